This design comes from an exercise in tuning for small area, a short achievable clock period and few clock cycles per item on the open sky130 flow, not from production work. Function was checked by simulation only, so behaviour that the tests miss may differ from the original. The runs stand in the order in which they began. Some may have run side by side, so a run need not build on the results above it, and the first need not be the original design. Not every run is shown, and edits may drop behaviour that the tests do not exercise. Power is estimated from default activity; no workload was simulated.

$ cat design/flow/config.mk
export PLATFORM = sky130hd
export DESIGN_NAME = dirty_tracked_field_store_core
export DESIGN_NICKNAME = dirty_tracked_field_store_core
export VERILOG_FILES = /design/flow/design.v
export SDC_FILE = /design/flow/constraint.sdc
export NUM_CORES = 4
export LEC_CHECK = 0
export CAP_MARGIN = 20
export CORE_MARGIN = 2
export CORE_UTILIZATION = 40
export SLEW_MARGIN = 20
$ cat design/flow/constraint.sdc
create_clock -name core_clock -period 8.0 [get_ports {clock}]
set_input_delay 1.6000 -clock core_clock [delete_from_list [all_inputs] [get_ports {clock}]]
set_output_delay 1.6000 -clock core_clock [all_outputs]
set_load 0.01 [all_outputs]
$ cat design/flow/design.v
`default_nettype none
package dtfs_pkg;
   localparam int CMD_W   = 4;
   localparam int IDX_W   = 6;
   localparam int LANE_W  = 3;
   localparam int VAL_W   = 32;
   localparam int DATA_W  = 64;
   localparam int ST_W    = 2;
   localparam int BC_W    = 9;
   localparam int CNT_W   = 7;
   localparam int REQ_TDATA_W = 80;
   localparam int RSP_TDATA_W = 56;
   localparam logic [CMD_W-1:0] CMD_WORD  = 4'd0;
   localparam logic [CMD_W-1:0] CMD_PAIR  = 4'd1;
   localparam logic [CMD_W-1:0] CMD_BYTE  = 4'd2;
   localparam logic [CMD_W-1:0] CMD_HALF  = 4'd3;
   localparam logic [CMD_W-1:0] CMD_SETF  = 4'd4;
   localparam logic [CMD_W-1:0] CMD_CLRF  = 4'd5;
   localparam logic [CMD_W-1:0] CMD_READ  = 4'd6;
   localparam logic [CMD_W-1:0] CMD_CLRM  = 4'd7;
   localparam logic [CMD_W-1:0] CMD_DUMP  = 4'd8;
   localparam logic [ST_W-1:0] ST_OK        = 2'd0;
   localparam logic [ST_W-1:0] ST_BAD_INDEX = 2'd1;
   localparam logic [ST_W-1:0] ST_BAD_LANE  = 2'd2;
   localparam logic [0:0] CSR_FIELDS_IN_USE = 1'b0;
   localparam logic [0:0] CSR_IN_WORLD      = 1'b1;
   localparam logic [CNT_W-1:0] FIELDS_RESET = 7'd64;
   localparam logic [BC_W-1:0]  ENTRY_BYTES  = 9'd6;
   typedef struct packed {
      logic [ST_W-1:0]  status;
      logic [IDX_W-1:0] index;
      logic [VAL_W-1:0] value;
      logic             mark;
      logic             enlist;
      logic             delist;
      logic             pending;
      logic             entry_valid;
      logic [BC_W-1:0]  byte_count;
      logic             last;
   } rsp_type;
endpackage
`default_nettype wire
`default_nettype none
module dtfs_ram #(
   parameter int WIDTH = 32,
   parameter int DEPTH = 32
) (
   input  wire logic                     clock,
   input  wire logic                     wr_en,
   input  wire logic [$clog2(DEPTH)-1:0] wr_addr,
   input  wire logic [WIDTH-1:0]         wr_data,
   input  wire logic [$clog2(DEPTH)-1:0] rd_addr,
   output logic      [WIDTH-1:0]         rd_data
);
   logic [WIDTH-1:0] mem_ff [DEPTH];
   always_ff @(posedge clock) begin
      if (wr_en) begin
         mem_ff[wr_addr] <= wr_data;
      end
   end
   assign rd_data = mem_ff[rd_addr];
endmodule
`default_nettype wire
`default_nettype none
import dtfs_pkg::*;
module dtfs_rsp_reg
(
   input  wire logic    clock,
   input  wire logic    reset,
   input  wire logic    in_valid,
   input  dtfs_pkg::rsp_type in_data,
   output logic         held,         
   output logic         held_next,    
   output logic         out_valid,
   input  wire logic    out_ready,
   output dtfs_pkg::rsp_type out_data
);
   logic              out_valid_ff, skid_valid_ff;
   dtfs_pkg::rsp_type out_data_ff, skid_data_ff;
   logic              load_out;
   assign load_out  = !out_valid_ff || out_ready;
   assign held_next = out_valid_ff && !out_ready && (skid_valid_ff || in_valid);
   always_ff @(posedge clock) begin
      if (reset) begin
         out_valid_ff  <= 1'b0;
         skid_valid_ff <= 1'b0;
      end else begin
         if (load_out) begin
            out_valid_ff <= skid_valid_ff || in_valid;
         end
         skid_valid_ff <= held_next;
      end
   end
   always_ff @(posedge clock) begin
      if (load_out) begin
         out_data_ff <= skid_valid_ff ? skid_data_ff : in_data;
      end
      if (!skid_valid_ff) begin
         skid_data_ff <= in_data;
      end
   end
   assign held      = skid_valid_ff;
   assign out_valid = out_valid_ff;
   assign out_data  = out_data_ff;
endmodule
`default_nettype wire
`default_nettype none
import dtfs_pkg::*;
module dtfs_seq
(
   input  wire logic                 clock,
   input  wire logic                 reset,
   input  wire logic [CNT_W-1:0]     cnt,
   input  wire logic                 in_world,
   input  wire logic                 in_valid,
   output logic                      in_ready,
   input  wire logic [CMD_W-1:0]     in_cmd,
   input  wire logic [IDX_W-1:0]     in_idx,
   input  wire logic [LANE_W-1:0]    in_lane,
   input  wire logic [DATA_W-1:0]    in_data,
   input  wire logic                 in_drop,
   output logic                      out_valid,
   output dtfs_pkg::rsp_type         out_data,
   input  wire logic                 hold,
   input  wire logic                 hold_next
);
   localparam int RW = IDX_W - 1;    
   localparam int MAX_FIELDS_W = 64;  
   localparam logic [1:0] W_IDLE  = 2'd0;
   localparam logic [1:0] W_START = 2'd1;
   localparam logic [1:0] W_LOAD  = 2'd2;
   localparam logic [1:0] W_WALK  = 2'd3;
   localparam logic [CMD_W-1:0] CMD_EMPTY = 4'd15;
   logic adv;
   assign adv = !hold;
   logic [31:0]          nz_e_ff, nz_o_ff;       
   logic [31:0]          chg_e_ff, chg_o_ff;     
   logic                 pending_ff;
   logic                 ready_ff;
   logic [1:0]           w_state_ff;
   logic [MAX_FIELDS_W-1:0] w_rest_ff;           
   logic [BC_W-1:0]      w_bc_ff;
   logic                 q_v_ff;
   logic [CMD_W-1:0]     q_cmd_ff;
   logic [IDX_W-1:0]     q_idx_ff;
   logic [RW-1:0]        q_ea_ff;                
   logic [LANE_W-1:0]    q_lane_ff;
   logic [DATA_W-1:0]    q_data_ff;              
   logic                 q_drop_ff;
   logic                 q_de_ff;                
   logic                 b_v_ff;
   logic [CMD_W-1:0]     b_cmd_ff;
   logic [IDX_W-1:0]     b_idx_ff;
   logic [RW-1:0]        b_ea_ff;
   logic [1:0]           b_lane_ff;
   logic [DATA_W-1:0]    b_data_ff;
   logic                 b_drop_ff;
   logic                 b_de_ff;
   logic [ST_W-1:0]      b_st_ff;
   logic [VAL_W-1:0]     b_lo_ff, b_hi_ff;       
   logic             we_e, we_o;
   logic [RW-1:0]    wa_e, wa_o;
   logic [VAL_W-1:0] wd_e, wd_o;
   logic [VAL_W-1:0] rd_e, rd_o;
   dtfs_ram #(.WIDTH(VAL_W), .DEPTH(32)) u_bank_e (
      .clock(clock), .wr_en(we_e), .wr_addr(wa_e), .wr_data(wd_e),
      .rd_addr(q_ea_ff), .rd_data(rd_e));
   dtfs_ram #(.WIDTH(VAL_W), .DEPTH(32)) u_bank_o (
      .clock(clock), .wr_en(we_o), .wr_addr(wa_o), .wr_data(wd_o),
      .rd_addr(q_idx_ff[IDX_W-1:1]), .rd_data(rd_o));
   logic [VAL_W-1:0] a_e, a_o, a_lo, a_hi;
   logic             a_bad_idx, a_bad_lane;
   logic [ST_W-1:0]  a_st;
   always_comb begin
      if (we_e && (wa_e == q_ea_ff)) begin
         a_e = wd_e;
      end else begin
         a_e = rd_e & {VAL_W{nz_e_ff[q_ea_ff]}};
      end
      if (we_o && (wa_o == q_idx_ff[IDX_W-1:1])) begin
         a_o = wd_o;
      end else begin
         a_o = rd_o & {VAL_W{nz_o_ff[q_idx_ff[IDX_W-1:1]]}};
      end
      a_lo = q_idx_ff[0] ? a_o : a_e;
      a_hi = q_idx_ff[0] ? a_e : a_o;
   end
   always_comb begin
      a_bad_idx  = (q_cmd_ff == CMD_PAIR) ? ({1'b0, q_idx_ff} + 7'd1 >= cnt)
                                          : ({1'b0, q_idx_ff} >= cnt);
      a_bad_lane = ((q_cmd_ff == CMD_BYTE) && (q_lane_ff > 3'd3)) ||
                   ((q_cmd_ff == CMD_HALF) && (q_lane_ff > 3'd1));
      a_st = ST_OK;
      if (!q_de_ff && (q_cmd_ff <= CMD_READ)) begin
         if (a_bad_idx) begin
            a_st = ST_BAD_INDEX;
         end else if (a_bad_lane) begin
            a_st = ST_BAD_LANE;
         end
      end
   end
   logic [VAL_W-1:0] b_new_lo, b_new_hi;
   logic             b_ok, b_wr, b_pair, b_changed, b_enl, b_mark_old;
   dtfs_pkg::rsp_type b_res;
   assign b_ok   = b_v_ff && !b_de_ff && (b_st_ff == ST_OK);
   assign b_wr   = b_ok && (b_cmd_ff <= CMD_CLRF);
   assign b_pair = (b_cmd_ff == CMD_PAIR);
   assign b_new_hi = b_data_ff[DATA_W-1:VAL_W];
   always_comb begin
      b_new_lo = b_lo_ff;
      case (b_cmd_ff)
         CMD_WORD, CMD_PAIR: b_new_lo = b_data_ff[VAL_W-1:0];
         CMD_BYTE: b_new_lo[{b_lane_ff[1:0], 3'b000} +: 8] = b_data_ff[7:0];
         CMD_HALF: b_new_lo[{b_lane_ff[0], 4'b0000} +: 16] = b_data_ff[15:0];
         CMD_SETF: b_new_lo = b_lo_ff | b_data_ff[VAL_W-1:0];
         CMD_CLRF: b_new_lo = b_lo_ff & ~b_data_ff[VAL_W-1:0];
         default:  b_new_lo = b_lo_ff;
      endcase
   end
   assign b_changed = b_wr && ((b_new_lo != b_lo_ff) || (b_pair && (b_new_hi != b_hi_ff)));
   assign b_enl     = b_changed && in_world && !pending_ff;
   assign b_mark_old = b_idx_ff[0] ? chg_o_ff[b_idx_ff[IDX_W-1:1]]
                                   : chg_e_ff[b_idx_ff[IDX_W-1:1]];
   assign we_e = adv && b_wr && (!b_idx_ff[0] || b_pair);
   assign we_o = adv && b_wr && (b_idx_ff[0] || b_pair);
   assign wa_e = b_ea_ff;
   assign wa_o = b_idx_ff[IDX_W-1:1];
   assign wd_e = b_idx_ff[0] ? b_new_hi : b_new_lo;
   assign wd_o = b_idx_ff[0] ? b_new_lo : b_new_hi;
   always_comb begin
      b_res         = '0;
      b_res.pending = pending_ff;
      b_res.last    = 1'b1;
      if (b_de_ff) begin
         b_res.index       = b_idx_ff;
         b_res.value       = b_lo_ff;
         b_res.mark        = b_mark_old;
         b_res.entry_valid = 1'b1;
         b_res.byte_count  = b_data_ff[BC_W-1:0];
         b_res.last        = b_data_ff[BC_W];
      end else if (b_cmd_ff <= CMD_READ) begin
         b_res.status = b_st_ff;
         b_res.index  = b_idx_ff;
         if (b_st_ff == ST_OK) begin
            b_res.value   = b_new_lo;
            b_res.mark    = b_mark_old || b_changed;
            b_res.enlist  = b_enl;
            b_res.pending = pending_ff || b_enl;
         end
      end else if (b_cmd_ff == CMD_CLRM) begin
         b_res.index   = b_idx_ff;
         b_res.delist  = pending_ff && b_drop_ff;
         b_res.pending = 1'b0;
      end
   end
   assign out_valid = b_v_ff && adv;
   assign out_data  = b_res;
   logic [MAX_FIELDS_W-1:0] w_src, w_rest_next, cnt_mask;
   logic [IDX_W-1:0]        w_first;
   logic                    w_empty, w_done;
   always_comb begin
      for (int i = 0; i < MAX_FIELDS_W; i++) begin
         cnt_mask[i] = (CNT_W'(i) < cnt);
      end
   end
   always_comb begin
      w_src = w_rest_ff;
      if (w_state_ff == W_LOAD) begin
         for (int i = 0; i < MAX_FIELDS_W / 2; i++) begin
            w_src[2*i]   = nz_e_ff[i] & cnt_mask[2*i];
            w_src[2*i+1] = nz_o_ff[i] & cnt_mask[2*i+1];
         end
      end
      w_first = '0;
      for (int i = MAX_FIELDS_W - 1; i >= 0; i--) begin
         if (w_src[i]) begin
            w_first = IDX_W'(i);
         end
      end
      w_rest_next = w_src & (w_src - 1'b1);
      w_empty     = (w_src == '0);
      w_done      = (w_rest_next == '0);
   end
   logic accept;
   assign in_ready = ready_ff;
   assign accept   = in_valid && ready_ff;
   logic [1:0] w_state_next;
   always_comb begin
      w_state_next = w_state_ff;
      case (w_state_ff)
         W_IDLE:  if (accept && (in_cmd == CMD_DUMP)) w_state_next = W_START;
         W_START: if (adv) w_state_next = W_LOAD;
         default: begin
            if (adv) begin
               w_state_next = (w_empty || w_done) ? W_IDLE : W_WALK;
            end
         end
      endcase
   end
   always_ff @(posedge clock) begin
      if (reset) begin
         nz_e_ff    <= '0;
         nz_o_ff    <= '0;
         chg_e_ff   <= '0;
         chg_o_ff   <= '0;
         pending_ff <= 1'b0;
         ready_ff   <= 1'b1;
         w_state_ff <= W_IDLE;
         q_v_ff     <= 1'b0;
         b_v_ff     <= 1'b0;
      end else begin
         w_state_ff <= w_state_next;
         ready_ff   <= !hold_next && (w_state_next == W_IDLE);
         if (we_e) begin
            nz_e_ff[wa_e] <= (wd_e != '0);
         end
         if (we_o) begin
            nz_o_ff[wa_o] <= (wd_o != '0);
         end
         if (adv) begin
            if (b_v_ff && !b_de_ff && (b_cmd_ff == CMD_CLRM)) begin
               chg_e_ff   <= '0;
               chg_o_ff   <= '0;
               pending_ff <= 1'b0;
            end else begin
               if (b_changed && we_e) chg_e_ff[wa_e] <= 1'b1;
               if (b_changed && we_o) chg_o_ff[wa_o] <= 1'b1;
               pending_ff <= pending_ff || b_enl;
            end
            b_v_ff <= q_v_ff;
            q_v_ff <= (accept && (in_cmd != CMD_DUMP)) ||
                      (w_state_ff == W_LOAD) || (w_state_ff == W_WALK);
         end
      end
   end
   always_ff @(posedge clock) begin
      if (adv) begin
         w_rest_ff <= w_rest_next;
         if (w_state_ff == W_LOAD) begin
            w_bc_ff <= ENTRY_BYTES;
         end else begin
            w_bc_ff <= w_bc_ff + ENTRY_BYTES;
         end
         if (accept) begin
            q_cmd_ff  <= in_cmd;
            q_idx_ff  <= in_idx;
            q_ea_ff   <= in_idx[IDX_W-1:1] + RW'(in_idx[0]);
            q_lane_ff <= in_lane;
            q_data_ff <= in_data;
            q_drop_ff <= in_drop;
            q_de_ff   <= 1'b0;
         end else begin
            q_cmd_ff  <= w_empty ? CMD_EMPTY : CMD_DUMP;
            q_idx_ff  <= w_first;
            q_ea_ff   <= w_first[IDX_W-1:1];
            q_de_ff   <= !w_empty;
            q_data_ff[BC_W-1:0] <= (w_state_ff == W_LOAD) ? ENTRY_BYTES : (w_bc_ff + ENTRY_BYTES);
            q_data_ff[BC_W]     <= w_done;
         end
         b_cmd_ff  <= q_cmd_ff;
         b_idx_ff  <= q_idx_ff;
         b_ea_ff   <= q_ea_ff;
         b_lane_ff <= q_lane_ff[1:0];
         b_data_ff <= q_data_ff;
         b_drop_ff <= q_drop_ff;
         b_de_ff   <= q_de_ff;
         b_st_ff   <= a_st;
         b_lo_ff   <= a_lo;
         b_hi_ff   <= a_hi;
      end
   end
endmodule
`default_nettype wire
`default_nettype none
import dtfs_pkg::*;
module dirty_tracked_field_store_core
(
   input  wire logic                   clock,
   input  wire logic                   reset,
   input  wire logic                   req_tvalid,
   output logic                        req_tready,
   input  wire logic [REQ_TDATA_W-1:0] req_tdata,
   input  wire logic [CMD_W-1:0]       req_tuser,
   output logic                        rsp_tvalid,
   input  wire logic                   rsp_tready,
   output logic [RSP_TDATA_W-1:0]      rsp_tdata,
   output logic [ST_W-1:0]             rsp_tuser,
   output logic                        rsp_tlast,
   input  wire logic                   csr_valid,
   output logic                        csr_ready,
   input  wire logic [0:0]             csr_index,
   input  wire logic [CNT_W-1:0]       csr_data
);
   logic [CNT_W-1:0]  count_ff;
   logic              world_ff;
   logic [CNT_W-1:0]  eff_cnt;
   logic              seq_valid;
   logic              hold, hold_next;
   dtfs_pkg::rsp_type seq_data, out_data;
   assign csr_ready = 1'b1;
   always_ff @(posedge clock) begin
      if (reset) begin
         count_ff <= FIELDS_RESET;
         world_ff <= 1'b0;
      end else if (csr_valid) begin
         if (csr_index == CSR_FIELDS_IN_USE) begin
            count_ff <= csr_data;
         end else begin
            world_ff <= csr_data[0];
         end
      end
   end
   assign eff_cnt = count_ff[CNT_W-1] ? 7'd64 : count_ff;
   dtfs_seq u_seq (
      .clock     (clock),
      .reset     (reset),
      .cnt       (eff_cnt),
      .in_world  (world_ff),
      .in_valid  (req_tvalid),
      .in_ready  (req_tready),
      .in_cmd    (req_tuser),
      .in_idx    (req_tdata[5:0]),
      .in_lane   (req_tdata[8:6]),
      .in_data   (req_tdata[72:9]),
      .in_drop   (req_tdata[73]),
      .out_valid (seq_valid),
      .out_data  (seq_data),
      .hold      (hold),
      .hold_next (hold_next)
   );
   dtfs_rsp_reg u_rsp_reg (
      .clock     (clock),
      .reset     (reset),
      .in_valid  (seq_valid),
      .in_data   (seq_data),
      .held      (hold),
      .held_next (hold_next),
      .out_valid (rsp_tvalid),
      .out_ready (rsp_tready),
      .out_data  (out_data)
   );
   assign rsp_tdata = {4'b0000, out_data.byte_count, out_data.entry_valid, out_data.pending,
                       out_data.delist, out_data.enlist, out_data.mark, out_data.value,
                       out_data.index};
   assign rsp_tuser = out_data.status;
   assign rsp_tlast = out_data.last;
endmodule
`default_nettype wire
$ cat design/flow/run.sh
#!/bin/bash
# synth_recipe.tcl (not shown) runs the flow's synth.tcl, then flattens the netlist and writes it again
# the make line also repeats each setting of config.mk as NAME=value (left out here)
make -C /OpenROAD-flow-scripts/flow DESIGN_CONFIG=/design/flow/config.mk WORK_HOME=/design/flow/orfs CLKGATE_MAP_FILE= SYNTH_SCRIPT=/design/flow/synth_recipe.tcl finish
==> flow_summary_export.csv, run 1 <==
group,metric,value,unit
grt,grt_pass1_vias,58384,
hold_path,hold_end,"u_seq.b_data_ff[62]",
clock_tree,post_cts_buffers,0,
power,p_leak,39.28,nW
worst_setup_path,cp-start-kind,"flip-flop",
place,place.gp.congestion,0.9378,
finish,stdcell_count,9912,
logic_synthesis,synthCells,5868,
logic_synthesis,synth-seq-cells,2617,
worst_setup_path,cp_max_fo,34,
floorplanning,ios,159,
worst_setup_path,timing.rr.start,"u_seq.b_lane_ff[0]",
power,sw_frac_of_total,24.03,%
hold_path,min-delay-start,"u_seq.q_data_ff[62]",
finish,nets,6260,
sta,slew_headroom,15.07,%
routing,drc,0,
floorplanning,core_area,267200,um2
worst_setup_path,critical_path_class,"flip-flop to flip-flop",
sta,fmax,0.1704,GHz
power,finalPower,0.03142,W
routing,first_pass_iters,6,
logic_synthesis,synth_edf_count,2408,
grt,grt.total_usage,22.44,%
grt,antenna_found_initial,13,
clock_tree,cts-resized-gates,0,
finish,final_cell_mix,"edfxtp_1, mux4_2, clkbuf_16, nor2_1, nand2_1",
logic_synthesis,syn_area_per_cell,18.26,um2
routing,ant_nets,0,
logic_synthesis,ys_seq_area_share,71.39,%
floorplanning,initial_core_util,40.10,%
worst_setup_path,crit_chain,"buf_4 -> inv_1 -> ha_1 -> and3b_1 -> a22o_1 -> a2111oi_0 -> o21ai_0 -> o2bb2ai_1 -> mux2_2 -> or4_1 -> nor3_1 -> nand3_1 -> nand3_1 -> a21oi_1",
worst_setup_path,cp_data_required_time,8.65,ns
place,dp_hpwl,188100,um
finish,syn2layout_area_growth,14.67,%
run_status,outcome,"no timing/DRC/antenna violations",
floorplanning,row_count,190,
logic_synthesis,netlist_area,107100,um2
worst_setup_path,cp_common_cell,"nand3_1",
finish,fin_area,122900,um2
sta,setup_tns,0,ns
clock_tree,clk_pin_slew_worst_paths,0.06,ns
routing,via_count,58753,
clock_tree,clock_path_buffers,4,
logic_synthesis,synthArstFlopShare,0,%
sta,fin_crit,5.870,ns
sta,worst_slew_pin_slew,1.274,ns
clock_tree,cts_root_buffer,"clkbuf_16",
routing,drtIter0Drc,6965,
power,power.share.clock,40.7,%
logic_synthesis,ys_warn_count,4,
floorplanning,dieArea,272000,um2
clock_tree,cts.sinks,2617,
power,seq_power_share,49.7,%
grt,grt_max_degree,107,
finish,fillCellCount,22647,
sta,slew_viol_final,0,
finish,layout_commonest_cell,"edfxtp_1",
clock_tree,hold_buffers,0,
power,p_sw,0.007552,W
clock_tree,cts_tree,"built",
routing,postRouteWirelength,309400,um
routing,avgViaCountPerCell,5.927,
worst_setup_path,crit_arrival,6.52,ns
worst_setup_path,r2r_slack,2.13,ns
worst_setup_path,crit_slowest_cell,"nand3_1",
sta,rsz0062_at_grt,"false",
sta,finalHoldViolations,0,
hold_path,hold_path_class,"flip-flop to flip-flop",
worst_setup_path,critPathMaxStageDelay,0.66,ns
place,postPlaceCellArea,113600,um2
worst_setup_path,critical_path.endpoint_type,"flip-flop",
worst_setup_path,r2r-end,"u_seq.nz_e_ff[29]",
logic_synthesis,synthFlopType,"edfxtp_1",
clock_tree,cts_buffers,288,
finish,post_route_cells_drive_above_1_share,23.18,%
sta,post-route-period-util,73.38,%
sta,setup_viol,0,
place,dpl.cell_count,9390,
power,combPwrFrac,9.5,%
routing,wl_per_cell,31.22,um
power,power_density,255.7,nW/um2
floorplanning,die_h,521.6,um
power,ir_drop,198.4,uV
grt,gr-total-overflow,0,
clock_tree,clkLatencyLatePin,0.91,ns
power,internal-power,0.02387,W
run,cap_viol_max_count,0,
grt,grt_pass1_wl,436600,um
place,port_buffers,147,
floorplanning,fp.dieW,521.6,um
clock_tree,ctsHtreeMaxLevel,5,
hold_path,min_path_cells,0,
worst_setup_path,reg2reg_depth,14,
logic_synthesis,synth_cell_types,114,
sta,skew,0.1217,ns
==> sequential cells by signal, indices dropped and copies added (netlist names), 5 cells and up, named ones only <==
name / flops
count_ff: 7
u_rsp_reg.out_data_ff: 55
u_rsp_reg.skid_data_ff: 55
u_seq.b_data_ff: 64
u_seq.b_ea_ff: 5
u_seq.b_hi_ff: 32
u_seq.b_idx_ff: 6
u_seq.b_lo_ff: 32
u_seq.chg_e_ff: 32
u_seq.chg_o_ff: 32
u_seq.nz_e_ff: 32
u_seq.nz_o_ff: 32
u_seq.q_data_ff: 64
u_seq.q_ea_ff: 5
u_seq.q_idx_ff: 6
u_seq.u_bank_e.mem_ff: 1024
u_seq.u_bank_o.mem_ff: 1024
u_seq.w_bc_ff: 9
u_seq.w_rest_ff: 63
==> cells by family (layout without fill, tap and decap cells) <==
family	Yosys count	count (layout)	share of synthesized area (%)
AOI/OAI and AO/OA	825	825	5.121
xor gates and xnor gates	66	66	0.5395
adders and majority gates	29	29	0.3340
buffers and inverters	436	920	1.655
DFF	2617	2617	71.39
muxes	871	871	16.13
other	2	10	0.007009
and+or+nand+nor	1022	1022	4.823
==> metrics by stage <==
stage	setup slack, ns	util (%)	hold WS [ns]
after detailed placement	2.307	42.53	0.4045
after CTS	2.283	45.91	0.4167
after global placement	2.234	42.53	0.4049
final	2.130	45.98	0.4109
after floorplan	0.04033	-	0.4003
after global routing	1.900	45.98	0.4223
==> cell usage after synthesis (all sizes together) (12+ instances only) <==
library cell	number	share of area, %
ha	27	0.32
nand4	39	0.25
o21ai	195	0.91
edfxtp	2408	67
a311oi	35	0.29
and2	37	0.22
or4	12	0.084
mux2	35	0.37
or3	14	0.086
nor3	54	0.27
o31ai	12	0.084
xnor2	48	0.39
inv	90	0.32
o22ai	24	0.14
nor2b	30	0.18
nand2	259	0.91
a22oi	37	0.27
nor2	329	1.2
buf	116	0.53
nor4	30	0.24
a32oi	22	0.24
a22o	41	0.34
nand3b	22	0.15
a211oi	18	0.14
nand3	74	0.35
mux4	681	14
nand2b	20	0.12
mux2i	155	1.4
a21oi	235	1.1
xor2	18	0.15
a21o	26	0.18
dfxtp	209	3.9
a2111oi	12	0.10
o21a	17	0.12
and3	30	0.18
a31oi	38	0.22
clkbuf	226	0.79
==> critical path, delay by kind of cell (launching register included) <==
family,cells,cell delay (ns)
AOI/OAI and AO/OA,5,1.43
buffers and inverters,2,0.42
muxes,1,0.59
adders and majority gates,1,0.63
DFF,1,0.35
and+or+nand+nor,5,2.25
==> power groups by stage <==
stage / combinational (W) / sequential (W) / clock (W)
after global placement: 0.00294 / 0.0159 / 0
after detailed placement: 0.00299 / 0.0159 / 0
after floorplan: 0.00191 / 0.0157 / 0
final: 0.00300 / 0.0156 / 0.0128
after CTS: 0.00299 / 0.0156 / 0.0130
after global routing: 0.00318 / 0.0156 / 0.0135
==> worst max-delay path by stage <==
stage | start | to | slack (ns) | cells past startpoint
5_1_grt | u_seq.b_lane_ff[0] | u_seq.nz_e_ff[27] | 1.90 | 14
4_1_cts | u_seq.b_lane_ff[0] | u_seq.chg_o_ff[23] | 2.28 | 14
3_5_place_dp | u_seq.b_lane_ff[0] | u_seq.chg_o_ff[23] | 2.31 | 14
6_report | u_seq.b_lane_ff[0] | u_seq.nz_e_ff[29] | 2.13 | 14
3_3_place_gp | u_seq.b_lane_ff[0] | u_seq.chg_o_ff[29] | 2.23 | 14
2_1_floorplan | u_rsp_reg.skid_valid_ff | u_rsp_reg.out_data_ff[11] | 0.04 | 5
==> per-layer routing <==
layer  GRT usage [%]  vias up  share of wire [%]
met4           8.987        2                4.4
met2           37.08     2446                 49
li1                -    24562                  -
met1           30.15    31179                 40
met3           2.988      564                6.3
met5               0        -             0.0042
==> final cells by class <==
cell class / count / area (um2) / area share, %
Antenna cell: 5 / 12.51 / 0.01018
Clock buffer: 351 / 7640 / 6.218
Clock inverter: 158 / 1388 / 1.129
Inverter: 94 / 360.3 / 0.2933
Multi-Input combinational cell: 2818 / 29540 / 24.05
Sequential cell: 2617 / 76530 / 62.29
Tap cell: 3552 / 4444 / 3.617
Timing Repair Buffer: 317 / 2945 / 2.397
Testbench counts, summed over its fixed seeds: cycles 20,626, items 12,000.
==> run 2: changes to the inputs <==
--- a/design/flow/design.v
+++ b/design/flow/design.v
@@ -51,3 +51,3 @@
    input  wire logic [WIDTH-1:0]         wr_data,
-   input  wire logic [$clog2(DEPTH)-1:0] rd_addr,
+   input  wire logic [DEPTH-1:0]         rd_sel,
    output logic      [WIDTH-1:0]         rd_data
@@ -60,3 +60,8 @@
    end
-   assign rd_data = mem_ff[rd_addr];
+   always_comb begin
+      rd_data = '0;
+      for (int r = 0; r < DEPTH; r++) begin
+         rd_data = rd_data | (mem_ff[r] & {WIDTH{rd_sel[r]}});
+      end
+   end
 endmodule
@@ -126,8 +131,9 @@
 );
-   localparam int RW = IDX_W - 1;    
-   localparam int MAX_FIELDS_W = 64;  
+   localparam int RW = IDX_W - 1;      
+   localparam int NR = 32;             
+   localparam int NF = 2 * NR;         
    localparam logic [1:0] W_IDLE  = 2'd0;
-   localparam logic [1:0] W_START = 2'd1;
-   localparam logic [1:0] W_LOAD  = 2'd2;
-   localparam logic [1:0] W_WALK  = 2'd3;
+   localparam logic [1:0] W_START = 2'd1;    
+   localparam logic [1:0] W_LOAD  = 2'd2;    
+   localparam logic [1:0] W_WALK  = 2'd3;    
    localparam logic [CMD_W-1:0] CMD_EMPTY = 4'd15;
@@ -135,4 +141,4 @@
    assign adv = !hold;
-   logic [31:0]          nz_e_ff, nz_o_ff;       
-   logic [31:0]          chg_e_ff, chg_o_ff;     
+   logic [NR-1:0]        nz_e_ff, nz_o_ff;       
+   logic [NR-1:0]        chg_e_ff, chg_o_ff;     
    logic                 pending_ff;
@@ -140,12 +146,4 @@
    logic [1:0]           w_state_ff;
-   logic [MAX_FIELDS_W-1:0] w_rest_ff;           
-   logic [BC_W-1:0]      w_bc_ff;
-   logic                 q_v_ff;
-   logic [CMD_W-1:0]     q_cmd_ff;
-   logic [IDX_W-1:0]     q_idx_ff;
-   logic [RW-1:0]        q_ea_ff;                
-   logic [LANE_W-1:0]    q_lane_ff;
-   logic [DATA_W-1:0]    q_data_ff;              
-   logic                 q_drop_ff;
-   logic                 q_de_ff;                
+   logic [IDX_W-1:0]     w_ptr_ff;               
+   logic [BC_W-1:0]      w_bc_ff;                
    logic                 b_v_ff;
@@ -153,43 +151,109 @@
    logic [IDX_W-1:0]     b_idx_ff;
-   logic [RW-1:0]        b_ea_ff;
-   logic [1:0]           b_lane_ff;
-   logic [DATA_W-1:0]    b_data_ff;
+   logic [RW-1:0]        b_ea_ff;                
    logic                 b_drop_ff;
-   logic                 b_de_ff;
+   logic                 b_de_ff;                
+   logic                 b_last_ff;              
    logic [ST_W-1:0]      b_st_ff;
-   logic [VAL_W-1:0]     b_lo_ff, b_hi_ff;       
+   logic                 b_we_e_ff, b_we_o_ff;   
+   logic [VAL_W-1:0]     b_new_e_ff, b_new_o_ff;  
+   logic [VAL_W-1:0]     b_old_e_ff, b_old_o_ff;  
+   logic [IDX_W-1:0] a_idx;
+   logic [RW-1:0]    a_row;
+   logic [NR-1:0]    a_dec, a_sel_e, a_sel_o;
    logic             we_e, we_o;
-   logic [RW-1:0]    wa_e, wa_o;
+   logic [RW-1:0]    wa_e, wa_o, wa_e_m1;
    logic [VAL_W-1:0] wd_e, wd_o;
    logic [VAL_W-1:0] rd_e, rd_o;
-   dtfs_ram #(.WIDTH(VAL_W), .DEPTH(32)) u_bank_e (
-      .clock(clock), .wr_en(we_e), .wr_addr(wa_e), .wr_data(wd_e),
-      .rd_addr(q_ea_ff), .rd_data(rd_e));
-   dtfs_ram #(.WIDTH(VAL_W), .DEPTH(32)) u_bank_o (
-      .clock(clock), .wr_en(we_o), .wr_addr(wa_o), .wr_data(wd_o),
-      .rd_addr(q_idx_ff[IDX_W-1:1]), .rd_data(rd_o));
-   logic [VAL_W-1:0] a_e, a_o, a_lo, a_hi;
+   logic             a_fwd_e, a_fwd_o;
+   logic [VAL_W-1:0] a_e, a_o;
+   logic [VAL_W-1:0] a_keep, a_set, a_mask;
+   logic [VAL_W-1:0] a_keep_e, a_set_e, a_keep_o, a_set_o, a_new_e, a_new_o;
+   logic             a_walk;
    logic             a_bad_idx, a_bad_lane;
    logic [ST_W-1:0]  a_st;
+   logic             a_wr;                   
+   assign a_walk = (w_state_ff != W_IDLE);
+   assign a_idx  = a_walk ? w_ptr_ff : in_idx;
+   assign a_row = a_idx[IDX_W-1:1];
    always_comb begin
-      if (we_e && (wa_e == q_ea_ff)) begin
-         a_e = wd_e;
-      end else begin
-         a_e = rd_e & {VAL_W{nz_e_ff[q_ea_ff]}};
+      for (int r = 0; r < NR; r++) begin
+         a_dec[r] = (a_row == RW'(r));
       end
-      if (we_o && (wa_o == q_idx_ff[IDX_W-1:1])) begin
-         a_o = wd_o;
+      a_sel_o = a_dec & nz_o_ff;
+      a_sel_e = (a_idx[0] ? {a_dec[NR-2:0], 1'b0} : a_dec) & nz_e_ff;
+   end
+   dtfs_ram #(.WIDTH(VAL_W), .DEPTH(NR)) u_bank_e (
+      .clock(clock), .wr_en(we_e), .wr_addr(wa_e), .wr_data(wd_e),
+      .rd_sel(a_sel_e), .rd_data(rd_e));
+   dtfs_ram #(.WIDTH(VAL_W), .DEPTH(NR)) u_bank_o (
+      .clock(clock), .wr_en(we_o), .wr_addr(wa_o), .wr_data(wd_o),
+      .rd_sel(a_sel_o), .rd_data(rd_o));
+   always_comb begin
+      a_fwd_e = we_e && (a_idx[0] ? (wa_e_m1 == a_row) : (wa_e == a_row));
+      a_fwd_o = we_o && (wa_o == a_row);
+      a_e  = a_fwd_e ? wd_e : rd_e;
+      a_o  = a_fwd_o ? wd_o : rd_o;
+   end
+   always_comb begin
+      a_mask = '0;
+      a_keep = '1;
+      a_set  = '0;
+      case (in_cmd)
+         CMD_WORD, CMD_PAIR: begin
+            a_keep = '0;
+            a_set  = in_data[VAL_W-1:0];
+         end
+         CMD_BYTE: begin
+            a_mask[{in_lane[1:0], 3'b000} +: 8] = 8'hFF;
+            a_keep = ~a_mask;
+            a_set  = {4{in_data[7:0]}} & a_mask;
+         end
+         CMD_HALF: begin
+            a_mask[{in_lane[0], 4'b0000} +: 16] = 16'hFFFF;
+            a_keep = ~a_mask;
+            a_set  = {2{in_data[15:0]}} & a_mask;
+         end
+         CMD_SETF: begin
+            a_set  = in_data[VAL_W-1:0];
+         end
+         CMD_CLRF: begin
+            a_keep = ~in_data[VAL_W-1:0];
+         end
+         default: begin
+         end
+      endcase
+      if (a_walk) begin
+         a_keep = '1;
+         a_set  = '0;
+      end
+      a_keep_e = '1;
+      a_set_e  = '0;
+      a_keep_o = '1;
+      a_set_o  = '0;
+      if (a_idx[0]) begin
+         a_keep_o = a_keep;
+         a_set_o  = a_set;
+         if (!a_walk && (in_cmd == CMD_PAIR)) begin
+            a_keep_e = '0;
+            a_set_e  = in_data[DATA_W-1:VAL_W];
+         end
       end else begin
-         a_o = rd_o & {VAL_W{nz_o_ff[q_idx_ff[IDX_W-1:1]]}};
+         a_keep_e = a_keep;
+         a_set_e  = a_set;
+         if (!a_walk && (in_cmd == CMD_PAIR)) begin
+            a_keep_o = '0;
+            a_set_o  = in_data[DATA_W-1:VAL_W];
+         end
       end
-      a_lo = q_idx_ff[0] ? a_o : a_e;
-      a_hi = q_idx_ff[0] ? a_e : a_o;
+      a_new_e = (a_e & a_keep_e) | a_set_e;
+      a_new_o = (a_o & a_keep_o) | a_set_o;
    end
    always_comb begin
-      a_bad_idx  = (q_cmd_ff == CMD_PAIR) ? ({1'b0, q_idx_ff} + 7'd1 >= cnt)
-                                          : ({1'b0, q_idx_ff} >= cnt);
-      a_bad_lane = ((q_cmd_ff == CMD_BYTE) && (q_lane_ff > 3'd3)) ||
-                   ((q_cmd_ff == CMD_HALF) && (q_lane_ff > 3'd1));
+      a_bad_idx  = (in_cmd == CMD_PAIR) ? ({1'b0, in_idx} + 7'd1 >= cnt)
+                                        : ({1'b0, in_idx} >= cnt);
+      a_bad_lane = ((in_cmd == CMD_BYTE) && (in_lane > 3'd3)) ||
+                   ((in_cmd == CMD_HALF) && (in_lane > 3'd1));
       a_st = ST_OK;
-      if (!q_de_ff && (q_cmd_ff <= CMD_READ)) begin
+      a_wr = (in_cmd <= CMD_CLRF) && !a_bad_idx && !a_bad_lane;
+      if (in_cmd <= CMD_READ) begin
          if (a_bad_idx) begin
@@ -201,21 +265,9 @@
    end
-   logic [VAL_W-1:0] b_new_lo, b_new_hi;
-   logic             b_ok, b_wr, b_pair, b_changed, b_enl, b_mark_old;
+   logic             b_ok, b_changed, b_enl, b_mark_old;
    dtfs_pkg::rsp_type b_res;
+   logic [VAL_W-1:0] b_new;
    assign b_ok   = b_v_ff && !b_de_ff && (b_st_ff == ST_OK);
-   assign b_wr   = b_ok && (b_cmd_ff <= CMD_CLRF);
-   assign b_pair = (b_cmd_ff == CMD_PAIR);
-   assign b_new_hi = b_data_ff[DATA_W-1:VAL_W];
-   always_comb begin
-      b_new_lo = b_lo_ff;
-      case (b_cmd_ff)
-         CMD_WORD, CMD_PAIR: b_new_lo = b_data_ff[VAL_W-1:0];
-         CMD_BYTE: b_new_lo[{b_lane_ff[1:0], 3'b000} +: 8] = b_data_ff[7:0];
-         CMD_HALF: b_new_lo[{b_lane_ff[0], 4'b0000} +: 16] = b_data_ff[15:0];
-         CMD_SETF: b_new_lo = b_lo_ff | b_data_ff[VAL_W-1:0];
-         CMD_CLRF: b_new_lo = b_lo_ff & ~b_data_ff[VAL_W-1:0];
-         default:  b_new_lo = b_lo_ff;
-      endcase
-   end
-   assign b_changed = b_wr && ((b_new_lo != b_lo_ff) || (b_pair && (b_new_hi != b_hi_ff)));
+   assign b_new  = b_idx_ff[0] ? b_new_o_ff : b_new_e_ff;
+   assign b_changed = (b_we_e_ff && (b_new_e_ff != b_old_e_ff)) ||
+                      (b_we_o_ff && (b_new_o_ff != b_old_o_ff));
    assign b_enl     = b_changed && in_world && !pending_ff;
@@ -223,8 +275,9 @@
                                    : chg_e_ff[b_idx_ff[IDX_W-1:1]];
-   assign we_e = adv && b_wr && (!b_idx_ff[0] || b_pair);
-   assign we_o = adv && b_wr && (b_idx_ff[0] || b_pair);
-   assign wa_e = b_ea_ff;
-   assign wa_o = b_idx_ff[IDX_W-1:1];
-   assign wd_e = b_idx_ff[0] ? b_new_hi : b_new_lo;
-   assign wd_o = b_idx_ff[0] ? b_new_lo : b_new_hi;
+   assign we_e    = adv && b_we_e_ff;
+   assign we_o    = adv && b_we_o_ff;
+   assign wa_e    = b_ea_ff;
+   assign wa_e_m1 = b_ea_ff - 1'b1;
+   assign wa_o    = b_idx_ff[IDX_W-1:1];
+   assign wd_e    = b_new_e_ff;
+   assign wd_o    = b_new_o_ff;
    always_comb begin
@@ -235,7 +288,7 @@
          b_res.index       = b_idx_ff;
-         b_res.value       = b_lo_ff;
+         b_res.value       = b_new;
          b_res.mark        = b_mark_old;
          b_res.entry_valid = 1'b1;
-         b_res.byte_count  = b_data_ff[BC_W-1:0];
-         b_res.last        = b_data_ff[BC_W];
+         b_res.byte_count  = b_old_o_ff[BC_W-1:0];
+         b_res.last        = b_last_ff;
       end else if (b_cmd_ff <= CMD_READ) begin
@@ -244,3 +297,3 @@
          if (b_st_ff == ST_OK) begin
-            b_res.value   = b_new_lo;
+            b_res.value   = b_new;
             b_res.mark    = b_mark_old || b_changed;
@@ -257,7 +310,7 @@
    assign out_data  = b_res;
-   logic [MAX_FIELDS_W-1:0] w_src, w_rest_next, cnt_mask;
-   logic [IDX_W-1:0]        w_first;
-   logic                    w_empty, w_done;
+   logic [NF-1:0]    w_src, cnt_mask;
+   logic [IDX_W-1:0] w_first;
+   logic             w_empty;
    always_comb begin
-      for (int i = 0; i < MAX_FIELDS_W; i++) begin
+      for (int i = 0; i < NF; i++) begin
          cnt_mask[i] = (CNT_W'(i) < cnt);
@@ -266,7 +319,11 @@
    always_comb begin
-      w_src = w_rest_ff;
-      if (w_state_ff == W_LOAD) begin
-         for (int i = 0; i < MAX_FIELDS_W / 2; i++) begin
-            w_src[2*i]   = nz_e_ff[i] & cnt_mask[2*i];
-            w_src[2*i+1] = nz_o_ff[i] & cnt_mask[2*i+1];
+      for (int i = 0; i < NR; i++) begin
+         w_src[2*i]   = nz_e_ff[i] & cnt_mask[2*i];
+         w_src[2*i+1] = nz_o_ff[i] & cnt_mask[2*i+1];
+      end
+      if (w_state_ff != W_LOAD) begin
+         for (int i = 0; i < NF; i++) begin
+            if (IDX_W'(i) <= w_ptr_ff) begin
+               w_src[i] = 1'b0;
+            end
          end
@@ -274,3 +331,3 @@
       w_first = '0;
-      for (int i = MAX_FIELDS_W - 1; i >= 0; i--) begin
+      for (int i = NF - 1; i >= 0; i--) begin
          if (w_src[i]) begin
@@ -279,5 +336,3 @@
       end
-      w_rest_next = w_src & (w_src - 1'b1);
-      w_empty     = (w_src == '0);
-      w_done      = (w_rest_next == '0);
+      w_empty = (w_src == '0);
    end
@@ -292,7 +347,3 @@
          W_START: if (adv) w_state_next = W_LOAD;
-         default: begin
-            if (adv) begin
-               w_state_next = (w_empty || w_done) ? W_IDLE : W_WALK;
-            end
-         end
+         default: if (adv) w_state_next = w_empty ? W_IDLE : W_WALK;
       endcase
@@ -308,4 +359,5 @@
          w_state_ff <= W_IDLE;
-         q_v_ff     <= 1'b0;
          b_v_ff     <= 1'b0;
+         b_we_e_ff  <= 1'b0;
+         b_we_o_ff  <= 1'b0;
       end else begin
@@ -329,5 +381,11 @@
             end
-            b_v_ff <= q_v_ff;
-            q_v_ff <= (accept && (in_cmd != CMD_DUMP)) ||
-                      (w_state_ff == W_LOAD) || (w_state_ff == W_WALK);
+            if (!a_walk) begin
+               b_v_ff    <= in_valid && (in_cmd != CMD_DUMP);
+               b_we_e_ff <= in_valid && a_wr && (!in_idx[0] || (in_cmd == CMD_PAIR));
+               b_we_o_ff <= in_valid && a_wr && (in_idx[0] || (in_cmd == CMD_PAIR));
+            end else begin
+               b_v_ff    <= (w_state_ff == W_WALK) || ((w_state_ff == W_LOAD) && w_empty);
+               b_we_e_ff <= 1'b0;
+               b_we_o_ff <= 1'b0;
+            end
          end
@@ -337,34 +395,28 @@
       if (adv) begin
-         w_rest_ff <= w_rest_next;
-         if (w_state_ff == W_LOAD) begin
-            w_bc_ff <= ENTRY_BYTES;
+         b_idx_ff  <= a_idx;
+         b_ea_ff   <= a_row + RW'(a_idx[0]);
+         b_new_e_ff <= a_new_e;
+         b_new_o_ff <= a_new_o;
+         b_old_e_ff <= a_e;
+         b_last_ff  <= w_empty;
+         if (!a_walk) begin
+            b_cmd_ff   <= in_cmd;
+            b_drop_ff  <= in_drop;
+            b_de_ff    <= 1'b0;
+            b_st_ff    <= a_st;
+            b_old_o_ff <= a_o;
          end else begin
+            b_cmd_ff   <= (w_state_ff == W_WALK) ? CMD_DUMP : CMD_EMPTY;
+            b_de_ff    <= (w_state_ff == W_WALK);
+            b_st_ff    <= ST_OK;
+            b_old_o_ff <= VAL_W'(w_bc_ff + ENTRY_BYTES);
+         end
+         if (w_state_ff == W_LOAD) begin
+            w_bc_ff <= '0;
+         end else if (w_state_ff == W_WALK) begin
             w_bc_ff <= w_bc_ff + ENTRY_BYTES;
          end
-         if (accept) begin
-            q_cmd_ff  <= in_cmd;
-            q_idx_ff  <= in_idx;
-            q_ea_ff   <= in_idx[IDX_W-1:1] + RW'(in_idx[0]);
-            q_lane_ff <= in_lane;
-            q_data_ff <= in_data;
-            q_drop_ff <= in_drop;
-            q_de_ff   <= 1'b0;
-         end else begin
-            q_cmd_ff  <= w_empty ? CMD_EMPTY : CMD_DUMP;
-            q_idx_ff  <= w_first;
-            q_ea_ff   <= w_first[IDX_W-1:1];
-            q_de_ff   <= !w_empty;
-            q_data_ff[BC_W-1:0] <= (w_state_ff == W_LOAD) ? ENTRY_BYTES : (w_bc_ff + ENTRY_BYTES);
-            q_data_ff[BC_W]     <= w_done;
-         end
-         b_cmd_ff  <= q_cmd_ff;
-         b_idx_ff  <= q_idx_ff;
-         b_ea_ff   <= q_ea_ff;
-         b_lane_ff <= q_lane_ff[1:0];
-         b_data_ff <= q_data_ff;
-         b_drop_ff <= q_drop_ff;
-         b_de_ff   <= q_de_ff;
-         b_st_ff   <= a_st;
-         b_lo_ff   <= a_lo;
-         b_hi_ff   <= a_hi;
+         if (a_walk) begin
+            w_ptr_ff <= w_first;
+         end
       end
--- a/design/flow/config.mk
+++ b/design/flow/config.mk
@@ -7,2 +7,3 @@
 export LEC_CHECK = 0
+export ABC_CLOCK_PERIOD_IN_PS = 3000
 export CAP_MARGIN = 20
@@ -10,2 +11,4 @@
 export CORE_UTILIZATION = 40
+export SETUP_SLACK_MARGIN = 4.6
 export SLEW_MARGIN = 20
+export TNS_END_PERCENT = 5
==> flow_summary_export.csv, run 2 <==
group,metric,value,unit
run_status,outcome,"no timing/DRC/antenna violations",
sta,setup_slack,4.031,ns
place,port_buffers,147,
logic_synthesis,ys_seq_area_share,73.69,%
place,dp_hpwl,225100,um
logic_synthesis,ys_top_cells_by_area,"edfxtp_1, dfxtp_1, a22oi_1, a22o_1, nand2_1",
logic_synthesis,synth-xor-area-share,0.8513,%
power,ir_drop,259.2,uV
finish,syn2layout_area_growth,20.75,%
sta,setup_viol,0,
routing,ant_nets,0,
logic_synthesis,syn_area_per_cell,14.95,um2
sta,post-route-period-util,49.61,%
logic_synthesis,synthCells,6536,
finish,layout_commonest_cell,"edfxtp_1",
logic_synthesis,synth_top_area_share,69.59,%
floorplanning,ios,159,
routing,postRouteWirelength,397800,um
sta,fin_crit,3.969,ns
logic_synthesis,synth_comb_area_leader,"compound AO/OA/AOI/OAI gates",
power,p_leak,39.23,nW
logic_synthesis,netlist_top_cells_count,"edfxtp_1, a22oi_1, nand2_1",
clock_tree,cts_root_buffer,"clkbuf_16",
finish,reg_top3,"u_seq.u_bank_e.mem_ff (1024), u_seq.u_bank_o.mem_ff (1024)",
grt,grt_pass1_vias,64987,
clock_tree,clk_pin_slew_worst_paths,0.07,ns
grt,antenna_found_initial,39,
routing,drc,0,
routing,via_count,69961,
grt,grt_max_degree,74,
routing,drtIter0Drc,12867,
floorplanning,core_area,243000,um2
routing,wl_per_cell,37.69,um
worst_setup_path,crit_arrival,4.64,ns
worst_setup_path,critical_path_class,"input port to flip-flop",
logic_synthesis,synth_fa_ha_area_share,0.3200,%
clock_tree,cts_buffers,241,
hold_path,hold_path_class,"flip-flop to flip-flop",
logic_synthesis,netlist_area,97740,um2
sta,finalHoldViolations,0,
floorplanning,initial_core_util,40.22,%
place,place.gp.congestion,1.051,
logic_synthesis,synth_edf_count,2265,
grt,gr-total-overflow,0,
finish,regArea,72030,um2
finish,nets,7227,
finish,post_route_cells_drive_above_1_share,18.15,%
sta,fmax,0.2520,GHz
clock_tree,hold_buffers,0,
logic_synthesis,yosys.area.top_type,"edfxtp_1",
worst_setup_path,critical_path.endpoint_type,"flip-flop",
finish,multi_input_area,26090,um2
routing,first_pass_iters,6,
logic_synthesis,synthFlopType,"edfxtp_1",
logic_synthesis,synth_compound_area_share,13.54,%
logic_synthesis,muxShareOfSynthArea,1.224,%
logic_synthesis,synth_cell_types,101,
logic_synthesis,synth_most_common_cell,"edfxtp_1",
worst_setup_path,cp-start-kind,"input port",
floorplanning,fp.dieW,498.3,um
sta,slew_headroom,22.67,%
grt,grt_pass1_wl,535800,um
floorplanning,dieArea,248300,um2
finish,fillCellCount,20343,
worst_setup_path,cp_max_fo,6,
power,power_density,231.2,nW/um2
worst_setup_path,cp_data_required_time,8.67,ns
grt,grt.total_usage,30.93,%
run,cap_viol_max_count,0,
clock_tree,clock_path_buffers,3,
sta,slew_viol_final,0,
logic_synthesis,synth-seq-cells,2465,
place,postPlaceCellArea,105200,um2
routing,avgViaCountPerCell,6.629,
finish,fin_util,48.57,%
logic_synthesis,synthArstFlopShare,0,%
logic_synthesis,synthSimpleGateAreaFrac,8.403,%
finish,final_cell_mix,"edfxtp_1, a22oi_1, nand2_1, buf_4, nor2_1",
sta,rsz0062_at_grt,"true",
floorplanning,die_h,498.3,um
clock_tree,cts.sinks,2465,
floorplanning,row_count,181,
sta,worst_slew_pin_slew,1.154,ns
place,pre_cts_slack,1.216,ns
sta,skew,0.1183,ns
clock_tree,cts_tree,"built",
logic_synthesis,ys_warn_count,4,
clock_tree,ctsHtreeMaxLevel,4,
clock_tree,clkLatencyLatePin,0.95,ns
sta,setup_tns,0,ns
finish,fin_area,118000,um2
sta,worst_hold_slack,0.4612,ns
run 2: report_power, final:
group	internal (W)	switching (W)	total [W]
clock network	0.00653	0.00510	0.0116
logic	0.000361	0.000978	0.00134
registers	0.0142	0.0000683	0.0143
run 2: worst paths after layout:
kind | to | slack, ns | start | cells after the start
setup / recovery | u_seq.b_new_e_ff[10] | 4.03 | req_tdata[0] | 13
hold / removal | u_rsp_reg.skid_data_ff[10] | 0.46 | u_rsp_reg.skid_data_ff[10] | 1
hold reg to reg | u_rsp_reg.skid_data_ff[10] | 0.46 | u_rsp_reg.skid_data_ff[10] | 1
setup reg to reg | u_seq.b_new_o_ff[12] | 4.11 | u_seq.w_state_ff[0] | 16
run 2: per-layer routing:
layer	wire length (um)	up-vias	GRT usage, %	share of wire [%]
li1	-	27729	-	-
met3	52520	1027	8.099	13
met1	144500	35567	40.71	36
met2	176000	5624	47.16	44
met4	24680	14	16.05	6.2
met5	86	-	0	0.022
run 2: final cells by class:
type | instances | area share, %
sequential | 2465 | 61.04
multi-input combinational | 3620 | 22.11
timing repair buffer | 729 | 6.310
clock buffer | 328 | 5.601
tap | 3202 | 3.395
clock inverter | 132 | 1.319
inverter | 48 | 0.1707
antenna | 30 | 0.06361
run 2: timing repair:
item                                    CTS  global route
endpoints found under the setup margin  350           415
setup buffers                           211            22
hold endpoints to repair                  0             0
pin swaps                               126            32
gates cloned                             16             4
gates resized for setup                 411           112
run 2: per-stage QoR:
step | power (W) | cells
finish | 0.02728 | 10554
CTS | 0.02721 | 10498
detailed placement | 0.01573 | 9811
global placement | 0.01571 | 9811
floorplan | 0.01510 | 6539
global route | 0.02783 | 10543
run 2: worst max-delay path, cell delays in order:
cell,delay (ns)
buf_12,0.09
or3b_4,0.41
a221oi_4,0.32
buf_12,0.17
buf_8,0.12
a2111oi_4,0.04
bufbuf_16,0.32
a22o_1,0.25
a221oi_2,0.19
nand4_1,0.19
or4b_4,0.65
o211ai_1,0.13
a32oi_1,0.13
run 2: cell families (layout without fill, tap and decap cells):
logic type,count (synthesis),count (layout)
and+or+nand+nor,1604,1604
adders and majority gates,25,25
muxes,93,93
AOI/OAI and AO/OA,1798,1798
other,2,35
DFF,2465,2465
xor gates and xnor gates,95,95
buffers and inverters,454,1237
Testbench counts for the RTL of run 2, summed over its fixed seeds: cycles 20,799, items 12,000.
==> run 3: changes to the inputs <==
--- a/design/flow/design.v
+++ b/design/flow/design.v
@@ -134,6 +134,2 @@
    localparam int NF = 2 * NR;         
-   localparam logic [1:0] W_IDLE  = 2'd0;
-   localparam logic [1:0] W_START = 2'd1;    
-   localparam logic [1:0] W_LOAD  = 2'd2;    
-   localparam logic [1:0] W_WALK  = 2'd3;    
    localparam logic [CMD_W-1:0] CMD_EMPTY = 4'd15;
@@ -143,7 +139,23 @@
    logic [NR-1:0]        chg_e_ff, chg_o_ff;     
+   logic                 c_set_e_ff, c_set_o_ff;
+   logic [RW-1:0]        c_wa_e_ff, c_wa_o_ff;
    logic                 pending_ff;
    logic                 ready_ff;
-   logic [1:0]           w_state_ff;
-   logic [IDX_W-1:0]     w_ptr_ff;               
+   logic                 w_start_ff;             
+   logic                 w_load_ff;              
+   logic                 w_walk_ff;              
+   logic [NF-1:0]        w_rest_ff;              
    logic [BC_W-1:0]      w_bc_ff;                
+   logic                 q_v_ff;
+   logic                 q_de_ff;                
+   logic                 q_last_ff;              
+   logic [CMD_W-1:0]     q_cmd_ff;
+   logic [IDX_W-1:0]     q_idx_ff;
+   logic [LANE_W-1:0]    q_lane_ff;
+   logic [DATA_W-1:0]    q_data_ff;              
+   logic                 q_drop_ff;
+   logic                 q_bad_idx_ff, q_bad_lane_ff;
+   logic [NR-1:0]        q_sel_e_ff;             
+   logic [NR-1:0]        q_sel_o_ff;             
+   logic                 q_fwd_e_ff, q_fwd_o_ff;  
    logic                 b_v_ff;
@@ -153,16 +165,14 @@
    logic                 b_drop_ff;
-   logic                 b_de_ff;                
-   logic                 b_last_ff;              
+   logic                 b_de_ff;
+   logic                 b_last_ff;
    logic [ST_W-1:0]      b_st_ff;
    logic                 b_we_e_ff, b_we_o_ff;   
+   logic                 we_e_ff, we_o_ff;       
    logic [VAL_W-1:0]     b_new_e_ff, b_new_o_ff;  
    logic [VAL_W-1:0]     b_old_e_ff, b_old_o_ff;  
-   logic [IDX_W-1:0] a_idx;
-   logic [RW-1:0]    a_row;
-   logic [NR-1:0]    a_dec, a_sel_e, a_sel_o;
    logic             we_e, we_o;
-   logic [RW-1:0]    wa_e, wa_o, wa_e_m1;
+   logic [RW-1:0]    wa_e, wa_o;
    logic [VAL_W-1:0] wd_e, wd_o;
    logic [VAL_W-1:0] rd_e, rd_o;
-   logic             a_fwd_e, a_fwd_o;
+   logic             a_we_e, a_we_o;         
    logic [VAL_W-1:0] a_e, a_o;
@@ -170,3 +180,2 @@
    logic [VAL_W-1:0] a_keep_e, a_set_e, a_keep_o, a_set_o, a_new_e, a_new_o;
-   logic             a_walk;
    logic             a_bad_idx, a_bad_lane;
@@ -174,23 +183,11 @@
    logic             a_wr;                   
-   assign a_walk = (w_state_ff != W_IDLE);
-   assign a_idx  = a_walk ? w_ptr_ff : in_idx;
-   assign a_row = a_idx[IDX_W-1:1];
-   always_comb begin
-      for (int r = 0; r < NR; r++) begin
-         a_dec[r] = (a_row == RW'(r));
-      end
-      a_sel_o = a_dec & nz_o_ff;
-      a_sel_e = (a_idx[0] ? {a_dec[NR-2:0], 1'b0} : a_dec) & nz_e_ff;
-   end
    dtfs_ram #(.WIDTH(VAL_W), .DEPTH(NR)) u_bank_e (
       .clock(clock), .wr_en(we_e), .wr_addr(wa_e), .wr_data(wd_e),
-      .rd_sel(a_sel_e), .rd_data(rd_e));
+      .rd_sel(q_sel_e_ff & nz_e_ff), .rd_data(rd_e));
    dtfs_ram #(.WIDTH(VAL_W), .DEPTH(NR)) u_bank_o (
       .clock(clock), .wr_en(we_o), .wr_addr(wa_o), .wr_data(wd_o),
-      .rd_sel(a_sel_o), .rd_data(rd_o));
+      .rd_sel(q_sel_o_ff & nz_o_ff), .rd_data(rd_o));
    always_comb begin
-      a_fwd_e = we_e && (a_idx[0] ? (wa_e_m1 == a_row) : (wa_e == a_row));
-      a_fwd_o = we_o && (wa_o == a_row);
-      a_e  = a_fwd_e ? wd_e : rd_e;
-      a_o  = a_fwd_o ? wd_o : rd_o;
+      a_e = q_fwd_e_ff ? wd_e : rd_e;
+      a_o = q_fwd_o_ff ? wd_o : rd_o;
    end
@@ -200,22 +197,22 @@
       a_set  = '0;
-      case (in_cmd)
+      case (q_cmd_ff)
          CMD_WORD, CMD_PAIR: begin
             a_keep = '0;
-            a_set  = in_data[VAL_W-1:0];
+            a_set  = q_data_ff[VAL_W-1:0];
          end
          CMD_BYTE: begin
-            a_mask[{in_lane[1:0], 3'b000} +: 8] = 8'hFF;
+            a_mask[{q_lane_ff[1:0], 3'b000} +: 8] = 8'hFF;
             a_keep = ~a_mask;
-            a_set  = {4{in_data[7:0]}} & a_mask;
+            a_set  = {4{q_data_ff[7:0]}} & a_mask;
          end
          CMD_HALF: begin
-            a_mask[{in_lane[0], 4'b0000} +: 16] = 16'hFFFF;
+            a_mask[{q_lane_ff[0], 4'b0000} +: 16] = 16'hFFFF;
             a_keep = ~a_mask;
-            a_set  = {2{in_data[15:0]}} & a_mask;
+            a_set  = {2{q_data_ff[15:0]}} & a_mask;
          end
          CMD_SETF: begin
-            a_set  = in_data[VAL_W-1:0];
+            a_set  = q_data_ff[VAL_W-1:0];
          end
          CMD_CLRF: begin
-            a_keep = ~in_data[VAL_W-1:0];
+            a_keep = ~q_data_ff[VAL_W-1:0];
          end
@@ -224,3 +221,3 @@
       endcase
-      if (a_walk) begin
+      if (q_de_ff) begin
          a_keep = '1;
@@ -232,8 +229,8 @@
       a_set_o  = '0;
-      if (a_idx[0]) begin
+      if (q_idx_ff[0]) begin
          a_keep_o = a_keep;
          a_set_o  = a_set;
-         if (!a_walk && (in_cmd == CMD_PAIR)) begin
+         if (q_de_ff || (q_cmd_ff == CMD_PAIR)) begin
             a_keep_e = '0;
-            a_set_e  = in_data[DATA_W-1:VAL_W];
+            a_set_e  = q_data_ff[DATA_W-1:VAL_W];
          end
@@ -242,5 +239,5 @@
          a_set_e  = a_set;
-         if (!a_walk && (in_cmd == CMD_PAIR)) begin
+         if (q_de_ff || (q_cmd_ff == CMD_PAIR)) begin
             a_keep_o = '0;
-            a_set_o  = in_data[DATA_W-1:VAL_W];
+            a_set_o  = q_data_ff[DATA_W-1:VAL_W];
          end
@@ -251,9 +248,9 @@
    always_comb begin
-      a_bad_idx  = (in_cmd == CMD_PAIR) ? ({1'b0, in_idx} + 7'd1 >= cnt)
-                                        : ({1'b0, in_idx} >= cnt);
-      a_bad_lane = ((in_cmd == CMD_BYTE) && (in_lane > 3'd3)) ||
-                   ((in_cmd == CMD_HALF) && (in_lane > 3'd1));
+      a_bad_idx  = q_bad_idx_ff;
+      a_bad_lane = q_bad_lane_ff;
       a_st = ST_OK;
-      a_wr = (in_cmd <= CMD_CLRF) && !a_bad_idx && !a_bad_lane;
-      if (in_cmd <= CMD_READ) begin
+      a_wr = q_v_ff && !q_de_ff && (q_cmd_ff <= CMD_CLRF) && !a_bad_idx && !a_bad_lane;
+      a_we_e = a_wr && (!q_idx_ff[0] || (q_cmd_ff == CMD_PAIR));
+      a_we_o = a_wr && (q_idx_ff[0] || (q_cmd_ff == CMD_PAIR));
+      if (!q_de_ff && (q_cmd_ff <= CMD_READ)) begin
          if (a_bad_idx) begin
@@ -265,6 +262,5 @@
    end
-   logic             b_ok, b_changed, b_enl, b_mark_old;
-   dtfs_pkg::rsp_type b_res;
+   logic             b_changed, b_enl, b_mark_old;
    logic [VAL_W-1:0] b_new;
-   assign b_ok   = b_v_ff && !b_de_ff && (b_st_ff == ST_OK);
+   dtfs_pkg::rsp_type b_res;
    assign b_new  = b_idx_ff[0] ? b_new_o_ff : b_new_e_ff;
@@ -273,11 +269,13 @@
    assign b_enl     = b_changed && in_world && !pending_ff;
-   assign b_mark_old = b_idx_ff[0] ? chg_o_ff[b_idx_ff[IDX_W-1:1]]
-                                   : chg_e_ff[b_idx_ff[IDX_W-1:1]];
-   assign we_e    = adv && b_we_e_ff;
-   assign we_o    = adv && b_we_o_ff;
-   assign wa_e    = b_ea_ff;
-   assign wa_e_m1 = b_ea_ff - 1'b1;
-   assign wa_o    = b_idx_ff[IDX_W-1:1];
-   assign wd_e    = b_new_e_ff;
-   assign wd_o    = b_new_o_ff;
+   assign b_mark_old = b_idx_ff[0]
+                       ? (chg_o_ff[b_idx_ff[IDX_W-1:1]] ||
+                          (c_set_o_ff && (c_wa_o_ff == b_idx_ff[IDX_W-1:1])))
+                       : (chg_e_ff[b_idx_ff[IDX_W-1:1]] ||
+                          (c_set_e_ff && (c_wa_e_ff == b_idx_ff[IDX_W-1:1])));
+   assign we_e = we_e_ff;
+   assign we_o = we_o_ff;
+   assign wa_e = b_ea_ff;
+   assign wa_o = b_idx_ff[IDX_W-1:1];
+   assign wd_e = b_new_e_ff;
+   assign wd_o = b_new_o_ff;
    always_comb begin
@@ -291,3 +289,3 @@
          b_res.entry_valid = 1'b1;
-         b_res.byte_count  = b_old_o_ff[BC_W-1:0];
+         b_res.byte_count  = b_idx_ff[0] ? b_new_e_ff[BC_W-1:0] : b_new_o_ff[BC_W-1:0];
          b_res.last        = b_last_ff;
@@ -310,5 +308,35 @@
    assign out_data  = b_res;
-   logic [NF-1:0]    w_src, cnt_mask;
+   logic [NF-1:0]    w_src, w_one, w_rest, cnt_mask;
    logic [IDX_W-1:0] w_first;
-   logic             w_empty;
+   logic             w_empty, w_done, w_busy;
+   logic             w_many;                 
+   logic [NF/2-1:0]  w_any1, w_many1;
+   logic [NF/4-1:0]  w_any2, w_many2;
+   logic [NF/8-1:0]  w_any3, w_many3;
+   logic [NF/16-1:0] w_any4, w_many4;
+   logic [NF/32-1:0] w_any5, w_many5;
+   always_comb begin
+      for (int i = 0; i < NF / 2; i++) begin
+         w_any1[i]  = w_src[2*i] | w_src[2*i+1];
+         w_many1[i] = w_src[2*i] & w_src[2*i+1];
+      end
+      for (int i = 0; i < NF / 4; i++) begin
+         w_any2[i]  = w_any1[2*i] | w_any1[2*i+1];
+         w_many2[i] = w_many1[2*i] | w_many1[2*i+1] | (w_any1[2*i] & w_any1[2*i+1]);
+      end
+      for (int i = 0; i < NF / 8; i++) begin
+         w_any3[i]  = w_any2[2*i] | w_any2[2*i+1];
+         w_many3[i] = w_many2[2*i] | w_many2[2*i+1] | (w_any2[2*i] & w_any2[2*i+1]);
+      end
+      for (int i = 0; i < NF / 16; i++) begin
+         w_any4[i]  = w_any3[2*i] | w_any3[2*i+1];
+         w_many4[i] = w_many3[2*i] | w_many3[2*i+1] | (w_any3[2*i] & w_any3[2*i+1]);
+      end
+      for (int i = 0; i < NF / 32; i++) begin
+         w_any5[i]  = w_any4[2*i] | w_any4[2*i+1];
+         w_many5[i] = w_many4[2*i] | w_many4[2*i+1] | (w_any4[2*i] & w_any4[2*i+1]);
+      end
+      w_many = w_many5[0] | w_many5[1] | (w_any5[0] & w_any5[1]);
+   end
+   assign w_busy = w_start_ff || w_load_ff || w_walk_ff;
    always_comb begin
@@ -318,33 +346,47 @@
    end
+   logic [NR-1:0] nz_e_next, nz_o_next;
+   logic [NF-1:0] w_all;
    always_comb begin
-      for (int i = 0; i < NR; i++) begin
-         w_src[2*i]   = nz_e_ff[i] & cnt_mask[2*i];
-         w_src[2*i+1] = nz_o_ff[i] & cnt_mask[2*i+1];
+      nz_e_next = nz_e_ff;
+      nz_o_next = nz_o_ff;
+      if (we_e) begin
+         nz_e_next[wa_e] = (wd_e != '0);
       end
-      if (w_state_ff != W_LOAD) begin
-         for (int i = 0; i < NF; i++) begin
-            if (IDX_W'(i) <= w_ptr_ff) begin
-               w_src[i] = 1'b0;
-            end
-         end
+      if (we_o) begin
+         nz_o_next[wa_o] = (wd_o != '0);
+      end
+      for (int i = 0; i < NR; i++) begin
+         w_all[2*i]   = nz_e_next[i] & cnt_mask[2*i];
+         w_all[2*i+1] = nz_o_next[i] & cnt_mask[2*i+1];
       end
+   end
+   always_comb begin
+      w_src   = w_rest_ff;
+      w_rest  = w_src & (w_src - 1'b1);
+      w_one   = w_src & ~w_rest;
+      w_empty = (w_src == '0);
+      w_done  = !w_many;
       w_first = '0;
-      for (int i = NF - 1; i >= 0; i--) begin
-         if (w_src[i]) begin
-            w_first = IDX_W'(i);
+      for (int i = 0; i < NF; i++) begin
+         if (w_one[i]) begin
+            w_first = w_first | IDX_W'(i);
          end
       end
-      w_empty = (w_src == '0);
    end
-   logic accept;
-   assign in_ready = ready_ff;
-   assign accept   = in_valid && ready_ff;
-   logic [1:0] w_state_next;
+   logic accept, port_open;
+   assign in_ready  = ready_ff;
+   assign port_open = !w_busy;
+   assign accept    = in_valid && adv && port_open;
+   logic w_start_next, w_load_next, w_walk_next;
    always_comb begin
-      w_state_next = w_state_ff;
-      case (w_state_ff)
-         W_IDLE:  if (accept && (in_cmd == CMD_DUMP)) w_state_next = W_START;
-         W_START: if (adv) w_state_next = W_LOAD;
-         default: if (adv) w_state_next = w_empty ? W_IDLE : W_WALK;
-      endcase
+      w_start_next = w_start_ff;
+      w_load_next  = w_load_ff;
+      w_walk_next  = w_walk_ff;
+      if (!w_busy) begin
+         w_start_next = accept && (in_cmd == CMD_DUMP);
+      end else if (adv) begin
+         w_start_next = 1'b0;
+         w_load_next  = w_start_ff;
+         w_walk_next  = (w_load_ff || w_walk_ff) && !w_done;
+      end
    end
@@ -356,5 +398,10 @@
          chg_o_ff   <= '0;
+         c_set_e_ff <= 1'b0;
+         c_set_o_ff <= 1'b0;
          pending_ff <= 1'b0;
          ready_ff   <= 1'b1;
-         w_state_ff <= W_IDLE;
+         w_start_ff <= 1'b0;
+         w_load_ff  <= 1'b0;
+         w_walk_ff  <= 1'b0;
+         q_v_ff     <= 1'b0;
          b_v_ff     <= 1'b0;
@@ -362,10 +409,21 @@
          b_we_o_ff  <= 1'b0;
+         we_e_ff    <= 1'b0;
+         we_o_ff    <= 1'b0;
       end else begin
-         w_state_ff <= w_state_next;
-         ready_ff   <= !hold_next && (w_state_next == W_IDLE);
-         if (we_e) begin
-            nz_e_ff[wa_e] <= (wd_e != '0);
-         end
-         if (we_o) begin
-            nz_o_ff[wa_o] <= (wd_o != '0);
+         we_e_ff    <= !hold_next && (adv ? a_we_e : b_we_e_ff);
+         we_o_ff    <= !hold_next && (adv ? a_we_o : b_we_o_ff);
+         w_start_ff <= w_start_next;
+         w_load_ff  <= w_load_next;
+         w_walk_ff  <= w_walk_next;
+         ready_ff   <= !hold_next && !(w_start_next || w_load_next || w_walk_next);
+         nz_e_ff <= nz_e_next;
+         nz_o_ff <= nz_o_next;
+         c_set_e_ff <= b_changed && we_e;
+         c_set_o_ff <= b_changed && we_o;
+         if (adv && b_v_ff && !b_de_ff && (b_cmd_ff == CMD_CLRM)) begin
+            chg_e_ff <= '0;
+            chg_o_ff <= '0;
+         end else begin
+            if (c_set_e_ff) chg_e_ff[c_wa_e_ff] <= 1'b1;
+            if (c_set_o_ff) chg_o_ff[c_wa_o_ff] <= 1'b1;
          end
@@ -373,18 +431,13 @@
             if (b_v_ff && !b_de_ff && (b_cmd_ff == CMD_CLRM)) begin
-               chg_e_ff   <= '0;
-               chg_o_ff   <= '0;
                pending_ff <= 1'b0;
             end else begin
-               if (b_changed && we_e) chg_e_ff[wa_e] <= 1'b1;
-               if (b_changed && we_o) chg_o_ff[wa_o] <= 1'b1;
                pending_ff <= pending_ff || b_enl;
             end
-            if (!a_walk) begin
-               b_v_ff    <= in_valid && (in_cmd != CMD_DUMP);
-               b_we_e_ff <= in_valid && a_wr && (!in_idx[0] || (in_cmd == CMD_PAIR));
-               b_we_o_ff <= in_valid && a_wr && (in_idx[0] || (in_cmd == CMD_PAIR));
+            b_v_ff    <= q_v_ff;
+            b_we_e_ff <= a_we_e;
+            b_we_o_ff <= a_we_o;
+            if (port_open) begin
+               q_v_ff <= in_valid && (in_cmd != CMD_DUMP);
             end else begin
-               b_v_ff    <= (w_state_ff == W_WALK) || ((w_state_ff == W_LOAD) && w_empty);
-               b_we_e_ff <= 1'b0;
-               b_we_o_ff <= 1'b0;
+               q_v_ff <= w_load_ff || w_walk_ff;
             end
@@ -394,29 +447,55 @@
    always_ff @(posedge clock) begin
+      c_wa_e_ff <= wa_e;
+      c_wa_o_ff <= wa_o;
       if (adv) begin
-         b_idx_ff  <= a_idx;
-         b_ea_ff   <= a_row + RW'(a_idx[0]);
-         b_new_e_ff <= a_new_e;
-         b_new_o_ff <= a_new_o;
-         b_old_e_ff <= a_e;
-         b_last_ff  <= w_empty;
-         if (!a_walk) begin
-            b_cmd_ff   <= in_cmd;
-            b_drop_ff  <= in_drop;
-            b_de_ff    <= 1'b0;
-            b_st_ff    <= a_st;
-            b_old_o_ff <= a_o;
+         if (port_open) begin
+            q_de_ff   <= 1'b0;
+            q_cmd_ff  <= in_cmd;
+            q_idx_ff  <= in_idx;
+            q_lane_ff <= in_lane;
+            q_data_ff <= in_data;
+            q_drop_ff <= in_drop;
+            q_bad_idx_ff  <= (in_cmd == CMD_PAIR) ? ({1'b0, in_idx} + 7'd1 >= cnt)
+                                                  : ({1'b0, in_idx} >= cnt);
+            q_bad_lane_ff <= ((in_cmd == CMD_BYTE) && (in_lane > 3'd3)) ||
+                             ((in_cmd == CMD_HALF) && (in_lane > 3'd1));
+            for (int r = 0; r < NR; r++) begin
+               q_sel_o_ff[r] <= (in_idx[IDX_W-1:1] == RW'(r));
+               q_sel_e_ff[r] <= ((in_idx[IDX_W-1:1] + RW'(in_idx[0])) == RW'(r)) &&
+                               !(in_idx == 6'd63);
+            end
+            q_fwd_e_ff <= a_we_e && ((q_idx_ff[IDX_W-1:1] + RW'(q_idx_ff[0])) ==
+                                     (in_idx[IDX_W-1:1] + RW'(in_idx[0])));
+            q_fwd_o_ff <= a_we_o && (q_idx_ff[IDX_W-1:1] == in_idx[IDX_W-1:1]);
          end else begin
-            b_cmd_ff   <= (w_state_ff == W_WALK) ? CMD_DUMP : CMD_EMPTY;
-            b_de_ff    <= (w_state_ff == W_WALK);
-            b_st_ff    <= ST_OK;
-            b_old_o_ff <= VAL_W'(w_bc_ff + ENTRY_BYTES);
-         end
-         if (w_state_ff == W_LOAD) begin
-            w_bc_ff <= '0;
-         end else if (w_state_ff == W_WALK) begin
-            w_bc_ff <= w_bc_ff + ENTRY_BYTES;
+            q_de_ff   <= !w_empty;
+            q_last_ff <= w_done;
+            q_cmd_ff  <= w_empty ? CMD_EMPTY : CMD_DUMP;
+            q_idx_ff  <= w_first;
+            q_data_ff[DATA_W-1:VAL_W] <= VAL_W'(w_load_ff ? ENTRY_BYTES
+                                                          : (w_bc_ff + ENTRY_BYTES));
+            for (int r = 0; r < NR; r++) begin
+               q_sel_e_ff[r] <= w_one[2*r];
+               q_sel_o_ff[r] <= w_one[2*r+1];
+            end
+            q_fwd_e_ff <= 1'b0;
+            q_fwd_o_ff <= 1'b0;
+            w_rest_ff  <= w_start_ff ? w_all : w_rest;
          end
-         if (a_walk) begin
-            w_ptr_ff <= w_first;
+         if (w_load_ff) begin
+            w_bc_ff <= ENTRY_BYTES;
+         end else begin
+            w_bc_ff <= w_bc_ff + ENTRY_BYTES;
          end
+         b_cmd_ff   <= q_cmd_ff;
+         b_idx_ff   <= q_idx_ff;
+         b_ea_ff    <= q_idx_ff[IDX_W-1:1] + RW'(q_idx_ff[0]);
+         b_drop_ff  <= q_drop_ff;
+         b_de_ff    <= q_de_ff;
+         b_last_ff  <= q_last_ff;
+         b_st_ff    <= a_st;
+         b_new_e_ff <= a_new_e;
+         b_new_o_ff <= a_new_o;
+         b_old_e_ff <= a_e;
+         b_old_o_ff <= a_o;
       end
--- a/design/flow/config.mk
+++ b/design/flow/config.mk
@@ -11,4 +11,4 @@
 export CORE_UTILIZATION = 40
-export SETUP_SLACK_MARGIN = 4.6
+export SETUP_SLACK_MARGIN = 4.7
 export SLEW_MARGIN = 20
-export TNS_END_PERCENT = 5
+export TNS_END_PERCENT = 100
==> flow_summary_export.csv, run 3 <==
group,metric,value,unit
run_status,outcome,"no timing/DRC/antenna violations",
place,port_buffers,147,
routing,via_count,70918,
clock_tree,hold_buffers,0,
sta,finalHoldViolations,0,
clock_tree,cts_buffers,295,
clock_tree,cts_tree,"built",
finish,syn2layout_area_growth,16.36,%
logic_synthesis,synthCells,6832,
power,seq_power_share,52.6,%
logic_synthesis,yosys.area.top_type,"edfxtp_1",
hold_path,hold_end,"u_rsp_reg.skid_data_ff[10]",
routing,first_pass_iters,9,
place,dp_hpwl,219700,um
logic_synthesis,syn_area_per_cell,15.24,um2
logic_synthesis,ys_warn_count,4,
sta,skew,0.08521,ns
floorplanning,dieArea,264400,um2
worst_setup_path,cp-start-kind,"flip-flop",
finish,regArea,78500,um2
power,p_sw,0.006596,W
sta,setup_viol,0,
worst_setup_path,crit_chain,"buf_2",
routing,avgViaCountPerCell,6.554,
clock_tree,ctsHtreeMaxLevel,5,
clock_tree,cts_root_buffer,"clkbuf_16",
finish,fin_area,121200,um2
worst_setup_path,critPathMaxStageDelay,0.70,ns
sta,setup_tns,0,ns
sta,fmax,0.2883,GHz
floorplanning,fp.dieW,514.2,um
sta,post-route-period-util,43.36,%
grt,grt_pass1_vias,66447,
logic_synthesis,ys_seq_area_share,75.38,%
routing,drtIter0Drc,13525,
clock_tree,cts.sinks,2686,
floorplanning,initial_core_util,40.17,%
worst_setup_path,critical_path_class,"flip-flop to output port",
finish,final_cell_mix,"edfxtp_1, a22oi_1, nand2_1, buf_4, nor2_1",
clock_tree,clk_pin_slew_worst_paths,0.06,ns
worst_setup_path,r2r-end,"u_seq.q_idx_ff[2]",
worst_setup_path,crit_slowest_cell,"edfxtp_1",
power,power_density,248.5,nW/um2
worst_setup_path,startpoint,"u_rsp_reg.out_data_ff[30]",
sta,rsz0062_at_grt,"true",
worst_setup_path,reg2reg_depth,8,
run,cap_viol_max_count,0,
floorplanning,row_count,187,
worst_setup_path,critical_path.endpoint_type,"output port",
place,postPlaceCellArea,110600,um2
finish,fillCellCount,22254,
logic_synthesis,synth_cell_types,86,
power,sw_frac_of_total,21.91,%
clock_tree,clkLatencyLatePin,0.96,ns
logic_synthesis,netlist_top_cells_count,"edfxtp_1, a22oi_1, nand2_1",
power,p_leak,39.95,nW
sta,worst_slew_pin_slew,1.192,ns
worst_setup_path,path_buf_inv,1,
power,ir_drop,253.3,uV
logic_synthesis,netlist_area,104100,um2
grt,antenna_found_initial,15,
place,place.gp.congestion,0.9560,
worst_setup_path,cp_max_fo,1,
worst_setup_path,cp_data_required_time,6.40,ns
logic_synthesis,synth_top_area_share,71.23,%
grt,grt_pass1_wl,538300,um
logic_synthesis,synth-seq-cells,2686,
worst_setup_path,crit_family,"flip-flops",
sta,slew_viol_final,0,
grt,grt_max_degree,80,
finish,post_route_cells_drive_above_1_share,14.18,%
finish,reg_top3,"u_seq.u_bank_e.mem_ff (1024), u_seq.u_bank_o.mem_ff (1024)",
logic_synthesis,ys_top_cells_by_area,"edfxtp_1, a22oi_1, dfxtp_1, nand2_1, a221oi_1",
power,combPwrFrac,4.4,%
clock_tree,clock_path_buffers,4,
floorplanning,ios,159,
logic_synthesis,synthArstFlopShare,0,%
worst_setup_path,crit_arrival,1.87,ns
hold_path,min_path_cells,2,
floorplanning,core_area,259200,um2
finish,fin_util,46.74,%
routing,postRouteWirelength,398300,um
power,power.share.clock,43.0,%
sta,slew_headroom,19.68,%
hold_path,hold_path_class,"flip-flop to flip-flop",
routing,wl_per_cell,36.81,um
worst_setup_path,r2r_slack,4.70,ns
finish,layout_commonest_cell,"edfxtp_1",
logic_synthesis,synth_edf_count,2470,
finish,nets,7328,
logic_synthesis,synth_most_common_cell,"edfxtp_1",
routing,ant_nets,0,
floorplanning,die_h,514.2,um
hold_path,min-delay-start,"u_rsp_reg.skid_data_ff[10]",
finish,multi_input_area,24770,um2
routing,drc,0,
grt,gr-total-overflow,0,
logic_synthesis,synthFlopType,"edfxtp_1",
worst_setup_path,timing.rr.start,"u_seq.w_rest_ff[39]",
grt,grt.total_usage,29.25,%
power,internal-power,0.02351,W
sta,fin_crit,3.469,ns
power,finalPower,0.03011,W
==> run 3: cell count changes after synthesis, moves of 47 or more <==
cell	previous run	this run
edfxtp_1	2265	2470
xor2_1	73	24
a21oi_1	235	183
and2_1	32	99
clkbuf_1	240	335
a22oi_1	450	609
nor4_1	108	59
o21ai_0	246	199
o211ai_1	85	5
inv_1	44	101
buf_2	119	23
xnor2_1	22	89
buf_1	29	78
==> run 3: area by class of cell <==
| type | instances | area share (%) |
|---|---|---|
| Sequential cell | 2686 | 64.79 |
| Tap cell | 3402 | 3.513 |
| Multi-Input combinational cell | 3601 | 20.44 |
| Timing Repair Buffer | 513 | 3.503 |
| Clock inverter | 119 | 0.8003 |
| Antenna cell | 8 | 0.01652 |
| Inverter | 102 | 0.3222 |
| Clock buffer | 389 | 6.614 |
==> run 3: logic make-up (layout without fill, tap and decap cells) <==
family                   Yosys count  count (layout)  share of synthesized area (%)
other                              2              13                       0.007212
AO/OA/AOI/OAI                   1765            1765                          12.55
AND/OR/NAND/NOR                 1582            1582                          7.508
XOR/XNOR                         113             113                         0.9504
adder cells (fa/ha/maj)           34              34                         0.4037
multiplexers                     102             102                          1.151
flip-flops                      2686            2686                          75.38
buffers and inverters            548            1123                          2.045
==> run 3: routing by layer <==
metal | wire length [um] | GRT usage (%) | part of all wire [%] | vias up
met2 | 171400 | 42.92 | 43 | 5637
met3 | 50850 | 5.663 | 13 | 950
met5 | 40 | 0 | 0.010 | -
met4 | 24220 | 14.87 | 6.1 | 6
met1 | 151800 | 41.41 | 38 | 36154
li1 | - | - | - | 28171
==> run 3: what timing repair did <==
item	4_1_cts	5_1_grt
setup buffers	79	41
gates resized for setup	160	58
setup endpoints to repair	926	383
pin swaps	11	8
==> run 3: how the worst max path moves through the flow <==
stage,cells after the start,to
finish,1,rsp_tdata[21]
detailed placement,9,u_seq.q_bad_idx_ff
global placement,9,u_seq.q_bad_idx_ff
floorplan,7,u_seq.u_bank_o.mem_ff[0][0]
global route,1,rsp_tdata[21]
CTS,1,rsp_tdata[21]
==> run 3: power groups by stage <==
stage	combinational (W)	clock, W	sequential (W)
floorplan	0.000495	0	0.0162
global placement	0.00117	0	0.0161
detailed placement	0.00121	0	0.0161
CTS	0.00124	0.0130	0.0158
global route	0.00138	0.0135	0.0158
finish	0.00131	0.0130	0.0158
==> run 3: through the flow <==
step                setup slack [ns]  std cells  hold WS, ns
floorplan                      4.530       6835       0.3462
global placement               3.201      10180       0.4274
detailed placement             3.194      10183       0.4374
CTS                            4.471      10770       0.4527
global route                   4.503      10814       0.4827
finish                         4.531      10820       0.4552
Testbench counts for the RTL of run 3, summed over its fixed seeds: cycles 20,626, items 12,000.
==> run 4: changes to the inputs <==
--- a/design/flow/design.v
+++ b/design/flow/design.v
@@ -375,2 +375,13 @@
    end
+   logic [NR-1:0]    in_sel_e, in_sel_o;
+   logic [CNT_W-1:0] cnt_m1;
+   always_comb begin
+      for (int r = 0; r < NR; r++) begin
+         in_sel_o[r] = (in_idx[IDX_W-1:1] == RW'(r));
+      end
+      in_sel_e = in_idx[0] ? {in_sel_o[NR-2:0], 1'b0} : in_sel_o;
+   end
+   logic             cnt_zero;
+   assign cnt_m1   = cnt - 1'b1;    
+   assign cnt_zero = (cnt == '0);
    logic accept, port_open;
@@ -457,3 +468,3 @@
             q_drop_ff <= in_drop;
-            q_bad_idx_ff  <= (in_cmd == CMD_PAIR) ? ({1'b0, in_idx} + 7'd1 >= cnt)
+            q_bad_idx_ff  <= (in_cmd == CMD_PAIR) ? (cnt_zero || ({1'b0, in_idx} >= cnt_m1))
                                                   : ({1'b0, in_idx} >= cnt);
@@ -461,10 +472,6 @@
                              ((in_cmd == CMD_HALF) && (in_lane > 3'd1));
-            for (int r = 0; r < NR; r++) begin
-               q_sel_o_ff[r] <= (in_idx[IDX_W-1:1] == RW'(r));
-               q_sel_e_ff[r] <= ((in_idx[IDX_W-1:1] + RW'(in_idx[0])) == RW'(r)) &&
-                               !(in_idx == 6'd63);
-            end
-            q_fwd_e_ff <= a_we_e && ((q_idx_ff[IDX_W-1:1] + RW'(q_idx_ff[0])) ==
-                                     (in_idx[IDX_W-1:1] + RW'(in_idx[0])));
-            q_fwd_o_ff <= a_we_o && (q_idx_ff[IDX_W-1:1] == in_idx[IDX_W-1:1]);
+            q_sel_o_ff <= in_sel_o;
+            q_sel_e_ff <= in_sel_e;
+            q_fwd_e_ff <= a_we_e && ((q_sel_e_ff & in_sel_e) != '0);
+            q_fwd_o_ff <= a_we_o && ((q_sel_o_ff & in_sel_o) != '0);
          end else begin
--- a/design/flow/config.mk
+++ b/design/flow/config.mk
@@ -10,3 +10,6 @@
 export CORE_MARGIN = 2
-export CORE_UTILIZATION = 40
+export CORE_UTILIZATION = 55
+export CTS_CLUSTER_DIAMETER = 60
+export CTS_CLUSTER_SIZE = 30
+export PLACE_DENSITY = 0.65
 export SETUP_SLACK_MARGIN = 4.7
==> flow_summary_export.csv, run 4 <==
group,metric,value,unit
run_status,outcome,"no timing/DRC/antenna violations",
grt,antenna_found_initial,18,
clock_tree,clk_pin_slew_worst_paths,0.09,ns
logic_synthesis,synthFlopType,"edfxtp_1",
clock_tree,clock_path_buffers,3,
grt,grt_pass1_vias,64248,
worst_setup_path,critical_path_class,"flip-flop to flip-flop",
logic_synthesis,synthArstFlopShare,0,%
finish,regArea,78500,um2
worst_setup_path,cp_max_fo,36,
worst_setup_path,crit_chain,"buf_4 -> nor4_1 -> nand4_1 -> or2_2 -> and3_1 -> a22oi_2 -> o31ai_1",
power,ir_drop,191.1,uV
clock_tree,clkLatencyLatePin,0.87,ns
sta,finalHoldViolations,0,
routing,wl_per_cell,39.59,um
sta,post-route-period-util,42.82,%
worst_setup_path,cp_data_required_time,8.54,ns
floorplanning,dieArea,193900,um2
sta,fmax,0.2919,GHz
finish,multi_input_area,25360,um2
worst_setup_path,path_buf_inv,1,
logic_synthesis,synth_edf_count,2470,
routing,ant_nets,0,
power,finalPower,0.02674,W
finish,post_route_cells_drive_above_1_share,12.07,%
sta,skew,0.06307,ns
sta,worst_hold_slack,0.4257,ns
worst_setup_path,critical_path.endpoint_type,"flip-flop",
hold_path,hold_path_class,"flip-flop to flip-flop",
power,power_density,228.4,nW/um2
routing,via_count,69840,
logic_synthesis,synth-seq-cells,2686,
place,place.gp.congestion,1.006,
clock_tree,ctsHtreeMaxLevel,4,
sta,rsz0062_at_grt,"true",
finish,syn2layout_area_growth,11.79,%
logic_synthesis,netlist_top_cells_count,"edfxtp_1, nand2_1, clkbuf_1",
floorplanning,core_area,189600,um2
clock_tree,cts_root_buffer,"clkbuf_16",
clock_tree,cts_tree,"built",
sta,setup_viol,0,
logic_synthesis,yosys.area.top_type,"edfxtp_1",
floorplanning,fp.dieW,440.4,um
clock_tree,cts.sinks,2686,
logic_synthesis,synth_most_common_cell,"edfxtp_1",
finish,nets,7133,
floorplanning,row_count,160,
sta,worst_slew_pin_slew,1.090,ns
place,pre_cts_slack,3.160,ns
routing,drc,0,
logic_synthesis,netlist_area,104700,um2
worst_setup_path,cp-start-kind,"flip-flop",
place,port_buffers,147,
logic_synthesis,synth_cell_types,88,
grt,grt_pass1_wl,514200,um
worst_setup_path,crit_family,"simple AND/OR/NAND/NOR gates",
routing,postRouteWirelength,382200,um
finish,reg_top3,"u_seq.u_bank_e.mem_ff (1024), u_seq.u_bank_o.mem_ff (1024)",
routing,avgViaCountPerCell,7.233,
sta,slew_viol_final,0,
worst_setup_path,critPathMaxStageDelay,0.58,ns
finish,final_cell_mix,"edfxtp_1, nand2_1, a22oi_1, a221oi_1, a22o_1",
logic_synthesis,synthCells,6866,
worst_setup_path,crit_slowest_cell,"a22oi_2",
clock_tree,cts_buffers,159,
finish,layout_commonest_cell,"edfxtp_1",
floorplanning,initial_core_util,55.24,%
logic_synthesis,syn_area_per_cell,15.25,um2
routing,drtIter0Drc,13480,
grt,grt_max_degree,142,
floorplanning,ios,159,
logic_synthesis,ys_warn_count,4,
logic_synthesis,ys_seq_area_share,74.96,%
run,cap_viol_max_count,0,
routing,first_pass_iters,9,
sta,setup_tns,0,ns
power,p_leak,38.49,nW
finish,fillCellCount,14004,
place,dp_hpwl,210500,um
worst_setup_path,crit_arrival,3.96,ns
sta,fin_crit,3.426,ns
grt,gr-total-overflow,0,
sta,slew_headroom,27.20,%
logic_synthesis,synth_top_area_share,70.83,%
grt,grt.total_usage,38.73,%
logic_synthesis,ys_top_cells_by_area,"edfxtp_1, dfxtp_1, a22oi_1, a221oi_1, a22o_1",
floorplanning,die_h,440.4,um
sta,setup_slack,4.574,ns
## run 4: changes by cell type in the layout (fill, tap and decap cells not counted), sizes merged, moves of 26 or more
cell	previous run	this run
a221oi	182	313
a22o	178	309
a22oi	609	383
buf	376	293
clkbuf	389	180
clkinv	94	47
inv	108	154
nand3	152	178
nand4	144	102
xnor2	89	13
xor2	24	87
## run 4: worst paths after layout
check | from | end | slack (ns) | depth (start not counted)
setup / recovery | u_seq.b_new_o_ff[14] | u_seq.w_rest_ff[3] | 4.57 | 7
hold reg to reg | u_seq.q_last_ff | u_seq.b_last_ff | 0.43 | 0
hold / removal | u_seq.q_last_ff | u_seq.b_last_ff | 0.43 | 0
setup reg to reg | u_seq.b_new_o_ff[14] | u_seq.w_rest_ff[3] | 4.57 | 7
## run 4: report_power, final
group | internal (W) | switching (W)
clock network | 0.00438 | 0.00524
logic | 0.000353 | 0.000985
registers | 0.0156 | 0.000149
total | 0.0204 | 0.00638
## run 4: logic make-up (layout without fill, tap and decap cells)
family                     count (synthesis)  after routing  share of synthesized area [%]
and+or+nand+nor                         1590           1590                          7.551
muxes                                    102            102                          1.182
xor gates and xnor gates                  99            100                         0.8280
DFF                                     2686           2686                          74.96
other                                      2             14                       0.007171
adders and majority gates                 33             33                         0.3943
AOI/OAI and AO/OA                       1785           1785                          13.01
buffers and inverters                    569            835                          2.072
## run 4: layer usage
metal	routed length [um]	GRT usage, %	up-vias
met5	25	0	-
met4	23570	19.83	4
met3	51540	9.200	1083
met2	173500	60.12	5649
met1	133600	51.28	35165
li1	-	-	27939
## run 4: layout make-up
cell class,count,share of cell area (%)
multi-input combinational,3615,21.66
sequential,2686,67.06
tap,2511,2.684
clock buffer,179,3.616
antenna,9,0.01924
clock inverter,115,1.368
timing repair buffer,439,3.256
inverter,102,0.3409
## run 4: timing repair
item | CTS | global route
setup buffers | 28 | 23
hold endpoints to repair | 0 | 0
setup endpoints to repair | 422 | 240
pin swaps | 7 | 9
hold buffers | 0 | 0
gates cloned | 0 | 1
resized for setup | 118 | 78
## run 4: through the flow
step | cell area (um2) | instances | util, %
floorplan | 104800 | 6869 | -
global placement | 110000 | 9300 | 58.03
detailed placement | 110000 | 9300 | 58.03
CTS | 116400 | 9622 | 61.38
global route | 117100 | 9650 | 61.74
finish | 117100 | 9656 | 61.75
## run 4: worst register-to-register path: cells and delay by family, from the launching register on
kind,cells,cell delay [ns]
AO/OA/AOI/OAI,2,0.73
buffers and inverters,1,0.27
flip-flops,1,0.37
AND/OR/NAND/NOR,4,1.74
Testbench counts for the RTL of run 4, summed over its fixed seeds: cycles 20,626, items 12,000.
==> run 5: changes to the inputs <==
--- a/design/flow/design.v
+++ b/design/flow/design.v
@@ -84,4 +84,9 @@
    dtfs_pkg::rsp_type out_data_ff, skid_data_ff;
-   logic              load_out;
+   logic              load_out, load_word;
+   dtfs_pkg::rsp_type next_word;
+   logic [BC_W-1:0]   bc_ff;           
+   logic              in_dump_ff;      
    assign load_out  = !out_valid_ff || out_ready;
+   assign load_word = load_out && (skid_valid_ff || in_valid);
+   assign next_word = skid_valid_ff ? skid_data_ff : in_data;
    assign held_next = out_valid_ff && !out_ready && (skid_valid_ff || in_valid);
@@ -91,3 +96,7 @@
          skid_valid_ff <= 1'b0;
+         in_dump_ff    <= 1'b0;
       end else begin
+         if (load_word) begin
+            in_dump_ff <= next_word.entry_valid && !next_word.last;
+         end
          if (load_out) begin
@@ -100,3 +109,12 @@
       if (load_out) begin
-         out_data_ff <= skid_valid_ff ? skid_data_ff : in_data;
+         out_data_ff <= next_word;
+      end
+      if (load_word) begin
+         if (!next_word.entry_valid) begin
+            bc_ff <= '0;
+         end else if (in_dump_ff) begin
+            bc_ff <= bc_ff + ENTRY_BYTES;
+         end else begin
+            bc_ff <= ENTRY_BYTES;
+         end
       end
@@ -108,3 +126,6 @@
    assign out_valid = out_valid_ff;
-   assign out_data  = out_data_ff;
+   always_comb begin
+      out_data            = out_data_ff;
+      out_data.byte_count = bc_ff;
+   end
 endmodule
@@ -147,3 +168,2 @@
    logic [NF-1:0]        w_rest_ff;              
-   logic [BC_W-1:0]      w_bc_ff;                
    logic                 q_v_ff;
@@ -154,3 +174,3 @@
    logic [LANE_W-1:0]    q_lane_ff;
-   logic [DATA_W-1:0]    q_data_ff;              
+   logic [DATA_W-1:0]    q_data_ff;
    logic                 q_drop_ff;
@@ -232,3 +252,3 @@
          a_set_o  = a_set;
-         if (q_de_ff || (q_cmd_ff == CMD_PAIR)) begin
+         if (!q_de_ff && (q_cmd_ff == CMD_PAIR)) begin
             a_keep_e = '0;
@@ -239,3 +259,3 @@
          a_set_e  = a_set;
-         if (q_de_ff || (q_cmd_ff == CMD_PAIR)) begin
+         if (!q_de_ff && (q_cmd_ff == CMD_PAIR)) begin
             a_keep_o = '0;
@@ -289,3 +309,2 @@
          b_res.entry_valid = 1'b1;
-         b_res.byte_count  = b_idx_ff[0] ? b_new_e_ff[BC_W-1:0] : b_new_o_ff[BC_W-1:0];
          b_res.last        = b_last_ff;
@@ -481,4 +500,2 @@
             q_idx_ff  <= w_first;
-            q_data_ff[DATA_W-1:VAL_W] <= VAL_W'(w_load_ff ? ENTRY_BYTES
-                                                          : (w_bc_ff + ENTRY_BYTES));
             for (int r = 0; r < NR; r++) begin
@@ -491,7 +508,2 @@
          end
-         if (w_load_ff) begin
-            w_bc_ff <= ENTRY_BYTES;
-         end else begin
-            w_bc_ff <= w_bc_ff + ENTRY_BYTES;
-         end
          b_cmd_ff   <= q_cmd_ff;
--- a/design/flow/config.mk
+++ b/design/flow/config.mk
@@ -10,6 +10,6 @@
 export CORE_MARGIN = 2
-export CORE_UTILIZATION = 55
+export CORE_UTILIZATION = 62
 export CTS_CLUSTER_DIAMETER = 60
 export CTS_CLUSTER_SIZE = 30
-export PLACE_DENSITY = 0.65
+export PLACE_DENSITY = 0.72
 export SETUP_SLACK_MARGIN = 4.7
==> flow_summary_export.csv, run 5 <==
group,metric,value,unit
clock_tree,hold_buffers,0,
worst_setup_path,cp-start-kind,"flip-flop",
clock_tree,clock_path_buffers,3,
place,dpl.cell_count,8942,
routing,drtIter0Drc,13493,
power,sw_frac_of_total,23.04,%
logic_synthesis,muxShareOfSynthArea,1.108,%
clock_tree,cts_root_buffer,"clkbuf_16",
run_status,outcome,"no timing/DRC/antenna violations",
logic_synthesis,synthCells,6811,
finish,layout_commonest_cell,"edfxtp_1",
grt,grt_pass1_wl,506300,um
logic_synthesis,synthArstFlopShare,0,%
clock_tree,cts.sinks,2669,
worst_setup_path,cp_data_required_time,8.63,ns
grt,gr-total-overflow,0,
finish,post_route_cells_drive_above_1_share,12.34,%
logic_synthesis,ys_warn_count,4,
clock_tree,cts_tree,"built",
floorplanning,row_count,150,
logic_synthesis,synth-xor-area-share,0.9007,%
floorplanning,initial_core_util,62.36,%
sta,fmax,0.2947,GHz
sta,slew_headroom,12.10,%
logic_synthesis,netlist_top_cells_count,"edfxtp_1, nand2_1, nor2_1",
run,cap_viol_max_count,0,
power,ir_drop,268.7,uV
place,dp_hpwl,205900,um
power,power_density,224.9,nW/um2
sta,setup_viol,0,
worst_setup_path,cp_max_fo,8,
finish,syn2layout_area_growth,11.00,%
sta,slew_viol_final,0,
logic_synthesis,netlist_area,104000,um2
worst_setup_path,critical_path_class,"flip-flop to flip-flop",
worst_setup_path,critical_path.endpoint_type,"flip-flop",
logic_synthesis,synth_most_common_cell,"edfxtp_1",
grt,antenna_found_initial,15,
routing,postRouteWirelength,372800,um
floorplanning,ios,159,
floorplanning,fp.dieW,413.6,um
floorplanning,dieArea,171100,um2
logic_synthesis,synthSimpleGateAreaFrac,7.307,%
logic_synthesis,synth_cell_types,93,
sta,worst_slew_pin_slew,1.282,ns
routing,wl_per_cell,40.13,um
logic_synthesis,synth-seq-cells,2669,
sta,rsz0062_at_grt,"true",
grt,grt_max_degree,82,
finish,stdcell_count,9290,
logic_synthesis,syn_area_per_cell,15.28,um2
grt,grt_pass1_vias,65280,
worst_setup_path,crit_arrival,4.02,ns
clock_tree,clk_pin_slew_worst_paths,0.09,ns
logic_synthesis,synth_fa_ha_area_share,0.4185,%
power,power.share.clock,34.8,%
clock_tree,clkLatencyLatePin,0.87,ns
finish,final_cell_mix,"edfxtp_1, nand2_1, a22oi_1, nor2_1, a221oi_1",
routing,first_pass_iters,10,
clock_tree,ctsHtreeMaxLevel,4,
hold_path,hold_path_class,"flip-flop to flip-flop",
sta,fin_crit,3.393,ns
power,combPwrFrac,5.0,%
logic_synthesis,ys_top_cells_by_area,"edfxtp_1, dfxtp_1, a221oi_1, a22o_1, a22oi_1",
floorplanning,die_h,413.6,um
logic_synthesis,synth_comb_area_leader,"compound AO/OA/AOI/OAI gates",
place,place.gp.congestion,1.030,
routing,drc,0,
logic_synthesis,synth_edf_count,2461,
clock_tree,cts_buffers,145,
sta,post-route-period-util,42.42,%
finish,nets,7092,
routing,ant_nets,0,
finish,reg_top3,"u_seq.u_bank_e.mem_ff (1024), u_seq.u_bank_o.mem_ff (1024)",
power,p_leak,37.85,nW
logic_synthesis,ys_seq_area_share,75.03,%
logic_synthesis,yosys.area.top_type,"edfxtp_1",
logic_synthesis,synth_top_area_share,71.03,%
place,port_buffers,146,
power,seq_power_share,60.2,%
sta,skew,0.06045,ns
sta,setup_tns,0,ns
power,p_sw,0.005983,W
logic_synthesis,synth_compound_area_share,13.05,%
power,internal-power,0.01999,W
floorplanning,core_area,166800,um2
routing,avgViaCountPerCell,7.580,
routing,via_count,70415,
sta,finalHoldViolations,0,
logic_synthesis,synthFlopType,"edfxtp_1",
grt,grt.total_usage,43.19,%
run 5: routing by layer:
metal	GRT usage, %	wire length, um	vias to the layer above
li1	-	-	27748
met1	56.73	124400	35009
met2	64.64	165300	6346
met3	12.87	57080	1302
met4	24.76	25850	10
met5	0	139	-
run 5: layout make-up:
cell class | count | area, um2
antenna | 5 | 12.51
clock buffer | 162 | 3882
clock inverter | 105 | 1401
fill | 11053 | 51360
inverter | 111 | 442.9
multi-input combinational | 3568 | 25010
sequential | 2669 | 78070
tap | 2204 | 2758
timing repair buffer | 465 | 3899
timing repair inverter | 1 | 16.27
run 5: power groups by stage:
stage	clock network [W]	logic (W)	registers, W
finish	0.00904	0.00129	0.0156
global route	0.00946	0.00133	0.0157
CTS	0.00900	0.00122	0.0156
detailed placement	0	0.00119	0.0160
global placement	0	0.00115	0.0160
floorplan	0	0.000446	0.0161
run 5: logic make-up (layout without fill, tap and decap cells):
logic type	count (synthesis)	in the layout
muxes	95	95
and+or+nand+nor	1541	1541
xor gates and xnor gates	107	107
AOI/OAI and AO/OA	1784	1784
adders and majority gates	35	35
DFF	2669	2669
buffers and inverters	578	844
other	2	11
run 5: what timing repair did:
item,in CTS,in global routing
cloned,1,0
endpoints found under the setup margin,986,82
setup buffers,57,18
pin swaps,15,8
resized for setup,131,61
run 5: path summary, 6_finish.rpt:
kind         cells past startpoint           startpoint                 to  slack, ns
max reg2reg                      6  u_seq.w_rest_ff[37]  u_seq.q_idx_ff[5]       4.61
min                              0      u_seq.q_drop_ff    u_seq.b_drop_ff       0.42
max                              6  u_seq.w_rest_ff[37]  u_seq.q_idx_ff[5]       4.61
min reg2reg                      0      u_seq.q_drop_ff    u_seq.b_drop_ff       0.42
run 5: stage by stage:
step / power [W] / worst slack, ns / area (um2) / hold slack [ns] / utilization (%)
CTS: 0.02585 / 4.501 / 115000 / 0.4157 / 68.91
global placement: 0.01712 / 3.060 / 108900 / 0.4014 / 65.26
detailed placement: 0.01716 / 3.035 / 108900 / 0.4105 / 65.26
floorplan: 0.01652 / 4.422 / 104100 / 0.3462 / -
global route: 0.02644 / 4.684 / 115500 / 0.4306 / 69.21
finish: 0.02597 / 4.607 / 115500 / 0.4217 / 69.22
run 5: critical path, stage by stage, from the launching register on:
cell      delay, ns
edfxtp_1       0.62
or4_1          0.67
nor4_2         0.77
nand4_1        0.31
o41a_1         0.26
and4_1         0.24
a31oi_1        0.32
Testbench counts for the RTL of run 5, summed over its fixed seeds: cycles 20,626, items 12,000.
==> run 6: changes to the inputs <==
--- a/design/flow/design.v
+++ b/design/flow/design.v
@@ -377,4 +377,4 @@
       for (int i = 0; i < NR; i++) begin
-         w_all[2*i]   = nz_e_next[i] & cnt_mask[2*i];
-         w_all[2*i+1] = nz_o_next[i] & cnt_mask[2*i+1];
+         w_all[2*i]   = nz_e_ff[i] & cnt_mask[2*i];
+         w_all[2*i+1] = nz_o_ff[i] & cnt_mask[2*i+1];
       end
@@ -417,4 +417,4 @@
       end else if (adv) begin
-         w_start_next = 1'b0;
-         w_load_next  = w_start_ff;
+         w_start_next = w_start_ff && (we_e || we_o);
+         w_load_next  = w_start_ff && !(we_e || we_o);
          w_walk_next  = (w_load_ff || w_walk_ff) && !w_done;
==> flow_summary_export.csv, run 6 <==
group,metric,value,unit
clock_tree,clock_path_buffers,3,
finish,regArea,78070,um2
hold_path,hold_end,"u_seq.b_drop_ff",
sta,setup_slack,4.632,ns
power,p_leak,37.40,nW
floorplanning,dieArea,171100,um2
sta,setup_tns,0,ns
clock_tree,clkLatencyLatePin,0.86,ns
logic_synthesis,synth_compound_area_share,13.02,%
logic_synthesis,synthCells,6870,
power,power_density,228.8,nW/um2
power,ir_drop,260.6,uV
grt,gr-total-overflow,0,
worst_setup_path,cp_max_fo,23,
place,place.gp.congestion,0.9804,
routing,first_pass_iters,9,
routing,drc,0,
logic_synthesis,synth-seq-cells,2669,
floorplanning,fp.dieW,413.6,um
logic_synthesis,synthSimpleGateAreaFrac,7.780,%
sta,setup_viol,0,
worst_setup_path,critical_path.endpoint_type,"flip-flop",
logic_synthesis,ys_top_cells_by_area,"edfxtp_1, dfxtp_1, a22o_1, a221oi_1, a22oi_1",
run,cap_viol_max_count,0,
finish,final_cell_mix,"edfxtp_1, nand2_1, a22oi_1, a22o_1, a221oi_1",
logic_synthesis,synth_most_common_cell,"edfxtp_1",
sta,skew,0.04958,ns
logic_synthesis,synth-xor-area-share,0.8756,%
clock_tree,cts.sinks,2669,
worst_setup_path,r2r-end,"u_seq.u_bank_e.mem_ff[10][9]",
logic_synthesis,synthFlopType,"edfxtp_1",
hold_path,min_path_cells,0,
logic_synthesis,ys_warn_count,4,
finish,fillCellCount,11074,
worst_setup_path,r2r_slack,4.63,ns
routing,ant_nets,0,
logic_synthesis,syn_area_per_cell,15.14,um2
routing,wl_per_cell,39.83,um
clock_tree,cts_buffers,149,
logic_synthesis,synthArstFlopShare,0,%
power,internal-power,0.02009,W
place,port_buffers,146,
floorplanning,initial_core_util,62.35,%
hold_path,hold_path_class,"flip-flop to flip-flop",
logic_synthesis,synth_comb_area_leader,"compound AO/OA/AOI/OAI gates",
logic_synthesis,synth_edf_count,2461,
grt,grt_max_degree,107,
logic_synthesis,muxShareOfSynthArea,0.8551,%
sta,slew_viol_final,0,
routing,avgViaCountPerCell,7.533,
sta,fin_crit,3.368,ns
floorplanning,ios,159,
worst_setup_path,startpoint,"u_seq.we_e_ff",
clock_tree,cts_root_buffer,"clkbuf_16",
sta,fmax,0.2969,GHz
floorplanning,row_count,150,
finish,fin_util,69.12,%
worst_setup_path,reg2reg_depth,3,
clock_tree,cts_tree,"built",
finish,multi_input_area,25040,um2
logic_synthesis,synth_cell_types,88,
finish,reg_top3,"u_seq.u_bank_e.mem_ff (1024), u_seq.u_bank_o.mem_ff (1024)",
floorplanning,die_h,413.6,um
worst_setup_path,cp_data_required_time,8.47,ns
grt,grt.total_usage,43.05,%
power,sw_frac_of_total,23.84,%
clock_tree,ctsHtreeMaxLevel,4,
run_status,outcome,"no timing/DRC/antenna violations",
sta,slew_headroom,23.37,%
place,dpl.cell_count,8970,
routing,drtIter0Drc,13190,
hold_path,min-delay-start,"u_seq.q_drop_ff",
logic_synthesis,synth_top_area_share,71.04,%
place,pre_cts_slack,3.329,ns
power,combPwrFrac,5.5,%
logic_synthesis,yosys.area.top_type,"edfxtp_1",
place,dp_hpwl,212100,um
power,power.share.clock,34.3,%
finish,post_route_cells_drive_above_1_share,12.29,%
sta,rsz0062_at_grt,"true",
grt,antenna_found_initial,12,
worst_setup_path,crit_arrival,3.84,ns
routing,postRouteWirelength,371900,um
clock_tree,hold_buffers,0,
worst_setup_path,critical_path_class,"flip-flop to flip-flop",
floorplanning,core_area,166800,um2
grt,grt_pass1_wl,506000,um
worst_setup_path,timing.rr.start,"u_seq.we_e_ff",
clock_tree,clk_pin_slew_worst_paths,0.10,ns
power,p_sw,0.006290,W
grt,grt_pass1_vias,64926,
finish,layout_commonest_cell,"edfxtp_1",
power,seq_power_share,60.2,%
logic_synthesis,netlist_top_cells_count,"edfxtp_1, clkbuf_1, nand2_1",
sta,worst_slew_pin_slew,1.149,ns
finish,stdcell_count,9338,
routing,via_count,70339,
logic_synthesis,netlist_area,104000,um2
worst_setup_path,cp-start-kind,"flip-flop",
logic_synthesis,ys_seq_area_share,75.04,%
finish,syn2layout_area_growth,10.85,%
sta,finalHoldViolations,0,
sta,post-route-period-util,42.10,%
logic_synthesis,synth_fa_ha_area_share,0.4185,%
finish,nets,7137,
==> run 6: changes by cell type in the layout (fill, tap and decap cells not counted), moves of 34 or more <==
cell / change
a21oi_1: +121
inv_1: -45
nand3_1: +78
nand4_1: +34
nor2_1: -62
nor2b_1: +52
xnor2_1: +63
xor2_1: -65
==> run 6: worst max-delay path: stages (launching register included) <==
cell     delay, ns
dfxtp_1       0.85
nand2_1       0.70
nor2_4        0.78
buf_4         0.63
==> run 6: layout make-up <==
| type | instances | area share [%] |
|---|---|---|
| Tap cell | 2204 | 2.391 |
| Sequential cell | 2669 | 67.70 |
| Multi-Input combinational cell | 3660 | 21.71 |
| Clock inverter | 108 | 1.159 |
| Inverter | 66 | 0.2300 |
| Timing Repair Buffer | 460 | 3.365 |
| Clock buffer | 167 | 3.430 |
| Antenna cell | 4 | 0.008680 |
==> run 6: timing repair <==
item,4_1_cts,5_1_grt
setup buffers,42,41
pin swaps,14,12
resized for setup,145,71
endpoints found under the setup margin,276,134
hold endpoints to repair,0,0
==> run 6: logic make-up (layout without fill, tap and decap cells) <==
logic type | count (synthesis) | after routing
flip-flops | 2669 | 2669
AO/OA/AOI/OAI | 1833 | 1833
AND/OR/NAND/NOR | 1615 | 1615
buffers and inverters | 545 | 801
XOR/XNOR | 104 | 104
multiplexers | 67 | 67
adder cells (fa/ha/maj) | 35 | 35
other | 2 | 10
==> run 6: worst max-delay path by stage <==
stage | slack, ns | end
global route | 4.66 | rsp_tdata[28]
floorplan | 4.45 | u_seq.u_bank_o.mem_ff[0][0]
detailed placement | 3.33 | u_seq.q_bad_idx_ff
CTS | 4.54 | u_seq.q_idx_ff[2]
global placement | 3.37 | u_seq.q_bad_idx_ff
finish | 4.63 | u_seq.u_bank_e.mem_ff[10][9]
==> run 6: power groups by stage <==
| stage | Sequential (W) | Clock, W | Combinational (W) |
|---|---|---|---|
| after floorplan | 0.0162 | 0 | 0.000565 |
| after global placement | 0.0162 | 0 | 0.00128 |
| after detailed placement | 0.0162 | 0 | 0.00131 |
| after CTS | 0.0159 | 0.00903 | 0.00133 |
| after global routing | 0.0159 | 0.00948 | 0.00151 |
| final | 0.0159 | 0.00905 | 0.00144 |
==> run 6: routing by layer <==
metal	vias up	GRT usage, %	wire length (um)
met5	-	0	93
met4	14	22.42	23590
met3	1222	11.63	54330
met2	6222	65.09	166700
met1	35008	57.73	127300
li1	27873	-	-
==> run 6: per-stage QoR <==
stage	power [W]	instance area (um2)	hold WS [ns]
2_1_floorplan	0.01681	104100	0.3462
3_3_place_gp	0.01750	108700	0.4037
3_5_place_dp	0.01754	108700	0.4054
4_1_cts	0.02626	114600	0.4255
5_1_grt	0.02688	115300	0.4398
6_report	0.02638	115300	0.4259
Testbench counts for the RTL of run 6, summed over its fixed seeds: cycles 20,762, items 12,000.
==> run 7: changes to the inputs <==
--- a/design/flow/config.mk
+++ b/design/flow/config.mk
@@ -10,6 +10,6 @@
 export CORE_MARGIN = 2
-export CORE_UTILIZATION = 62
+export CORE_UTILIZATION = 66
 export CTS_CLUSTER_DIAMETER = 60
 export CTS_CLUSTER_SIZE = 30
-export PLACE_DENSITY = 0.72
+export PLACE_DENSITY = 0.76
 export SETUP_SLACK_MARGIN = 4.7
==> flow_summary_export.csv, run 7 <==
group,metric,value,unit
run_status,outcome,"no timing/DRC/antenna violations",
worst_setup_path,r2r-end,"u_seq.b_new_o_ff[21]",
worst_setup_path,cp_max_fo,19,
routing,first_pass_iters,12,
logic_synthesis,synth_compound_area_share,13.02,%
routing,ant_nets,0,
power,p_leak,37.32,nW
routing,wl_per_cell,40.56,um
clock_tree,cts_buffers,148,
logic_synthesis,synthFlopType,"edfxtp_1",
floorplanning,ios,159,
sta,rsz0062_at_grt,"true",
sta,fmax,0.2936,GHz
logic_synthesis,muxShareOfSynthArea,0.8551,%
floorplanning,initial_core_util,66.52,%
sta,worst_hold_slack,0.3813,ns
run,cap_viol_max_count,0,
hold_path,hold_path_class,"flip-flop to flip-flop",
worst_setup_path,r2r_slack,4.59,ns
power,p_sw,0.006199,W
sta,slew_viol_final,0,
worst_setup_path,crit_slowest_cell,"and2_2",
logic_synthesis,synth_cell_types,88,
clock_tree,cts_root_buffer,"clkbuf_16",
worst_setup_path,path_buf_inv,1,
grt,grt_pass1_vias,66291,
floorplanning,dieArea,160800,um2
worst_setup_path,crit_arrival,4.07,ns
logic_synthesis,ys_seq_area_share,75.04,%
worst_setup_path,critical_path_class,"flip-flop to flip-flop",
worst_setup_path,cp_data_required_time,8.66,ns
grt,grt_max_degree,98,
logic_synthesis,synth_fa_ha_area_share,0.4185,%
power,seq_power_share,60.3,%
logic_synthesis,synthSimpleGateAreaFrac,7.780,%
logic_synthesis,netlist_top_cells_count,"edfxtp_1, clkbuf_1, nand2_1",
clock_tree,cts_tree,"built",
logic_synthesis,ys_warn_count,4,
floorplanning,fp.dieW,401.0,um
clock_tree,cts.sinks,2669,
worst_setup_path,critical_path.endpoint_type,"flip-flop",
clock_tree,clk_pin_slew_worst_paths,0.10,ns
routing,avgViaCountPerCell,7.813,
logic_synthesis,syn_area_per_cell,15.14,um2
sta,worst_slew_pin_slew,1.088,ns
power,ir_drop,285.3,uV
worst_setup_path,path_depth,9,
finish,post_route_cells_drive_above_1_share,11.99,%
routing,drtIter0Drc,15010,
worst_setup_path,crit_end,"u_seq.b_new_o_ff[21]",
floorplanning,die_h,401.0,um
sta,slew_headroom,27.45,%
sta,finalHoldViolations,0,
worst_setup_path,crit_chain,"and2_2 -> buf_4 -> a22o_1 -> a221oi_1 -> nand4_1 -> nor3_1 -> a21oi_2 -> a211oi_1 -> a31oi_1",
finish,nets,7122,
finish,final_cell_mix,"edfxtp_1, nand2_1, a22oi_1, a22o_1, a221oi_1",
logic_synthesis,synth-xor-area-share,0.8756,%
routing,postRouteWirelength,371900,um
sta,fin_crit,3.406,ns
routing,drc,0,
logic_synthesis,synth-seq-cells,2669,
worst_setup_path,crit_family,"compound AO/OA/AOI/OAI gates",
logic_synthesis,synth_most_common_cell,"edfxtp_1",
floorplanning,core_area,156400,um2
worst_setup_path,reg2reg_depth,9,
finish,reg_top3,"u_seq.u_bank_e.mem_ff (1024), u_seq.u_bank_o.mem_ff (1024)",
grt,grt.total_usage,45.39,%
floorplanning,row_count,145,
worst_setup_path,critPathMaxStageDelay,0.66,ns
sta,post-route-period-util,42.57,%
logic_synthesis,synth_edf_count,2461,
clock_tree,ctsHtreeMaxLevel,4,
grt,grt_pass1_wl,505800,um
sta,skew,0.04681,ns
finish,fin_util,73.60,%
finish,fin_area,115100,um2
logic_synthesis,yosys.area.top_type,"edfxtp_1",
logic_synthesis,synthArstFlopShare,0,%
worst_setup_path,timing.rr.start,"u_seq.nz_o_ff[7]",
finish,syn2layout_area_growth,10.64,%
worst_setup_path,startpoint,"u_seq.nz_o_ff[7]",
clock_tree,clock_path_buffers,3,
place,place.gp.congestion,1.029,
power,finalPower,0.02631,W
worst_setup_path,cp-start-kind,"flip-flop",
power,combPwrFrac,5.5,%
power,power.share.clock,34.1,%
logic_synthesis,netlist_area,104000,um2
sta,setup_viol,0,
power,internal-power,0.02011,W
place,postPlaceCellArea,108500,um2
logic_synthesis,synth_comb_area_leader,"compound AO/OA/AOI/OAI gates",
power,sw_frac_of_total,23.56,%
place,port_buffers,146,
power,power_density,228.6,nW/um2
sta,setup_tns,0,ns
finish,layout_commonest_cell,"edfxtp_1",
logic_synthesis,synthCells,6870,
place,dp_hpwl,211900,um
logic_synthesis,ys_top_cells_by_area,"edfxtp_1, dfxtp_1, a22o_1, a221oi_1, a22oi_1",
routing,via_count,71657,
clock_tree,clkLatencyLatePin,0.87,ns
logic_synthesis,synth_top_area_share,71.04,%
grt,gr-total-overflow,0,
grt,antenna_found_initial,16,
==> run 7: cells by family (layout without fill, tap and decap cells) <==
family,after synthesis,after routing
flip-flops,2669,2669
XOR/XNOR,104,104
multiplexers,67,67
buffers and inverters,545,783
adder cells (fa/ha/maj),35,35
other,2,7
AO/OA/AOI/OAI,1833,1833
AND/OR/NAND/NOR,1615,1615
==> run 7: layer usage <==
layer | vias to the layer above | share of wire [%] | global-route usage, %
met2 | 7283 | 44 | 67.14
li1 | 27848 | - | -
met5 | - | 0.018 | 0
met4 | 10 | 7.1 | 25.40
met1 | 34946 | 33 | 60.23
met3 | 1570 | 17 | 14.46
==> run 7: through the flow <==
stage               setup slack (ns)  cells
floorplan                      4.447   6874
global placement               3.369   8818
detailed placement             3.364   8818
CTS                            4.683   9127
global route                   4.647   9170
finish                         4.594   9171
==> run 7: worst min-delay path by stage <==
stage | start | end | cells after the start
after floorplan | u_seq.b_ea_ff[3] | u_seq.c_wa_e_ff[3] | 0
after global placement | u_seq.q_drop_ff | u_seq.b_drop_ff | 0
after detailed placement | u_seq.q_drop_ff | u_seq.b_drop_ff | 0
after CTS | u_seq.q_last_ff | u_seq.b_last_ff | 0
after global routing | u_seq.q_last_ff | u_seq.b_last_ff | 0
final | u_seq.q_last_ff | u_seq.b_last_ff | 0
==> run 7: cell type report <==
cell class / instances / area (um2)
Fill cell: 9517 / 41280
Multi-Input combinational cell: 3660 / 25070
Inverter: 66 / 279.0
Antenna cell: 1 / 2.502
Clock buffer: 170 / 3945
Sequential cell: 2669 / 78070
Clock inverter: 101 / 1351
Timing Repair Buffer: 446 / 3809
Tap cell: 2058 / 2575
==> run 7: what timing repair did <==
action	in CTS	in global routing
gates resized for setup	134	73
setup buffers	38	38
setup endpoints to repair	553	294
cloned	0	0
pin swaps	10	11
hold buffers	0	0
endpoints found under the hold margin	0	0
==> run 7: power groups by stage <==
| stage | logic [W] | registers, W | clock network (W) |
|---|---|---|---|
| floorplan | 0.000565 | 0.0162 | 0 |
| CTS | 0.00134 | 0.0159 | 0.00893 |
| detailed placement | 0.00130 | 0.0162 | 0 |
| global route | 0.00152 | 0.0159 | 0.00940 |
| global placement | 0.00126 | 0.0162 | 0 |
| finish | 0.00146 | 0.0159 | 0.00898 |
==> run 8: changes to the inputs <==
--- a/design/flow/design.v
+++ b/design/flow/design.v
@@ -377,4 +377,4 @@
       for (int i = 0; i < NR; i++) begin
-         w_all[2*i]   = nz_e_ff[i] & cnt_mask[2*i];
-         w_all[2*i+1] = nz_o_ff[i] & cnt_mask[2*i+1];
+         w_all[2*i]   = nz_e_next[i] & cnt_mask[2*i];
+         w_all[2*i+1] = nz_o_next[i] & cnt_mask[2*i+1];
       end
@@ -417,4 +417,4 @@
       end else if (adv) begin
-         w_start_next = w_start_ff && (we_e || we_o);
-         w_load_next  = w_start_ff && !(we_e || we_o);
+         w_start_next = 1'b0;
+         w_load_next  = w_start_ff;
          w_walk_next  = (w_load_ff || w_walk_ff) && !w_done;
==> flow_summary_export.csv, run 8 <==
group,metric,value,unit
run_status,outcome,"no timing/DRC/antenna violations",
worst_setup_path,crit_chain,"buf_4 -> xor2_1 -> nor4_1 -> nand4_1 -> o21ai_0 -> nand2_1 -> a2bb2oi_4 -> o21ai_0",
floorplanning,fp.dieW,401.0,um
sta,rsz0062_at_grt,"true",
clock_tree,cts_root_buffer,"clkbuf_16",
worst_setup_path,critPathMaxStageDelay,0.52,ns
logic_synthesis,synth_cell_types,93,
worst_setup_path,cp_max_fo,36,
floorplanning,ios,159,
grt,grt_pass1_wl,501500,um
finish,stdcell_count,9144,
power,finalPower,0.02551,W
clock_tree,cts_tree,"built",
logic_synthesis,ys_warn_count,4,
logic_synthesis,synthArstFlopShare,0,%
floorplanning,die_h,401.0,um
power,ir_drop,214.6,uV
sta,skew,0.05278,ns
sta,worst_slew_pin_slew,1.394,ns
hold_path,min-delay-start,"u_seq.q_drop_ff",
logic_synthesis,netlist_area,104000,um2
grt,grt_pass1_vias,66693,
sta,slew_headroom,7.083,%
worst_setup_path,startpoint,"u_seq.b_new_e_ff[12]",
place,dp_hpwl,203000,um
routing,drc,0,
grt,grt.total_usage,44.98,%
sta,fin_crit,3.434,ns
worst_setup_path,crit_arrival,4.00,ns
floorplanning,core_area,156400,um2
sta,fmax,0.2912,GHz
logic_synthesis,yosys.area.top_type,"edfxtp_1",
worst_setup_path,cp_data_required_time,8.57,ns
grt,antenna_found_initial,17,
routing,via_count,71572,
logic_synthesis,synth-seq-cells,2669,
routing,first_pass_iters,10,
sta,setup_viol,0,
worst_setup_path,cp-start-kind,"flip-flop",
finish,layout_commonest_cell,"edfxtp_1",
finish,regArea,78070,um2
clock_tree,clkLatencyLatePin,0.84,ns
logic_synthesis,synthFlopType,"edfxtp_1",
logic_synthesis,synth_top_area_share,71.03,%
grt,gr-total-overflow,0,
sta,post-route-period-util,42.92,%
place,port_buffers,146,
logic_synthesis,syn_area_per_cell,15.28,um2
finish,reg_top3,"u_seq.u_bank_e.mem_ff (1024), u_seq.u_bank_o.mem_ff (1024)",
clock_tree,cts_buffers,144,
logic_synthesis,ys_seq_area_share,75.03,%
finish,syn2layout_area_growth,10.30,%
clock_tree,cts.sinks,2669,
worst_setup_path,critical_path.endpoint_type,"flip-flop",
run,cap_viol_max_count,0,
sta,slew_viol_final,0,
routing,wl_per_cell,40.28,um
logic_synthesis,synthCells,6811,
finish,post_route_cells_drive_above_1_share,12.06,%
finish,final_cell_mix,"edfxtp_1, nand2_1, a22oi_1, nor2_1, a221oi_1",
routing,postRouteWirelength,368400,um
power,power_density,222.3,nW/um2
finish,multi_input_area,24820,um2
routing,avgViaCountPerCell,7.827,
place,place.gp.congestion,0.9752,
grt,grt_max_degree,139,
floorplanning,initial_core_util,66.53,%
finish,nets,7096,
logic_synthesis,ys_top_cells_by_area,"edfxtp_1, dfxtp_1, a221oi_1, a22o_1, a22oi_1",
place,dpl.cell_count,8799,
worst_setup_path,timing.rr.start,"u_seq.b_new_e_ff[12]",
worst_setup_path,crit_slowest_cell,"nor4_1",
clock_tree,ctsHtreeMaxLevel,4,
power,p_leak,37.67,nW
routing,drtIter0Drc,16197,
worst_setup_path,cp_common_cell,"o21ai_0",
clock_tree,clk_pin_slew_worst_paths,0.11,ns
sta,finalHoldViolations,0,
worst_setup_path,crit_family,"simple AND/OR/NAND/NOR gates",
logic_synthesis,netlist_top_cells_count,"edfxtp_1, nand2_1, nor2_1",
sta,worst_hold_slack,0.4635,ns
hold_path,hold_path_class,"flip-flop to flip-flop",
logic_synthesis,synth_edf_count,2461,
sta,setup_tns,0,ns
floorplanning,row_count,145,
worst_setup_path,critical_path_class,"flip-flop to flip-flop",
clock_tree,clock_path_buffers,3,
logic_synthesis,synth_most_common_cell,"edfxtp_1",
finish,fillCellCount,9490,
routing,ant_nets,0,
worst_setup_path,path_buf_inv,1,
floorplanning,dieArea,160800,um2
## run 8: cell types whose count changed after synthesis, moves of 51 or more
cell / delta
a21oi_1: -127
nand3_1: -75
nor2_1: +63
nor2b_1: -51
xnor2_1: -63
xor2_1: +66
## run 8: per-stage QoR
stage	utilization (%)	worst slack [ns]	cell area [um2]
finish	73.38	4.566	114800
global route	73.38	4.644	114800
CTS	73.09	4.607	114300
detailed placement	69.54	3.470	108800
global placement	69.53	3.431	108700
floorplan	-	4.422	104100
## run 8: cell families (layout without fill, tap and decap cells)
| kind of cell | count (synthesis) | after routing | share of synthesized area [%] |
|---|---|---|---|
| compound gates | 1784 | 1784 | 13.05 |
| xor+xnor | 107 | 107 | 0.9007 |
| fa+ha+maj | 35 | 35 | 0.4185 |
| buf+inv | 578 | 844 | 2.174 |
| flops | 2669 | 2669 | 75.03 |
| mux | 95 | 95 | 1.108 |
| other cells | 2 | 11 | 0.007218 |
| simple gates | 1541 | 1541 | 7.307 |
## run 8: layout make-up
| cell class | count | share of cell area [%] |
|---|---|---|
| timing repair buffer | 471 | 3.409 |
| multi-input combinational | 3568 | 21.63 |
| clock inverter | 107 | 1.085 |
| sequential | 2669 | 68.03 |
| antenna | 5 | 0.01090 |
| clock buffer | 155 | 3.222 |
| tap | 2058 | 2.244 |
| inverter | 111 | 0.3707 |
## run 8: layer usage
metal / routed length, um / track usage (%)
met2: 156900 / 64.74
met4: 25220 / 23.99
met5: 50 / 0
met3: 67550 / 16.14
met1: 118700 / 60.60
## run 8: power breakdown
group          internal, W  switching [W]  total [W]
clock network      0.00372        0.00488    0.00860
registers           0.0155       0.000152     0.0157
logic             0.000320       0.000923    0.00124
total               0.0196        0.00595     0.0255
## run 8: worst paths after layout
| path | to | slack, ns | depth (start not counted) |
|---|---|---|---|
| setup / recovery | u_rsp_reg.out_data_ff[14] | 4.57 | 8 |
| hold / removal | u_seq.b_drop_ff | 0.46 | 0 |
| setup reg to reg | u_rsp_reg.out_data_ff[14] | 4.57 | 8 |
| hold reg to reg | u_seq.b_drop_ff | 0.46 | 0 |
## run 8: what timing repair did
item | CTS | global route
hold buffers | 0 | 0
setup endpoints to repair | 237 | 131
pin swaps | 10 | 15
setup buffers | 52 | 19
gates resized for setup | 114 | 54
Testbench counts for the RTL of run 8, summed over its fixed seeds: cycles 20,626, items 12,000.
==> run 9: changes to the inputs <==
--- a/design/flow/design.v
+++ b/design/flow/design.v
@@ -282,2 +282,12 @@
    end
+   logic [IDX_W-1:0] a_de_idx;
+   always_comb begin
+      a_de_idx = '0;
+      for (int r = 0; r < NR; r++) begin
+         if (q_sel_e_ff[r] || q_sel_o_ff[r]) begin
+            a_de_idx = a_de_idx | {RW'(r), 1'b0};
+         end
+      end
+      a_de_idx[0] = (q_sel_o_ff != '0);
+   end
    logic             b_changed, b_enl, b_mark_old;
@@ -328,3 +338,2 @@
    logic [NF-1:0]    w_src, w_one, w_rest, cnt_mask;
-   logic [IDX_W-1:0] w_first;
    logic             w_empty, w_done, w_busy;
@@ -387,8 +396,2 @@
       w_done  = !w_many;
-      w_first = '0;
-      for (int i = 0; i < NF; i++) begin
-         if (w_one[i]) begin
-            w_first = w_first | IDX_W'(i);
-         end
-      end
    end
@@ -499,3 +502,2 @@
             q_cmd_ff  <= w_empty ? CMD_EMPTY : CMD_DUMP;
-            q_idx_ff  <= w_first;
             for (int r = 0; r < NR; r++) begin
@@ -509,3 +511,3 @@
          b_cmd_ff   <= q_cmd_ff;
-         b_idx_ff   <= q_idx_ff;
+         b_idx_ff   <= q_de_ff ? a_de_idx : q_idx_ff;
          b_ea_ff    <= q_idx_ff[IDX_W-1:1] + RW'(q_idx_ff[0]);
--- a/design/flow/config.mk
+++ b/design/flow/config.mk
@@ -10,6 +10,6 @@
 export CORE_MARGIN = 2
-export CORE_UTILIZATION = 66
+export CORE_UTILIZATION = 62
 export CTS_CLUSTER_DIAMETER = 60
 export CTS_CLUSTER_SIZE = 30
-export PLACE_DENSITY = 0.76
+export PLACE_DENSITY = 0.72
 export SETUP_SLACK_MARGIN = 4.7
==> flow_summary_export.csv, run 9 <==
group,metric,value,unit
finish,nets,7001,
logic_synthesis,synthCells,6737,
logic_synthesis,synth_fa_ha_area_share,0.3880,%
worst_setup_path,critPathMaxStageDelay,0.64,ns
routing,wl_per_cell,40.56,um
grt,grt_pass1_wl,506700,um
power,power_density,224.5,nW/um2
worst_setup_path,crit_chain,"and2_2 -> buf_4 -> a221oi_1 -> and4_1 -> a32oi_1 -> o21ai_0 -> o221ai_1",
clock_tree,hold_buffers,0,
grt,grt_max_degree,92,
worst_setup_path,reg2reg_depth,7,
grt,grt_pass1_vias,64592,
floorplanning,row_count,149,
place,dpl.cell_count,8875,
grt,gr-usage-met1,58.61,%
run,cap_viol_max_count,0,
clock_tree,cts_buffers,147,
hold_path,hold_path_class,"flip-flop to flip-flop",
logic_synthesis,netlist_area,103200,um2
floorplanning,dieArea,169700,um2
hold_path,min-delay-start,"u_seq.q_drop_ff",
worst_setup_path,r2r_slack,4.49,ns
finish,final_cell_mix,"edfxtp_1, a22oi_1, nand2_1, nor2_1, buf_4",
clock_tree,clk_pin_slew_worst_paths,0.10,ns
logic_synthesis,synth_most_common_cell,"edfxtp_1",
logic_synthesis,synthArstFlopShare,0,%
hold_path,hold_end,"u_seq.b_drop_ff",
place,place.gp.congestion,0.9585,
floorplanning,fp.dieW,412.0,um
routing,postRouteWirelength,373100,um
routing,drtIter0Drc,15270,
hold_path,min_path_cells,0,
clock_tree,clkLatencyLatePin,0.85,ns
power,p_leak,38.36,nW
floorplanning,core_area,165200,um2
logic_synthesis,ys_seq_area_share,75.65,%
sta,rsz0062_at_grt,"true",
floorplanning,ios,159,
sta,worst_slew_pin_slew,1.086,ns
logic_synthesis,netlist_top_cells_count,"edfxtp_1, a22oi_1, nor2_1",
grt,grt.total_usage,43.51,%
clock_tree,clock_path_buffers,3,
clock_tree,ctsHtreeMaxLevel,4,
worst_setup_path,cp_data_required_time,8.64,ns
place,dp_hpwl,212100,um
logic_synthesis,synthSimpleGateAreaFrac,7.336,%
worst_setup_path,crit_arrival,4.15,ns
worst_setup_path,crit_slowest_cell,"a32oi_1",
clock_tree,cts_tree,"built",
worst_setup_path,r2r-end,"u_seq.b_new_e_ff[13]",
floorplanning,die_h,412.0,um
worst_setup_path,critical_path_class,"flip-flop to flip-flop",
finish,layout_commonest_cell,"edfxtp_1",
sta,setup_tns,0,ns
routing,via_count,70327,
routing,ant_nets,0,
sta,slew_viol_final,0,
sta,skew,0.05890,ns
worst_setup_path,timing.rr.start,"u_seq.q_sel_e_ff[31]",
grt,busiest_layer,"met2",
run_status,outcome,"no timing/DRC/antenna violations",
logic_synthesis,synthFlopType,"edfxtp_1",
finish,post_route_cells_drive_above_1_share,11.28,%
worst_setup_path,cp-start-kind,"flip-flop",
worst_setup_path,cp_max_fo,22,
logic_synthesis,synth_comb_area_leader,"compound AO/OA/AOI/OAI gates",
finish,stdcell_count,9199,
routing,drc,0,
sta,slew_headroom,26.83,%
logic_synthesis,yosys.area.top_type,"edfxtp_1",
floorplanning,initial_core_util,62.47,%
logic_synthesis,ys_top_cells_by_area,"edfxtp_1, a22oi_1, dfxtp_1, a22o_1, nor2_1",
power,ir_drop,266.4,uV
finish,syn2layout_area_growth,10.79,%
finish,reg_top3,"u_seq.u_bank_e.mem_ff (1024), u_seq.u_bank_o.mem_ff (1024)",
logic_synthesis,synth_edf_count,2461,
logic_synthesis,synth-seq-cells,2669,
routing,avgViaCountPerCell,7.645,
grt,grt.met2_usage,64.32,%
routing,first_pass_iters,9,
sta,finalHoldViolations,0,
logic_synthesis,syn_area_per_cell,15.32,um2
grt,met3_usage,13.92,%
sta,fmax,0.2851,GHz
logic_synthesis,synth_compound_area_share,12.74,%
grt,gr-total-overflow,0,
clock_tree,cts.sinks,2669,
logic_synthesis,ys_warn_count,4,
logic_synthesis,synth_top_area_share,71.62,%
sta,fin_crit,3.508,ns
sta,setup_viol,0,
place,port_buffers,146,
logic_synthesis,synth_cell_types,87,
logic_synthesis,synth-xor-area-share,0.8912,%
clock_tree,cts_root_buffer,"clkbuf_16",
grt,antenna_found_initial,19,
logic_synthesis,muxShareOfSynthArea,1.011,%
worst_setup_path,critical_path.endpoint_type,"flip-flop",
sta,post-route-period-util,43.85,%
run 9: cell types whose count changed after synthesis, sizes merged, moves of 22 or more:
cell,before,now
a221oi,319,181
clkbuf,390,356
a32o,3,30
o211ai,4,28
a22o,315,190
nor2,404,428
o221ai,2,33
a31oi,82,38
a22oi,353,609
nor3,85,107
and4,42,8
a211oi,71,6
run 9: cell families after synthesis:
group,after synthesis
buffers and inverters,536
adder cells (fa/ha/maj),32
other,2
flip-flops,2669
multiplexers,92
AO/OA/AOI/OAI,1742
XOR/XNOR,105
AND/OR/NAND/NOR,1559
run 9: metrics by stage:
stage                     total power (W)  utilization [%]  hold WS (ns)  cell area [um2]  setup WS (ns)
after floorplan                   0.01623                -        0.3462           103300          4.327
after global placement            0.01672            65.47        0.4048           108100          3.153
after detailed placement          0.01674            65.47        0.4093           108100          3.078
after CTS                         0.02554            68.98        0.4203           113900          4.584
after global routing              0.02612            69.19        0.4415           114300          4.696
final                             0.02566            69.21        0.4186           114300          4.492
run 9: layout make-up:
cell class / instances / area [um2]
Antenna cell: 14 / 35.03
Clock inverter: 114 / 1594
Multi-Input combinational cell: 3536 / 24060
Fill cell: 10961 / 50850
Clock buffer: 159 / 3861
Inverter: 98 / 386.6
Tap cell: 2189 / 2739
Timing Repair Buffer: 420 / 3575
Sequential cell: 2669 / 78070
run 9: how the worst max path moves through the flow:
stage / from / endpoint / slack (ns) / cells after the start
final: u_seq.q_sel_e_ff[31] / u_seq.b_new_e_ff[13] / 4.49 / 7
after floorplan: u_seq.b_idx_ff[2] / u_seq.u_bank_o.mem_ff[29][0] / 4.33 / 9
after global routing: u_seq.b_new_o_ff[29] / u_seq.w_rest_ff[59] / 4.70 / 9
after CTS: req_tdata[5] / u_seq.q_fwd_e_ff / 4.58 / 9
after global placement: req_tdata[1] / u_seq.q_fwd_e_ff / 3.15 / 9
after detailed placement: req_tdata[1] / u_seq.q_fwd_e_ff / 3.08 / 9
run 9: critical path, delay by kind of cell, from the launching register on:
kind,cells,cell delay (ns)
simple gates,2,0.75
flops,1,0.56
compound gates,4,1.39
buf+inv,1,0.58
run 9: routing by layer:
layer	vias to the layer above	routed length, um	share of wire, %
met5	-	287	0.077
met4	12	23180	6.2
met3	1340	63370	17
met2	6942	162500	44
met1	34670	123800	33
li1	27363	-	-
run 9: where the power goes:
part	switching, W	internal, W	leakage (nW)	total, W
Clock	0.00497	0.00418	2.62	0.00915
Combinational	0.000768	0.000285	10.2	0.00105
Sequential	0.000140	0.0153	25.5	0.0155
Total	0.00588	0.0198	38.4	0.0257
run 9: repair_timing:
item	4_1_cts	5_1_grt
resized for setup	99	64
setup buffers	26	11
endpoints found under the setup margin	395	556
pin swaps	9	3
Testbench counts for the RTL of run 9, summed over its fixed seeds: cycles 20,626, items 12,000.

==> static timing again, ports no longer ideal <==
No port has a modelled driver above. Below, the same layouts with a new extraction and two added sets of constraints. Step 1 assumes that a clkbuf_16 drives the clock port and a buf_2 every other input. Step 2 adds t to the input delays and takes it off the output delays; t is the mean of the earliest and latest rising clock arrival at the registers after step 1. Input paths then give back, and output paths get back, about the clock's delay inside the block. a / b / c = no drivers / after step 1 / after step 2; a / b = the first two.
run	t, ns	setup slack, ns	worst setup path at the end	worst data-port slew with drivers (ns)	cell pins on the clock port's net
run 1	0.944	2.130 / 2.130 / 2.130	register to register	0.05	1
run 2	0.987	4.031 / 4.042 / 3.055	input to register	0.18	1
run 3	1.008	4.531 / 4.438 / 3.761	input to register	0.07	1
run 4	0.936	4.574 / 4.574 / 3.856	input to register	0.19	1
run 5	0.933	4.607 / 4.607 / 3.877	input to register	0.05	1
run 6	0.934	4.632 / 4.590 / 3.868	input to register	0.10	1
run 7	0.930	4.594 / 4.594 / 3.908	input to register	0.09	1
run 8	0.898	4.566 / 4.566 / 3.944	input to register	0.09	1
run 9	0.924	4.492 / 4.492 / 3.957	input to register	0.23	1
After both steps every run listed still meets setup and hold. The setup slack of run 2, which loses most, moves by +0.011 ns with the drivers and by -0.976 ns with both steps.
